From an optimization exercise on the open Yosys and OpenROAD flow, aimed at small area; shortcuts taken in it are not production practice.
Where RTL was checked, it was by simulation tests only, not by an equivalence proof against the original.
The runs stand in the order in which they began. Some may have run side by side, so a run need not build on the results above it, and the first need not be the original design.
Not every run is shown, and edits may drop behaviour that the tests do not exercise.
Function not checked in run 1: the RTL went through the layout flow alone.
Power is estimated from default activity; no workload was simulated. The clock port is modelled as an ideal driver; clocking choices that lean on that would not hold on a real chip.

[flow/run.sh]
#!/bin/bash
# synth_recipe.tcl (not shown) runs the flow's synth.tcl, then flattens the netlist and writes it again
# the make line also repeats each setting of config.mk as NAME=value (left out here)
make -C /OpenROAD-flow-scripts/flow DESIGN_CONFIG=/design/flow/config.mk WORK_HOME=/design/flow/orfs CLKGATE_MAP_FILE= SYNTH_SCRIPT=/design/flow/synth_recipe.tcl finish
[flow/config.mk]
export PLATFORM = sky130hd
export DESIGN_NAME = mips_register_file
export DESIGN_NICKNAME = mips_register_file
export VERILOG_FILES = /design/flow/design.v
export SDC_FILE = /design/flow/constraint.sdc
export NUM_CORES = 4
export LEC_CHECK = 0
export CAP_MARGIN = 30
export CORE_MARGIN = 2
export CORE_UTILIZATION = 30
export SLEW_MARGIN = 30
[flow/constraint.sdc]
create_clock -name core_clock -period 5.0 [get_ports {clk}]
set_input_delay 1.0000 -clock core_clock [delete_from_list [all_inputs] [get_ports {clk}]]
set_output_delay 1.0000 -clock core_clock [all_outputs]
set_load 0.01 [all_outputs]
[flow/design.v]
module mips_register_file #(
  parameter int DATA_W = 32,
  parameter int ADDR_W = 5
) (
  input  logic              clk,
  input  logic              rst_n,
  input  logic              rd_req,
  input  logic [31:0]       instruction_set,
  output logic [DATA_W-1:0] rs_data,
  output logic [DATA_W-1:0] rt_data,
  output logic              rd_valid,
  input  logic              wr_en,
  input  logic [ADDR_W-1:0] wr_addr,
  input  logic [DATA_W-1:0] wr_data,
  output logic [15:0]       wr_count
);
  localparam int NREG = 1 << ADDR_W;
  typedef enum logic {
    IDLE = 1'b0,
    RESP = 1'b1
  } state_t;
  state_t             state_q, state_d;
  logic [DATA_W-1:0]  regs_q [NREG];
  logic [DATA_W-1:0]  rs_q, rs_d;
  logic [DATA_W-1:0]  rt_q, rt_d;
  logic [15:0]        cnt_q, cnt_d;
  logic [ADDR_W-1:0]  rs_idx, rt_idx;
  logic               wr_fire;
  logic               unused_instr_bits;
  assign rs_idx  = instruction_set[21 +: ADDR_W];
  assign rt_idx  = instruction_set[16 +: ADDR_W];
  assign unused_instr_bits = ^{instruction_set[31:26], instruction_set[15:0]};
  assign wr_fire = wr_en && (wr_addr != '0);
  always_comb begin
    state_d = rd_req ? RESP : IDLE;
  end
  always_comb begin
    rs_d = rs_q;
    rt_d = rt_q;
    if (rd_req) begin
      rs_d = (rs_idx == '0) ? '0 : regs_q[rs_idx];
      rt_d = (rt_idx == '0) ? '0 : regs_q[rt_idx];
    end
  end
  always_comb begin
    cnt_d = cnt_q;
    if (wr_fire && (cnt_q != 16'hFFFF)) cnt_d = cnt_q + 16'd1;
  end
  always_ff @(posedge clk or negedge rst_n) begin
    if (!rst_n) begin
      state_q <= IDLE;
      rs_q    <= '0;
      rt_q    <= '0;
      cnt_q   <= '0;
    end else begin
      state_q <= state_d;
      rs_q    <= rs_d;
      rt_q    <= rt_d;
      cnt_q   <= cnt_d;
    end
  end
  always_ff @(posedge clk or negedge rst_n) begin
    if (!rst_n) begin
      for (int i = 0; i < NREG; i++) regs_q[i] <= '0;
    end else if (wr_fire) begin
      regs_q[wr_addr] <= wr_data;
    end
  end
  assign rs_data  = rs_q;
  assign rt_data  = rt_q;
  assign rd_valid = (state_q == RESP);
  assign wr_count = cnt_q;
endmodule
==> results of run 1 <==
[kinds of logic after synthesis]
logic type               count (synthesis)  synth area share [%]
adder cells (fa/ha/maj)                  1               0.02338
AND/OR/NAND/NOR                       1029                 11.00
multiplexers                          1005                 21.12
XOR/XNOR                                14                0.2291
flip-flops                            1073                 50.17
buffers and inverters                  475                 3.547
AO/OA/AOI/OAI                          985                 13.91
[registers in the layout, summed over array words and instances (netlist names)]
signal and flops:
regs_q 992, rs_q 32, rt_q 32, cnt_q 16, state_q 1
[power breakdown]
part | switching [mW] | leakage (nW) | internal (mW)
Combinational | 1.94 | 12.4 | 1.87
Clock | 3.89 | 2.00 | 5.42
Sequential | 1.63 | 13.7 | 10.4
[synth_stat cells, types with 24 or more instances]
cell       instances
nor4_1            64
a21oi_1           38
clkbuf_1         344
a2111oi_0        122
nand2_1          108
nor3_1            24
nor2_1            90
mux2_2           987
o21ai_0           72
a221oi_1          31
a22oi_1          572
buf_2             77
and3_1           384
buf_1             40
dfrtp_1         1073
nand4_1          134
o2bb2ai_1         60
nand3_1          114
[area by class of cell]
| class | instances | area, sq um |
|---|---|---|
| fillers | 17360 | 114000 |
| flip-flops and latches | 1073 | 26850 |
| multi-input cells | 3034 | 25470 |
| repair buffers | 438 | 4409 |
| clock buffers | 156 | 3273 |
| well taps | 2355 | 2947 |
| clock inverters | 57 | 803.3 |
| diodes | 38 | 95.09 |
| inverters | 11 | 42.54 |
[how the worst min path moves through the flow]
stage,startpoint,to,slack [ns],depth (start not counted)
5_1_grt,rst_n,regs_q[26][1],0.17,1
6_report,rst_n,regs_q[26][1],0.15,1
3_3_place_gp,rs_q[2],rs_q[2],0.47,1
4_1_cts,rst_n,rt_q[1],0.14,1
2_1_floorplan,regs_q[2][28],regs_q[2][28],0.48,1
3_5_place_dp,rs_q[12],rs_q[12],0.47,1
[per-stage QoR]
stage	utilization [%]	worst slack (ns)	cell area, sq um	power [mW]
after floorplan	-	2.184	53520	13.62
after global placement	33.46	0.4392	59500	15.59
after detailed placement	33.58	0.6386	59720	15.75
after CTS	35.88	1.473	63800	24.96
after global routing	35.88	1.313	63810	25.81
final	35.92	1.114	63890	25.15
[layer usage]
layer	up-vias	share of wire (%)
li1	17930	-
met1	24840	35
met2	4985	40
met3	1660	15
met4	40	9.4
met5	-	0.11
==> impl_metrics.py, run 1 <==
metrics = {
    "cts": {
        "clock_latency_ns": 0.78,
        "ctsResizeCount": 0,
        "cts_buffers": 114,
        "cts_sinks": 1073,
        "clk_pin_slew_worst_paths_ns": 0.06,
        "cts_hold_buf": 0,
        "postCtsSetupRepairBufs": 0,
        "h-tree-depth": 3,
        "cts_tree": "built",
        "cts_root_buf": "clkbuf_16",
        "cts_buffer_depth": 3,
    },
    "synth": {
        "netlist.area_leader.share_pct": 50.17,
        "syn_nets": 4656,
        "syn_area_sq_mm": 0.05352,
        "yosys-top-cells-area": "dfrtp_1 50%, mux2_2 21%, a22oi_1 8.0%",
        "ys_warn_count": 2,
        "syn_avg_cell_area_sq_um": 11.68,
        "synthArstFlopShare_pct": 100.0,
        "yosysUniqueCellTypes": 67,
        "synth_edf_count": 0,
        "synthCells": 4582,
        "yosysSeqAreaShare_pct": 50.17,
        "synth_seq_cells": 1073,
        "synth_top_area_cell": "dfrtp_1",
        "synth-main-ff-cell": "dfrtp_1",
    },
    "sta": {
        "finalCriticalPeriod_ns": 3.886,
        "tightest_slew_ns": 1.217,
        "slew_violations": 0,
        "fin_setup_tns_ns": 0,
        "grt_setup_unrepaired": "false",
        "fmax_mhz": 257.3,
        "slew_headroom_pct": 18.50,
        "finalSetupViolCount": 0,
        "timing.final.crit_share_pct": 77.72,
        "hold-worst-slack_ns": 0.1475,
        "final_hold_viol_count": 0,
        "fin_skew_ns": 0.05818,
    },
    "drt": {
        "drtPass1Iterations": 11,
        "wirelength_mm": 291.8,
        "wl_per_cell_microns": 40.74,
        "dr_total_vias": 49450,
        "drt_iter0_markers": 9386,
        "drc": 0,
        "vias_per_cell": 6.904,
        "drtAntennaViolNets": 0,
    },
    "final_layout": {
        "drive_gt1_share_pct": 34.95,
        "stdcell_count": 7162,
        "area_delta_synth_final_pct": 19.38,
        "nNetsFinal": 4746,
        "final_cell_mix": "1073 x dfrtp_1, 987 x mux2_2, 572 x a22oi_1",
        "layout.cells.most_common": "dfrtp_1",
    },
    "floorplanning": {
        "dieArea_sq_mm": 0.1818,
        "start_util_pct": 30.09,
        "ios": 154,
        "die_h_microns": 426.4,
        "die_w_microns": 426.4,
        "coreArea_sq_mm": 0.1778,
        "num_rows": 155,
    },
    "setup_path": {
        "slowest_stage": "nor4_1",
        "timing.rr.end": "rt_q[26]",
        "critPathMaxFanout": 19,
        "rr_worst_depth": 7,
        "path_cells": "buf_2 > buf_4 > nand3b_1 > buf_4 > nor2_4 > buf_4 > a22oi_1 > nand4_1 > nor4_1 > buf_4 > o2bb2ai_1",
        "path_class": "input pin to flop",
        "cp_top_family": "buffers and inverters",
        "crit_cells": 11,
        "cp-start-kind": "input pin",
        "required_ns": 5.66,
        "critPathMaxStageDelay_ns": 0.86,
        "critPathBufInv": 5,
        "critPathCapture": "rt_q[15]",
        "endpoint_kind": "flop",
        "reg2reg_slack_ns": 2.49,
        "reg2reg_from": "regs_q[26][26]",
        "crit_top_cell": "buf_4",
        "startpoint": "instruction_set[19]",
        "cp_data_arrival_time_ns": 4.55,
    },
    "placed_design": {
        "dp_cells": 6908,
        "gp_congestion": 1.023,
        "portBuffers": 131,
        "dpl.hpwl_mm": 178.9,
    },
    "global_route": {
        "antenna_found_initial": 46,
        "grt_pass1_wl_mm": 394.9,
        "use_met1_pct": 37.92,
        "grt_use_met2_pct": 43.26,
        "grt_max_degree": 97,
        "grtUsageMet3_pct": 14.00,
        "grt_pass1_vias": 46500,
        "gr-max-usage-layer": "met2",
        "grt.overflow.total": 0,
        "grt_usage_pct": 31.28,
    },
    "pwr": {
        "power_density_mw_per_mm2": 393.6,
        "power.leakage_nw": 28.17,
        "peakVddDrop_mv": 0.3046,
    },
    "run": {
        "cap_viol_max_count": 0,
    },
    "hold_path": {
        "hold_path_class": "input pin to async pin",
    },
    "outcome": {
        "outcome": "finished clean",
    },
}
==> run 2: changes to the inputs <==
==> flow/design.v (replaced) <==
module mips_rf_aoi222 (
  input  logic a0, b0, a1, b1, a2, b2,
  output logic y
);
  assign y = ~((a0 & b0) | (a1 & b1) | (a2 & b2));
endmodule
module mips_rf_aoi22 (
  input  logic a0, b0, a1, b1,
  output logic y
);
  assign y = ~((a0 & b0) | (a1 & b1));
endmodule
module mips_rf_rdbit (
  input  logic [31:0] sel,
  input  logic [31:0] din,
  output logic        y
);
  logic [10:0] n;
  for (genvar k = 0; k < 10; k++) begin : g_aoi
    mips_rf_aoi222 u (
      .a0(sel[3*k]),   .b0(din[3*k]),
      .a1(sel[3*k+1]), .b1(din[3*k+1]),
      .a2(sel[3*k+2]), .b2(din[3*k+2]),
      .y(n[k])
    );
  end
  mips_rf_aoi22 u_last (
    .a0(sel[30]), .b0(din[30]), .a1(sel[31]), .b1(din[31]), .y(n[10])
  );
  assign y = ~&n;
endmodule
module mips_register_file #(
  parameter int DATA_W = 32,
  parameter int ADDR_W = 5
) (
  input  logic              clk,
  input  logic              rst_n,
  input  logic              rd_req,
  input  logic [31:0]       instruction_set,
  output logic [DATA_W-1:0] rs_data,
  output logic [DATA_W-1:0] rt_data,
  output logic              rd_valid,
  input  logic              wr_en,
  input  logic [ADDR_W-1:0] wr_addr,
  input  logic [DATA_W-1:0] wr_data,
  output logic [15:0]       wr_count
);
  localparam int NREG = 1 << ADDR_W;
  logic [DATA_W-1:0]  regs_q [NREG];
  logic [NREG-1:0]    valid_q;
  logic [NREG-1:0]    we;
  logic [NREG-1:0]    rs_sel, rt_sel;
  logic [DATA_W-1:0]  rs_q, rs_d;
  logic [DATA_W-1:0]  rt_q, rt_d;
  logic [15:0]        cnt_q;
  logic               valid_rd_q;
  logic [ADDR_W-1:0]  rs_idx, rt_idx;
  logic               wr_fire;
  assign rs_idx  = instruction_set[21 +: ADDR_W];
  assign rt_idx  = instruction_set[16 +: ADDR_W];
  assign wr_fire = wr_en && (wr_addr != '0);
  always_comb begin
    for (int i = 0; i < NREG; i++) begin
      we[i] = (i != 0) && wr_fire && (wr_addr == ADDR_W'(i));
    end
    rs_sel[0] = !rd_req;
    rt_sel[0] = !rd_req;
    for (int i = 1; i < NREG; i++) begin
      rs_sel[i] = rd_req && valid_q[i] && (rs_idx == ADDR_W'(i));
      rt_sel[i] = rd_req && valid_q[i] && (rt_idx == ADDR_W'(i));
    end
  end
  for (genvar b = 0; b < DATA_W; b++) begin : g_rd
    logic [NREG-1:0] rs_din, rt_din;
    assign rs_din[0] = rs_q[b];
    assign rt_din[0] = rt_q[b];
    for (genvar i = 1; i < NREG; i++) begin : g_din
      assign rs_din[i] = regs_q[i][b];
      assign rt_din[i] = regs_q[i][b];
    end
    mips_rf_rdbit u_rs (.sel(rs_sel), .din(rs_din), .y(rs_d[b]));
    mips_rf_rdbit u_rt (.sel(rt_sel), .din(rt_din), .y(rt_d[b]));
  end
  always_ff @(posedge clk or negedge rst_n) begin
    if (!rst_n) begin
      valid_rd_q <= 1'b0;
      rs_q       <= '0;
      rt_q       <= '0;
      cnt_q      <= '0;
      valid_q    <= '0;
    end else begin
      valid_rd_q <= rd_req;
      rs_q       <= rs_d;
      rt_q       <= rt_d;
      if (wr_fire && (cnt_q != 16'hFFFF)) cnt_q <= cnt_q + 16'd1;
      valid_q    <= valid_q | we;
    end
  end
  for (genvar g = 1; g < NREG; g++) begin : g_reg
    always_ff @(posedge clk) begin
      if (we[g]) regs_q[g] <= wr_data;
    end
  end
  assign rs_data  = rs_q;
  assign rt_data  = rt_q;
  assign rd_valid = valid_rd_q;
  assign wr_count = cnt_q;
endmodule
--- a/flow/config.mk
+++ b/flow/config.mk
@@ -11 +11,2 @@
 export SLEW_MARGIN = 30
+export SYNTH_HIERARCHICAL = 1
==> run 2 against run 1 <==
Via count shrank 38%. Setup slack gained 0.36 ns. Critical path type unchanged. Synthesized cell count shrank 49%. Clock skew grew 0.016 ns. Die area shrank 20%. Still clean on timing, DRC and antenna. Largest cell class unchanged. Global-route usage shrank 9.3 points. Combinational power shrank 69%. Critical endpoint is now rs_q[29].
==> impl_metrics.py, run 2 <==
metrics = {
    "outcome": {
        "outcome": "finished clean",
    },
    "floorplanning": {
        "ios": 154,
        "start_util_pct": 30.28,
        "dieArea_sq_mm": 0.1463,
        "die_h_microns": 382.5,
        "coreArea_sq_mm": 0.1419,
        "die_w_microns": 382.5,
        "num_rows": 138,
    },
    "drt": {
        "drc": 0,
        "dr_total_vias": 30760,
        "wl_met3_mm": 25.05,
        "wirelength_mm": 166.2,
        "drtAntennaViolNets": 0,
        "highest_layer": "met5",
        "wl_met2_mm": 74.99,
        "drt-met1-wl_mm": 56.39,
        "drtPass1Iterations": 11,
        "drt_iter0_markers": 7319,
        "vias_per_cell": 6.650,
        "wl_per_cell_microns": 35.93,
    },
    "setup_path": {
        "cp-start-kind": "input pin",
        "required_ns": 5.58,
        "endpoint_kind": "flop",
        "critPathMaxFanout": 23,
        "cp_data_arrival_time_ns": 4.10,
        "path_class": "input pin to flop",
    },
    "synth": {
        "syn_avg_cell_area_sq_um": 18.47,
        "syn_nets": 2401,
        "syn_area_sq_mm": 0.04298,
        "synth-main-ff-cell": "edfxtp_1",
        "ys_warn_count": 8,
        "synth_edf_count": 992,
        "synthCells": 2327,
        "netlist.area_leader.share_pct": 69.31,
        "synth_seq_cells": 1104,
        "yosys-top-cells-area": "edfxtp_1 69%, a222oi_1 15%, dfrtp_1 6.5%",
        "yosysUniqueCellTypes": 34,
        "yosys-top-cells-count": "992 x edfxtp_1, 640 x a222oi_1, 134 x nand4_1, 112 x dfrtp_1, 74 x nand3_1",
        "yosysSeqAreaShare_pct": 75.84,
        "synthArstFlopShare_pct": 10.14,
        "yosysMostFrequentCell": "edfxtp_1",
        "synth_top_area_cell": "edfxtp_1",
    },
    "sta": {
        "grt_setup_unrepaired": "false",
        "fin_skew_ns": 0.07392,
        "fin_setup_tns_ns": 0,
        "slew_headroom_pct": 29.31,
        "finalCriticalPeriod_ns": 3.523,
        "fmax_mhz": 283.8,
        "slew_violations": 0,
        "finalSetupViolCount": 0,
        "timing.final.crit_share_pct": 70.47,
        "final_hold_viol_count": 0,
        "tightest_slew_ns": 1.060,
    },
    "final_layout": {
        "num-fill-cells": 13270,
        "area_delta_synth_final_pct": 19.70,
        "top_regs": "regs_q: 992 flops, rs_q: 32 flops, rt_q: 32 flops",
        "layout.cells.most_common": "edfxtp_1",
        "nNetsFinal": 2707,
        "drive_gt1_share_pct": 17.35,
        "largest_reg_flops": 992,
        "top_register": "regs_q",
        "final_cell_mix": "992 x edfxtp_1, 640 x a222oi_1, 134 x nand4_1",
    },
    "cts": {
        "postCtsSetupRepairBufs": 0,
        "h-tree-depth": 3,
        "cts_root_buf": "clkbuf_16",
        "cts_tree": "built",
        "clock_latency_ns": 0.76,
        "cts_sinks": 1104,
        "cts_buffers": 106,
        "cts_hold_buf": 0,
        "clk_pin_slew_worst_paths_ns": 0.06,
        "cts_buffer_depth": 3,
        "ctsResizeCount": 0,
    },
    "placed_design": {
        "dpl.hpwl_mm": 96.98,
        "portBuffers": 131,
        "gp_congestion": 0.8837,
    },
    "run": {
        "cap_viol_max_count": 0,
    },
    "pwr": {
        "power_density_mw_per_mm2": 390.0,
        "power.leakage_nw": 16.29,
        "peakVddDrop_mv": 0.3296,
        "fin_total_pwr_mw": 20.06,
    },
    "hold_path": {
        "hold_path_class": "input pin to async pin",
    },
    "global_route": {
        "grt_pass1_wl_mm": 226.7,
        "grt.overflow.total": 0,
        "grt_usage_pct": 21.97,
        "grt_max_degree": 84,
        "grt_pass1_vias": 30020,
        "antenna_found_initial": 17,
    },
}
## run 2: cell type report
type / count / area [sq um] / area share [%]
Tap cell: 1890 / 2365 / 4.597
Clock buffer: 152 / 3007 / 5.845
Sequential cell: 1104 / 32590 / 63.36
Clock inverter: 49 / 618.1 / 1.202
Multi-Input combinational cell: 1186 / 10450 / 20.32
Inverter: 1 / 3.754 / 0.007297
Timing Repair Buffer: 234 / 2382 / 4.631
Antenna cell: 9 / 22.52 / 0.04378
## run 2: worst paths after layout
path                        startpoint           to  slack, ns  cells past startpoint
min                              rst_n  valid_q[16]       0.36                      1
max                             rd_req     rs_q[29]       1.48                      7
max in group asynchronous        rst_n     rs_q[20]       3.55                      2
min reg2reg                 valid_q[8]   valid_q[8]       0.48                      1
min in group core_clock     valid_q[8]   valid_q[8]       0.48                      1
max reg2reg                valid_q[12]      rs_q[7]       2.36                      5
## run 2: metal layers
layer	track usage, %	vias up
li1	-	11910
met1	25.97	15610
met2	34.30	2690
met3	8.268	527
met4	12.47	14
met5	0.2315	-
## run 2: worst max-delay path: stages
cell	delay (ns)
clkdlybuf4s50_1	0.65
and3_1	0.31
and3_2	0.54
buf_4	0.36
a222oi_1	0.39
nand4_1	0.39
or3_1	0.45
## run 2: logic make-up (layout without fill, tap and decap cells)
| group | count (synthesis) | count (layout) | share of synthesized area [%] |
|---|---|---|---|
| flip-flops | 1104 | 1104 | 75.84 |
| AO/OA/AOI/OAI | 708 | 708 | 16.95 |
| AND/OR/NAND/NOR | 462 | 462 | 6.242 |
| buffers and inverters | 37 | 436 | 0.6201 |
| XOR/XNOR | 14 | 14 | 0.2853 |
| adder cells (fa/ha/maj) | 1 | 1 | 0.02911 |
| multiplexers | 1 | 1 | 0.03493 |
| other | 0 | 9 | 0 |
## run 2: power breakdown
part,internal (mW),switching [mW]
clock,4.73,3.58
combinational,0.512,0.661
sequential,10.3,0.238
## run 2: Yosys stat by module, one instance, submodules excluded
| module | flip-flops and latches | times used | area, sq um |
|---|---|---|---|
| mips_rf_rdbit | 0 | 64 | 23.77 |
| mips_rf_aoi22 | 0 | 64 | 12.51 |
| mips_rf_aoi222 | 0 | 640 | 10.01 |
| mips_register_file | 1104 | 1 | 34250 |
## run 2: per-stage QoR
| stage | worst slack [ns] | area, sq um | hold WS (ns) | util, % | std cells |
|---|---|---|---|---|---|
| global route | 1.432 | 51420 | 0.4161 | 36.23 | 4618 |
| floorplan | 1.334 | 42980 | 0.4393 | - | 2327 |
| detailed placement | 0.8551 | 47910 | 0.4613 | 33.76 | 4414 |
| finish | 1.477 | 51440 | 0.3607 | 36.24 | 4625 |
| global placement | 0.9155 | 47880 | 0.4540 | 33.73 | 4413 |
| CTS | 1.639 | 51540 | 0.3862 | 36.31 | 4615 |
==> run 3: changes to the inputs <==
==> flow/flow/run.sh (new file) <==
#!/bin/bash
# The standard ORFS layout (standard.sh), with two changes to how it is built:
#  - the ports are buffered with the smallest buffer (buf_1) instead of clkdlybuf4s50_1;
#  - clock tree synthesis uses clkbuf_16 only, larger sink clusters and no dummy loads.
set -euo pipefail
export BUFFER_PORTS_ARGS="-buffer_cell sky130_fd_sc_hd__buf_1"
export CTS_ARGS="-sink_clustering_enable -repair_clock_nets -dont_use_dummy_load -buf_list sky130_fd_sc_hd__clkbuf_16 -sink_clustering_size 30 -sink_clustering_max_diameter 100"
bash standard.sh > standard_make.log 2>&1
==> flow/standard.sh (new file) <==
#!/bin/bash
# synth_recipe.tcl (not shown) runs the flow's synth.tcl, then flattens the netlist and writes it again
# the make line also repeats each setting of config.mk as NAME=value (left out here)
make -C /OpenROAD-flow-scripts/flow DESIGN_CONFIG=/design/flow/config.mk WORK_HOME=/design/flow/orfs CLKGATE_MAP_FILE= SYNTH_SCRIPT=/design/flow/synth_recipe.tcl "${@:-finish}"
--- a/flow/config.mk
+++ b/flow/config.mk
@@ -9,3 +9,3 @@
 export CORE_MARGIN = 2
-export CORE_UTILIZATION = 30
+export CORE_UTILIZATION = 60
 export SLEW_MARGIN = 30
removed: flow/run.sh
==> run 3 against run 2 <==
Still clean on timing, DRC and antenna. Synthesized area stayed put. Final cell count down 23%. Maximum frequency is 5.4% higher. Design area decreased by 9.1%. Critical path depth increased by 1. Via count decreased by 0.64%. Clock-buffer cell count fell by 109. Wire length is 7.7% lower. First-iteration DRC count up 6.3%. Largest power group unchanged.
==> impl_metrics.py, run 3 <==
metrics = {
    "outcome": {
        "outcome": "finished clean",
    },
    "final_layout": {
        "final_cell_mix": "992 x edfxtp_1, 640 x a222oi_1, 134 x nand4_1",
        "stdcell_count": 3548,
        "fin_area_sq_mm": 0.04678,
        "drive_gt1_share_pct": 12.69,
        "nNetsFinal": 2668,
        "largest_reg_flops": 992,
        "top_register": "regs_q",
        "top_regs": "regs_q: 992 flops, rs_q: 32 flops, rt_q: 32 flops",
        "postLayoutCoreUtil_pct": 65.67,
        "layout.cells.most_common": "edfxtp_1",
        "num-fill-cells": 4927,
        "area_delta_synth_final_pct": 8.859,
    },
    "cts": {
        "clock_latency_ns": 0.64,
        "clk_pin_slew_worst_paths_ns": 0.11,
        "cts_buffer_depth": 3,
        "cts_hold_buf": 0,
        "h-tree-depth": 2,
        "ctsResizeCount": 0,
        "postCtsSetupRepairBufs": 0,
        "cts_root_buf": "clkbuf_16",
        "cts_buffers": 43,
        "cts_tree": "built",
        "cts_sinks": 1104,
    },
    "global_route": {
        "grt_pass1_wl_mm": 210.2,
        "grt_max_degree": 65,
        "antenna_found_initial": 14,
        "grt_pass1_vias": 29630,
        "grt_usage_pct": 40.70,
        "grt.overflow.total": 0,
    },
    "sta": {
        "setup_slack_ns": 1.658,
        "fin_setup_tns_ns": 0,
        "finalCriticalPeriod_ns": 3.342,
        "timing.final.crit_share_pct": 66.84,
        "tightest_slew_ns": 1.131,
        "finalSetupViolCount": 0,
        "slew_violations": 0,
        "fmax_mhz": 299.2,
        "grt_setup_unrepaired": "false",
        "final_hold_viol_count": 0,
        "fin_skew_ns": 0.06130,
        "hold-worst-slack_ns": 0.2385,
        "slew_headroom_pct": 24.61,
    },
    "drt": {
        "drc": 0,
        "vias_per_cell": 8.614,
        "drtAntennaViolNets": 0,
        "wl_per_cell_microns": 43.25,
        "drtPass1Iterations": 13,
        "dr_total_vias": 30560,
        "drt_iter0_markers": 7777,
        "wirelength_mm": 153.5,
    },
    "placed_design": {
        "dpl.hpwl_mm": 84.47,
        "gp_congestion": 0.9342,
        "dpl_cell_area_sq_mm": 0.04569,
        "dp_slack_ns": 1.192,
        "dp_cells": 3499,
        "portBuffers": 131,
    },
    "setup_path": {
        "crit_top_cell": "and3_1",
        "critPathMaxStageDelay_ns": 0.52,
        "path_class": "input pin to flop",
        "required_ns": 5.51,
        "cp_top_family": "simple AND/OR/NAND/NOR gates",
        "endpoint_kind": "flop",
        "critPathMaxFanout": 19,
        "cp-start-kind": "input pin",
        "critPathBufInv": 2,
        "cp_data_arrival_time_ns": 3.85,
        "path_cells": "buf_1 > nor2b_1 > and3_1 > and3_1 > buf_4 > a222oi_1 > nand4_1 > or3_1",
        "slowest_stage": "and3_1",
    },
    "pwr": {
        "power.leakage_nw": 14.81,
        "peakVddDrop_mv": 0.3186,
        "fin_total_pwr_mw": 15.77,
        "power_density_mw_per_mm2": 337.1,
    },
    "floorplanning": {
        "die_h_microns": 271.6,
        "die_w_microns": 271.6,
        "coreArea_sq_mm": 0.07124,
        "ios": 154,
        "start_util_pct": 60.33,
        "num_rows": 98,
        "dieArea_sq_mm": 0.07378,
    },
    "run": {
        "cap_viol_max_count": 0,
    },
    "hold_path": {
        "hold_path_class": "input pin to async pin",
    },
    "synth": {
        "synth-main-ff-cell": "edfxtp_1",
        "syn_avg_cell_area_sq_um": 18.47,
        "syn_nets": 2401,
        "yosys-top-cells-area": "edfxtp_1 69%, a222oi_1 15%, dfrtp_1 6.5%",
        "yosysMostFrequentCell": "edfxtp_1",
        "synth_edf_count": 992,
        "yosys-top-cells-count": "992 x edfxtp_1, 640 x a222oi_1, 134 x nand4_1, 112 x dfrtp_1, 74 x nand3_1",
        "syn_area_sq_mm": 0.04298,
        "yosysSeqAreaShare_pct": 75.84,
        "synth_top_area_cell": "edfxtp_1",
        "netlist.area_leader.share_pct": 69.31,
        "ys_warn_count": 8,
        "synth_seq_cells": 1104,
        "synthCells": 2327,
        "synthArstFlopShare_pct": 10.14,
        "yosysUniqueCellTypes": 34,
    },
}
run 3: Yosys stat by module, one instance, submodules excluded:
module | copies in the design | cells inside
mips_rf_aoi22 | 64 | 1
mips_register_file | 1 | 1367
mips_rf_aoi222 | 640 | 1
mips_rf_rdbit | 64 | 4
run 3: final cells by class:
type | count | area, sq um | share of cell area, %
Antenna cell | 6 | 15.01 | 0.03209
Inverter | 1 | 3.754 | 0.008023
Sequential cell | 1104 | 32590 | 69.66
Timing Repair Buffer | 258 | 1524 | 3.257
Multi-Input combinational cell | 1186 | 10390 | 22.20
Tap cell | 950 | 1189 | 2.541
Clock buffer | 43 | 1076 | 2.300
run 3: logic make-up after synthesis:
kind of cell,count (synthesis),synth area share (%)
buffers and inverters,37,0.6201
muxes,1,0.03493
AOI/OAI and AO/OA,708,16.95
xor gates and xnor gates,14,0.2853
adders and majority gates,1,0.02911
DFF,1104,75.84
and+or+nand+nor,462,6.242
run 3: worst reg2reg max path, delay by kind of cell, from the launching register on:
kind / cells / cell delay (ns)
buf+inv: 1 / 0.43
flops: 1 / 0.41
compound gates: 1 / 0.47
simple gates: 3 / 1.35
run 3: final timing paths:
kind | start | end | slack [ns] | cells past startpoint
hold / removal | rst_n | cnt_q[14] | 0.24 | 1
setup reg to reg | valid_q[20] | rs_q[23] | 2.26 | 5
min in group core_clock | valid_q[25] | valid_q[25] | 0.48 | 1
max in group asynchronous | rst_n | rs_q[5] | 3.64 | 2
setup / recovery | instruction_set[23] | rs_q[23] | 1.66 | 8
hold reg to reg | valid_q[25] | valid_q[25] | 0.48 | 1
run 3: per-layer routing:
layer | GRT usage, % | routed length [microns]
met2 | 61.19 | 68190
met4 | 18.75 | 7802
met5 | 0 | 51
met1 | 53.64 | 51690
met3 | 14.55 | 25730
run 3: report_power, final:
part,switching [mW],internal [mW],total (mW),leakage (nW)
logic,0.679,0.342,1.02,3.93
registers,0.228,10.3,10.6,10.3
clock network,2.63,1.56,4.19,0.530
==> run 4: changes to the inputs <==
--- a/flow/config.mk
+++ b/flow/config.mk
@@ -9,3 +9,3 @@
 export CORE_MARGIN = 2
-export CORE_UTILIZATION = 60
+export CORE_UTILIZATION = 75
 export SLEW_MARGIN = 30
==> run 4 against run 3 <==
Sequential share of layout area grew 0.58 points. Clock-buffer cell count shrank 1. Via count grew 1.4%. Flip-flop and latch count is the same. Global-route usage grew 6.6 points. Hold slack gained 0.24 ns. Die area shrank 20%. Core utilization grew 16 points. Register-to-register slack gained 0.04 ns.
==> impl_metrics.py, run 4 <==
metrics = {
    "placed_design": {
        "gp_congestion": 1.006,
        "dpl_cell_area_sq_mm": 0.04525,
        "dp_cells": 3281,
        "portBuffers": 131,
        "dp_slack_ns": 1.227,
        "dpl.hpwl_mm": 79.12,
    },
    "synth": {
        "synthAdderAreaFrac_pct": 0.02911,
        "yosys-top-cells-area": "edfxtp_1 69%, a222oi_1 15%, dfrtp_1 6.5%",
        "synthSimpleGateAreaFrac_pct": 6.242,
        "synth_top_area_cell": "edfxtp_1",
        "yosysMostFrequentCell": "edfxtp_1",
        "yosys-top-cells-count": "992 x edfxtp_1, 640 x a222oi_1, 134 x nand4_1, 112 x dfrtp_1, 74 x nand3_1",
        "synth-xor-area-share_pct": 0.2853,
        "yosysUniqueCellTypes": 34,
        "synthMuxAreaShare_pct": 0.03494,
        "ys_warn_count": 8,
        "netlist.area_leader.share_pct": 69.31,
        "synth_compound_area_share_pct": 16.95,
        "synth_seq_cells": 1104,
        "syn_nets": 2401,
        "syn_area_sq_mm": 0.04298,
        "synthArstFlopShare_pct": 10.14,
        "synth_comb_area_leader": "compound AO/OA/AOI/OAI gates",
        "syn_avg_cell_area_sq_um": 18.47,
        "synth-main-ff-cell": "edfxtp_1",
        "synthCells": 2327,
        "yosysSeqAreaShare_pct": 75.84,
        "synth_edf_count": 992,
    },
    "sta": {
        "fin_skew_ns": 0.05174,
        "fmax_mhz": 300.1,
        "finalSetupViolCount": 0,
        "tightest_slew_ns": 1.116,
        "slew_violations": 0,
        "finalCriticalPeriod_ns": 3.332,
        "final_hold_viol_count": 0,
        "grt_setup_unrepaired": "false",
        "hold-worst-slack_ns": 0.4795,
        "setup_slack_ns": 1.668,
        "slew_headroom_pct": 25.59,
        "timing.final.crit_share_pct": 66.65,
        "fin_setup_tns_ns": 0,
    },
    "floorplanning": {
        "coreArea_sq_mm": 0.05650,
        "dieArea_sq_mm": 0.05923,
        "ios": 154,
        "start_util_pct": 76.07,
        "die_h_microns": 243.4,
        "die_w_microns": 243.4,
        "num_rows": 87,
    },
    "drt": {
        "wirelength_mm": 141.7,
        "dr_total_vias": 30980,
        "drtAntennaViolNets": 0,
        "vias_per_cell": 9.300,
        "drtPass1Iterations": 14,
        "drc": 0,
        "wl_per_cell_microns": 42.53,
        "drt_iter0_markers": 8845,
    },
    "setup_path": {
        "reg2reg_slack_ns": 2.30,
        "cp-start-kind": "input pin",
        "rr_worst_depth": 5,
        "critPathCapture": "rt_q[26]",
        "timing.rr.end": "rt_q[26]",
        "reg2reg_from": "valid_q[12]",
        "cp_data_arrival_time_ns": 3.85,
        "required_ns": 5.52,
        "critPathMaxFanout": 21,
        "startpoint": "instruction_set[18]",
        "endpoint_kind": "flop",
        "path_class": "input pin to flop",
    },
    "pwr": {
        "comb_power_share_pct": 6.5,
        "pwr-share-seq_pct": 67.5,
        "power.leakage_nw": 14.72,
        "power_density_mw_per_mm2": 337.2,
        "fin_total_pwr_mw": 15.65,
        "p_sw_mw": 3.455,
        "peakVddDrop_mv": 0.3867,
        "clkPwrFrac_pct": 26.0,
        "p_sw_share_pct": 22.08,
        "p_int_mw": 12.19,
    },
    "global_route": {
        "grt_max_degree": 65,
        "antenna_found_initial": 16,
        "grt_usage_pct": 47.28,
        "grt_pass1_vias": 30400,
        "grt_pass1_wl_mm": 198.4,
        "grt.overflow.total": 0,
    },
    "final_layout": {
        "stdcell_count": 3331,
        "top_register": "regs_q",
        "postLayoutCoreUtil_pct": 82.13,
        "fin_area_sq_mm": 0.04640,
        "seq_area_sq_mm": 0.03259,
        "layout.cells.most_common": "edfxtp_1",
        "largest_reg_flops": 992,
        "drive_gt1_share_pct": 12.14,
        "final_cell_mix": "992 x edfxtp_1, 640 x a222oi_1, 134 x nand4_1",
        "num-fill-cells": 2844,
        "nNetsFinal": 2645,
        "area_delta_synth_final_pct": 7.966,
        "multi_input_area_sq_mm": 0.01041,
        "top_regs": "regs_q: 992 flops, rs_q: 32 flops, rt_q: 32 flops",
    },
    "cts": {
        "cts_buffer_depth": 3,
        "cts_hold_buf": 0,
        "ctsResizeCount": 0,
        "h-tree-depth": 2,
        "cts_buffers": 42,
        "cts_root_buf": "clkbuf_16",
        "postCtsSetupRepairBufs": 0,
        "cts_tree": "built",
        "cts_sinks": 1104,
        "clk_pin_slew_worst_paths_ns": 0.10,
        "clock_latency_ns": 0.65,
    },
    "outcome": {
        "outcome": "finished clean",
    },
    "run": {
        "cap_viol_max_count": 0,
    },
    "hold_path": {
        "hold_path_class": "input pin to async pin",
    },
}
[run 4: cell types whose count changed in the layout (fill, tap and decap cells not counted), moves of 5 or more]
cell	delta
buf_1	-11
and3_1	+5
and3_4	+7
and3_2	-12
buf_4	-21
buf_2	+10
[run 4: modules after synthesis, one instance, submodules excluded]
module / cells / flip-flops and latches
mips_register_file: 1367 / 1104
mips_rf_aoi22: 1 / 0
mips_rf_aoi222: 1 / 0
mips_rf_rdbit: 4 / 0
[run 4: how the worst min path moves through the flow]
| stage | end | slack [ns] | depth (start not counted) |
|---|---|---|---|
| 2_1_floorplan | valid_q[13] | 0.44 | 1 |
| 3_3_place_gp | valid_q[22] | 0.46 | 1 |
| 3_5_place_dp | valid_q[6] | 0.46 | 1 |
| 4_1_cts | valid_q[6] | 0.49 | 1 |
| 5_1_grt | valid_q[21] | 0.50 | 1 |
| 6_report | cnt_q[2] | 0.48 | 1 |
[run 4: logic make-up (layout without fill, tap and decap cells)]
family	Yosys count	in the layout
adder cells (fa/ha/maj)	1	1
other	0	6
flip-flops	1104	1104
XOR/XNOR	14	14
multiplexers	1	1
buffers and inverters	37	279
AND/OR/NAND/NOR	462	462
AO/OA/AOI/OAI	708	708
[run 4: final cells by class]
type	instances	share of cell area, %
inverters	1	0.008090
well taps	756	2.039
repair buffers	236	2.991
multi-input cells	1186	22.42
clock buffers	42	2.265
flip-flops and latches	1104	70.24
diodes	6	0.03236
[run 4: power by group through the flow]
stage	sequential [mW]	clock, mW	combinational [mW]
after floorplan	10.7	0	0.507
after global placement	10.7	0	0.922
after detailed placement	10.7	0	0.960
after CTS	10.5	4.02	0.971
after global routing	10.6	4.32	1.05
final	10.6	4.07	1.02
[run 4: per-layer routing]
layer  part of all wire [%]  GRT usage [%]  wire (microns)
met1                     29          60.37           41540
met2                     43          69.25           61560
met3                     20          20.35           28960
met4                    6.6          25.48            9304
met5                   0.20          1.961             284
[run 4: worst max-delay path, stage by stage]
cell and delay [ns]:
buf_1 0.14, and2_1 0.26, nor2b_1 0.20, and3_1 0.42
buf_4 0.36, a222oi_1 0.43, nand4_1 0.50, or3_1 0.52
==> run 5: changes to the inputs <==
--- a/flow/design.v
+++ b/flow/design.v
@@ -6,7 +6,7 @@
 endmodule
-module mips_rf_aoi22 (
-  input  logic a0, b0, a1, b1,
+module mips_rf_ao221 (
+  input  logic a0, b0, a1, b1, c,
   output logic y
 );
-  assign y = ~((a0 & b0) | (a1 & b1));
+  assign y = (a0 & b0) | (a1 & b1) | c;
 endmodule
@@ -17,3 +17,4 @@
 );
-  logic [10:0] n;
+  logic [9:0] n;
+  logic       d;
   for (genvar k = 0; k < 10; k++) begin : g_aoi
@@ -26,6 +27,6 @@
   end
-  mips_rf_aoi22 u_last (
-    .a0(sel[30]), .b0(din[30]), .a1(sel[31]), .b1(din[31]), .y(n[10])
+  assign d = ~&n;
+  mips_rf_ao221 u_last (
+    .a0(sel[30]), .b0(din[30]), .a1(sel[31]), .b1(din[31]), .c(d), .y(y)
   );
-  assign y = ~&n;
 endmodule
--- a/flow/config.mk
+++ b/flow/config.mk
@@ -9,3 +9,3 @@
 export CORE_MARGIN = 2
-export CORE_UTILIZATION = 75
+export CORE_UTILIZATION = 60
 export SLEW_MARGIN = 30
==> run 5 against run 4 <==
Sequential share of layout area barely moved. Setup slack got worse by 0.099 ns. Clock skew fell by 0.0068 ns. Clock-buffer cell count did not move. Core utilization fell by 16 points. Maximum frequency fell by 2.9%. Via count fell by 2.5%. Wire length rose by 4.7%. Final cell count rose by 5.5%. Largest cell class unchanged.
==> impl_metrics.py, run 5 <==
metrics = {
    "sta": {
        "fin_setup_tns_ns": 0,
        "finalCriticalPeriod_ns": 3.432,
        "slew_headroom_pct": 32.58,
        "final_hold_viol_count": 0,
        "finalSetupViolCount": 0,
        "tightest_slew_ns": 1.009,
        "fin_skew_ns": 0.04499,
        "timing.final.crit_share_pct": 68.64,
        "setup_slack_ns": 1.568,
        "grt_setup_unrepaired": "false",
        "slew_violations": 0,
        "fmax_mhz": 291.4,
    },
    "synth": {
        "yosys-top-cells-count": "992 x edfxtp_1, 640 x a222oi_1, 134 x nand4_1, 112 x dfrtp_1, 75 x nand2_1",
        "yosysUniqueCellTypes": 34,
        "syn_avg_cell_area_sq_um": 18.37,
        "synth_edf_count": 992,
        "synthArstFlopShare_pct": 10.14,
        "synth_top_area_cell": "edfxtp_1",
        "ys_warn_count": 8,
        "syn_nets": 2401,
        "yosys-top-cells-area": "edfxtp_1 70%, a222oi_1 15%, dfrtp_1 6.6%",
        "netlist.area_leader.share_pct": 69.70,
        "yosysMostFrequentCell": "edfxtp_1",
        "yosysSeqAreaShare_pct": 76.26,
        "synthCells": 2327,
        "synth_seq_cells": 1104,
        "synth-main-ff-cell": "edfxtp_1",
        "syn_area_sq_mm": 0.04274,
    },
    "final_layout": {
        "drive_gt1_share_pct": 9.786,
        "postLayoutCoreUtil_pct": 66.06,
        "top_register": "regs_q",
        "num-fill-cells": 4865,
        "multi_input_area_sq_mm": 0.01018,
        "fin_area_sq_mm": 0.04642,
        "top_regs": "regs_q: 992 flops, rs_q: 32 flops, rt_q: 32 flops",
        "diodes": 0,
        "final_cell_mix": "992 x edfxtp_1, 640 x a222oi_1, 134 x nand4_1",
        "layout.cells.most_common": "edfxtp_1",
        "nNetsFinal": 2651,
        "area_delta_synth_final_pct": 8.619,
        "largest_reg_flops": 992,
        "seq_area_sq_mm": 0.03259,
    },
    "cts": {
        "cts_buffer_depth": 3,
        "h-tree-depth": 2,
        "cts_buffers": 42,
        "clk_pin_slew_worst_paths_ns": 0.11,
        "clock_latency_ns": 0.65,
        "cts_hold_buf": 0,
        "ctsResizeCount": 0,
        "postCtsSetupRepairBufs": 0,
        "cts_tree": "built",
        "cts_root_buf": "clkbuf_16",
        "cts_sinks": 1104,
    },
    "floorplanning": {
        "num_rows": 97,
        "ios": 154,
        "die_w_microns": 270.9,
        "start_util_pct": 60.82,
        "coreArea_sq_mm": 0.07027,
        "dieArea_sq_mm": 0.07338,
        "die_h_microns": 270.9,
    },
    "placed_design": {
        "portBuffers": 131,
        "gp_congestion": 0.9387,
        "dpl.hpwl_mm": 82.87,
        "dp_slack_ns": 1.170,
        "dpl_cell_area_sq_mm": 0.04534,
    },
    "drt": {
        "drt_iter0_markers": 7306,
        "drtAntennaViolNets": 0,
        "wl_per_cell_microns": 42.19,
        "dr_total_vias": 30200,
        "drtPass1Iterations": 9,
        "wl_met3_mm": 25.52,
        "drt-met1-wl_mm": 49.08,
        "wirelength_mm": 148.3,
        "wl_met2_mm": 66.41,
        "drc": 0,
        "highest_layer": "met5",
        "vias_per_cell": 8.591,
    },
    "pwr": {
        "power_density_mw_per_mm2": 340.2,
        "peakVddDrop_mv": 0.3167,
        "fin_total_pwr_mw": 15.79,
        "power.leakage_nw": 14.96,
    },
    "global_route": {
        "antenna_found_initial": 7,
        "grt.overflow.total": 0,
        "grt_max_degree": 110,
        "grt_pass1_vias": 29380,
        "grt_usage_pct": 39.46,
        "grt_pass1_wl_mm": 204.7,
    },
    "setup_path": {
        "endpoint_kind": "flop",
        "critPathMaxFanout": 32,
        "cp_data_arrival_time_ns": 3.94,
        "cp-start-kind": "input pin",
        "required_ns": 5.51,
        "path_class": "input pin to flop",
    },
    "outcome": {
        "outcome": "finished clean",
    },
    "hold_path": {
        "hold_path_class": "input pin to async pin",
    },
    "run": {
        "cap_viol_max_count": 0,
    },
}
## run 5: cell families (layout without fill, tap and decap cells)
kind of cell               after synthesis  in the layout  synth area share [%]
AOI/OAI and AO/OA                      708            708                 16.67
xor gates and xnor gates                14             14                0.2869
adders and majority gates                1              1               0.02927
buffers and inverters                   37            285                0.6236
DFF                                   1104           1104                 76.26
muxes                                    1              1               0.03512
and+or+nand+nor                        462            462                 6.090
## run 5: report_power, final
part	total (mW)	internal [mW]	switching [mW]
logic	1.11	0.396	0.715
registers	10.5	10.3	0.215
clock network	4.13	1.53	2.61
total	15.8	12.3	3.54
## run 5: layout make-up
type	count	share of cell area, %
inverter	1	0.008086
sequential	1104	70.21
tap	940	2.534
clock buffer	42	2.264
timing repair buffer	242	3.049
multi-input combinational	1186	21.94
## run 5: per-module statistics from Yosys, one instance, submodules excluded
module | times used | flops+latches | cells inside | cell area [sq um]
mips_rf_ao221 | 64 | 0 | 1 | 10.01
mips_register_file | 1 | 1104 | 1367 | 34250
mips_rf_aoi222 | 640 | 0 | 1 | 10.01
mips_rf_rdbit | 64 | 0 | 4 | 22.52
## run 5: metal layers
metal | GRT usage [%] | vias up
li1 | - | 11670
met1 | 52.38 | 15170
met2 | 59.21 | 2840
met3 | 13.78 | 507
met4 | 17.80 | 6
met5 | 0.4605 | -
## run 5: worst max-delay path, cell delays in order
cell and delay [ns]:
buf_1 0.13, nor2b_1 0.23, and3_1 0.26, and3_1 0.19, buf_4 0.34, a222oi_1 0.47
nand4_1 0.53, or3_1 0.53, a221o_1 0.27
## run 5: metrics by stage
stage / instances / hold slack, ns
global placement: 3471 / 0.4574
CTS: 3514 / 0.1712
floorplan: 2327 / 0.4393
global route: 3515 / 0.1716
detailed placement: 3472 / 0.4600
finish: 3515 / 0.1999
## run 5: final timing paths
kind | from | to | slack, ns | cells past startpoint
max | instruction_set[17] | rt_q[21] | 1.57 | 9
min | rst_n | cnt_q[2] | 0.20 | 1
max reg2reg | valid_q[22] | rt_q[3] | 2.18 | 6
min reg2reg | regs_q[31][22] | rt_q[22] | 0.48 | 1
max in group asynchronous | rst_n | rt_q[10] | 3.76 | 2
min in group core_clock | regs_q[31][22] | rt_q[22] | 0.48 | 1
==> run 6: changes to the inputs <==
--- a/flow/design.v
+++ b/flow/design.v
@@ -53,4 +53,4 @@
   logic [NREG-1:0]    rs_sel, rt_sel;
-  logic [DATA_W-1:0]  rs_q, rs_d;
-  logic [DATA_W-1:0]  rt_q, rt_d;
+  logic [DATA_W-1:0]  rs_d;
+  logic [DATA_W-1:0]  rt_d;
   logic [15:0]        cnt_q;
@@ -74,11 +74,8 @@
   for (genvar b = 0; b < DATA_W; b++) begin : g_rd
-    logic [NREG-1:0] rs_din, rt_din;
-    assign rs_din[0] = rs_q[b];
-    assign rt_din[0] = rt_q[b];
-    for (genvar i = 1; i < NREG; i++) begin : g_din
-      assign rs_din[i] = regs_q[i][b];
-      assign rt_din[i] = regs_q[i][b];
+    logic [NREG-1:1] col;
+    for (genvar i = 1; i < NREG; i++) begin : g_col
+      assign col[i] = regs_q[i][b];
     end
-    mips_rf_rdbit u_rs (.sel(rs_sel), .din(rs_din), .y(rs_d[b]));
-    mips_rf_rdbit u_rt (.sel(rt_sel), .din(rt_din), .y(rt_d[b]));
+    mips_rf_rdbit u_rs (.sel(rs_sel), .din({col, rs_data[b]}), .y(rs_d[b]));
+    mips_rf_rdbit u_rt (.sel(rt_sel), .din({col, rt_data[b]}), .y(rt_d[b]));
   end
@@ -87,4 +84,4 @@
       valid_rd_q <= 1'b0;
-      rs_q       <= '0;
-      rt_q       <= '0;
+      rs_data    <= '0;
+      rt_data    <= '0;
       cnt_q      <= '0;
@@ -93,4 +90,4 @@
       valid_rd_q <= rd_req;
-      rs_q       <= rs_d;
-      rt_q       <= rt_d;
+      rs_data    <= rs_d;
+      rt_data    <= rt_d;
       if (wr_fire && (cnt_q != 16'hFFFF)) cnt_q <= cnt_q + 16'd1;
@@ -104,4 +101,2 @@
   end
-  assign rs_data  = rs_q;
-  assign rt_data  = rt_q;
   assign rd_valid = valid_rd_q;
==> run 6 against run 5 <==
Critical path depth unchanged. Still clean on timing, DRC and antenna. Non-clock buffer count up 3. Combinational power hardly changed. Clock power is 1% higher. Clock skew shrank 0.018 ns. Design area hardly changed. Critical path type unchanged. Via count fell by 0.32%.
==> impl_metrics.py, run 6 <==
metrics = {
    "outcome": {
        "outcome": "finished clean",
    },
    "cts": {
        "cts_tree": "built",
        "clock_latency_ns": 0.65,
        "cts_root_buf": "clkbuf_16",
        "cts_sinks": 1104,
        "h-tree-depth": 2,
        "cts_hold_buf": 0,
        "ctsResizeCount": 0,
        "cts_buffer_depth": 3,
        "cts_buffers": 42,
        "clk_pin_slew_worst_paths_ns": 0.12,
        "postCtsSetupRepairBufs": 0,
    },
    "pwr": {
        "peakVddDrop_mv": 0.3237,
        "fin_total_pwr_mw": 15.83,
        "power.leakage_nw": 14.97,
        "power_density_mw_per_mm2": 341.3,
    },
    "sta": {
        "slew_headroom_pct": 29.30,
        "timing.final.crit_share_pct": 72.82,
        "finalCriticalPeriod_ns": 3.641,
        "grt_setup_unrepaired": "false",
        "final_hold_viol_count": 0,
        "fmax_mhz": 274.7,
        "fin_skew_ns": 0.02660,
        "fin_setup_tns_ns": 0,
        "slew_violations": 0,
        "hold-worst-slack_ns": 0.4665,
        "finalSetupViolCount": 0,
        "tightest_slew_ns": 1.061,
    },
    "setup_path": {
        "timing.rr.end": "rt_data[29]",
        "required_ns": 5.54,
        "cp-start-kind": "input pin",
        "path_class": "input pin to flop",
        "reg2reg_from": "valid_q[26]",
        "rr_worst_depth": 6,
        "cp_data_arrival_time_ns": 4.19,
        "startpoint": "instruction_set[17]",
        "critPathMaxFanout": 17,
        "reg2reg_slack_ns": 1.98,
        "endpoint_kind": "flop",
    },
    "synth": {
        "synth-main-ff-cell": "edfxtp_1",
        "synthArstFlopShare_pct": 10.14,
        "synth_seq_cells": 1104,
        "synthCells": 2295,
        "syn_avg_cell_area_sq_um": 18.52,
        "synth_edf_count": 992,
        "yosysSeqAreaShare_pct": 76.69,
        "yosysUniqueCellTypes": 33,
        "yosysMostFrequentCell": "edfxtp_1",
        "yosys-top-cells-area": "edfxtp_1 70%, a222oi_1 15%, dfrtp_1 6.6%",
        "yosys-top-cells-count": "992 x edfxtp_1, 640 x a222oi_1, 134 x nand4_1, 112 x dfrtp_1, 75 x nand2_1",
        "ys_warn_count": 8,
        "syn_nets": 2369,
        "netlist.area_leader.share_pct": 70.10,
        "syn_area_sq_mm": 0.04250,
        "synth_top_area_cell": "edfxtp_1",
    },
    "final_layout": {
        "nNetsFinal": 2654,
        "layout.cells.most_common": "edfxtp_1",
        "largest_reg_flops": 992,
        "drive_gt1_share_pct": 9.853,
        "postLayoutCoreUtil_pct": 66.23,
        "final_cell_mix": "992 x edfxtp_1, 640 x a222oi_1, 134 x nand4_1",
        "stdcell_count": 3525,
        "top_register": "regs_q",
        "area_delta_synth_final_pct": 9.139,
        "num-fill-cells": 4814,
        "top_regs": "regs_q: 992 flops, rs_data: 32 flops, rt_data: 32 flops",
    },
    "placed_design": {
        "dp_cells": 3476,
        "gp_congestion": 0.9203,
        "portBuffers": 131,
        "dpl.hpwl_mm": 85.46,
    },
    "floorplanning": {
        "coreArea_sq_mm": 0.07003,
        "die_w_microns": 270.1,
        "dieArea_sq_mm": 0.07297,
        "num_rows": 97,
        "die_h_microns": 270.1,
        "start_util_pct": 60.68,
        "ios": 154,
    },
    "drt": {
        "drt_iter0_markers": 7613,
        "wl_per_cell_microns": 41.92,
        "vias_per_cell": 8.539,
        "drtPass1Iterations": 17,
        "wirelength_mm": 147.8,
        "drc": 0,
        "dr_total_vias": 30100,
        "drtAntennaViolNets": 0,
    },
    "global_route": {
        "antenna_found_initial": 11,
        "grt_usage_pct": 39.45,
        "grt_pass1_wl_mm": 204.4,
        "grt.overflow.total": 0,
        "grt_max_degree": 65,
        "grt_pass1_vias": 29730,
    },
    "hold_path": {
        "hold_path_class": "input pin to async pin",
    },
    "run": {
        "cap_viol_max_count": 0,
    },
}
## run 6: changes by cell type in the layout (fill, tap and decap cells not counted), sizes merged
cell	before	now
diode	0	7
buf	241	244
## run 6: layer usage
metal | routed length [microns] | up-vias | global-route usage, %
li1 | - | 11690 | -
met3 | 24190 | 543 | 12.09
met2 | 66130 | 2877 | 59.64
met5 | 182 | - | 1.579
met1 | 48680 | 14980 | 51.46
met4 | 8585 | 6 | 21.65
## run 6: how the worst max path moves through the flow
stage | cells past startpoint | end | slack (ns)
after floorplan | 8 | rs_data[0] | 1.10
after global placement | 9 | rt_data[7] | 0.87
after detailed placement | 9 | rt_data[7] | 0.92
after CTS | 9 | rt_data[7] | 1.60
after global routing | 9 | rt_data[9] | 1.41
final | 9 | rt_data[29] | 1.36
## run 6: through the flow
stage               cell area, sq um  worst slack, ns
finish                         46380            1.359
global route                   46370            1.410
CTS                            46360            1.598
detailed placement             45310           0.9215
global placement               45250           0.8738
floorplan                      42500            1.097
## run 6: worst max-delay path, cell delays in order
cell and delay (ns):
buf_1 0.12, nor2b_1 0.24, and3_1 0.26, and3_1 0.53, buf_4 0.42, a222oi_1 0.35
nand4_1 0.45, or3_1 0.52, a221o_1 0.26
## run 6: area by class of cell
| type | instances | area [sq um] | area share, % |
|---|---|---|---|
| Antenna cell | 7 | 17.52 | 0.03777 |
| Clock buffer | 42 | 1051 | 2.266 |
| Inverter | 1 | 3.754 | 0.008093 |
| Multi-Input combinational cell | 1186 | 10160 | 21.90 |
| Sequential cell | 1104 | 32590 | 70.27 |
| Tap cell | 940 | 1176 | 2.536 |
| Timing Repair Buffer | 245 | 1384 | 2.984 |
## run 6: kinds of logic (layout without fill, tap and decap cells)
kind of cell	Yosys count	after routing	synth area share, %
buffers and inverters	5	288	0.06182
flip-flops	1104	1104	76.69
XOR/XNOR	14	14	0.2885
adder cells (fa/ha/maj)	1	1	0.02944
multiplexers	1	1	0.03532
AO/OA/AOI/OAI	708	708	16.77
other	0	7	0
AND/OR/NAND/NOR	462	462	6.124
## run 6: report_power, final
| group | internal, mW | total, mW | switching [mW] | leakage, nW |
|---|---|---|---|---|
| Combinational | 0.394 | 1.11 | 0.712 | 4.10 |
| Sequential | 10.3 | 10.5 | 0.216 | 10.3 |
| Clock | 1.53 | 4.18 | 2.65 | 0.518 |
| Total | 12.3 | 15.8 | 3.58 | 15.0 |
## run 6: per-module statistics from Yosys, one instance, submodules excluded
module | area (sq um) | copies in the design | flops+latches
mips_register_file | 34010 | 1 | 1104
mips_rf_rdbit | 22.52 | 64 | 0
mips_rf_ao221 | 10.01 | 64 | 0
mips_rf_aoi222 | 10.01 | 640 | 0
==> run 7: changes to the inputs <==
==> flow/flow/run.sh (replaced) <==
#!/bin/bash
# The standard ORFS layout (standard.sh), with two changes to how it is built:
#  - the ports are buffered with the smallest buffer (buf_1) instead of clkdlybuf4s50_1;
#  - clock tree synthesis uses clkbuf_16 at the leaves and clkbuf_8 above them, larger sink clusters and no dummy loads.
set -euo pipefail
export BUFFER_PORTS_ARGS="-buffer_cell sky130_fd_sc_hd__buf_1"
export CTS_ARGS="-sink_clustering_enable -repair_clock_nets -dont_use_dummy_load -buf_list sky130_fd_sc_hd__clkbuf_16 -sink_clustering_size 30 -sink_clustering_max_diameter 100 -root_buf sky130_fd_sc_hd__clkbuf_8 -tree_buf sky130_fd_sc_hd__clkbuf_8"
bash standard.sh > standard_make.log 2>&1
--- a/flow/config.mk
+++ b/flow/config.mk
@@ -10,2 +10,3 @@
 export CORE_UTILIZATION = 60
+export PLACE_DENSITY = 0.8
 export SLEW_MARGIN = 30
==> run 7 against run 6 <==
Power shrank 0.91%. Non-clock buffer count shrank 13. Clock skew grew 0.013 ns. Synthesized cell count is the same. Global-route usage shrank 1.4 points. Synthesized area is the same. Design area shrank 0.41%. Critical path type unchanged. Largest power group unchanged. Highest routed layer unchanged.
==> impl_metrics.py, run 7 <==
metrics = {
    "outcome": {
        "outcome": "finished clean",
    },
    "cts": {
        "ctsResizeCount": 0,
        "cts_root_buf": "clkbuf_8",
        "cts_hold_buf": 0,
        "postCtsSetupRepairBufs": 0,
        "cts_tree": "built",
        "cts_sinks": 1104,
        "cts_buffer_depth": 3,
        "clock_latency_ns": 0.79,
        "cts_buffers": 42,
        "h-tree-depth": 2,
        "clk_pin_slew_worst_paths_ns": 0.12,
    },
    "synth": {
        "syn_nets": 2369,
        "synthCells": 2295,
        "synth_edf_count": 992,
        "synthArstFlopShare_pct": 10.14,
        "yosys-top-cells-area": "edfxtp_1 70%, a222oi_1 15%, dfrtp_1 6.6%",
        "ys_warn_count": 8,
        "yosysUniqueCellTypes": 33,
        "yosys-top-cells-count": "992 x edfxtp_1, 640 x a222oi_1, 134 x nand4_1, 112 x dfrtp_1, 75 x nand2_1",
        "syn_area_sq_mm": 0.04250,
        "synth-main-ff-cell": "edfxtp_1",
        "yosysMostFrequentCell": "edfxtp_1",
        "syn_avg_cell_area_sq_um": 18.52,
        "yosysSeqAreaShare_pct": 76.69,
        "synth_top_area_cell": "edfxtp_1",
        "netlist.area_leader.share_pct": 70.10,
        "synth_seq_cells": 1104,
    },
    "drt": {
        "wirelength_mm": 142.8,
        "drt-met1-wl_mm": 41.64,
        "dr_total_vias": 30820,
        "drtPass1Iterations": 14,
        "wl_per_cell_microns": 40.69,
        "highest_layer": "met5",
        "drc": 0,
        "drt_iter0_markers": 9079,
        "vias_per_cell": 8.783,
        "wl_met2_mm": 62.70,
        "drtAntennaViolNets": 0,
        "wl_met3_mm": 27.77,
    },
    "final_layout": {
        "seq_area_sq_mm": 0.03259,
        "multi_input_area_sq_mm": 0.01011,
        "postLayoutCoreUtil_pct": 65.96,
        "nNetsFinal": 2641,
        "top_register": "regs_q",
        "top_regs": "regs_q: 992 flops, rs_data: 32 flops, rt_data: 32 flops",
        "final_cell_mix": "992 x edfxtp_1, 640 x a222oi_1, 134 x nand4_1",
        "layout.cells.most_common": "edfxtp_1",
        "drive_gt1_share_pct": 9.084,
        "area_delta_synth_final_pct": 8.692,
        "largest_reg_flops": 992,
        "num-fill-cells": 4534,
    },
    "global_route": {
        "grt_pass1_vias": 30950,
        "grt.overflow.total": 0,
        "grt_pass1_wl_mm": 201.1,
        "antenna_found_initial": 12,
        "grt_max_degree": 65,
        "grt_usage_pct": 38.09,
    },
    "setup_path": {
        "endpoint_kind": "flop",
        "reg2reg_slack_ns": 2.28,
        "critPathCapture": "rs_data[14]",
        "cp-start-kind": "input pin",
        "required_ns": 5.71,
        "timing.rr.end": "rs_data[9]",
        "reg2reg_from": "valid_q[21]",
        "critPathMaxFanout": 14,
        "path_class": "input pin to flop",
        "cp_data_arrival_time_ns": 4.00,
        "rr_worst_depth": 6,
        "startpoint": "instruction_set[21]",
    },
    "sta": {
        "final_hold_viol_count": 0,
        "fin_skew_ns": 0.03929,
        "slew_headroom_pct": 24.19,
        "tightest_slew_ns": 1.134,
        "finalSetupViolCount": 0,
        "fin_setup_tns_ns": 0,
        "fmax_mhz": 303.7,
        "finalCriticalPeriod_ns": 3.293,
        "slew_violations": 0,
        "grt_setup_unrepaired": "false",
        "timing.final.crit_share_pct": 65.85,
    },
    "hold_path": {
        "hold_path_class": "input pin to async pin",
    },
    "placed_design": {
        "dpl.hpwl_mm": 79.97,
        "portBuffers": 131,
        "gp_congestion": 0.9495,
    },
    "floorplanning": {
        "dieArea_sq_mm": 0.07297,
        "coreArea_sq_mm": 0.07003,
        "num_rows": 97,
        "die_h_microns": 270.1,
        "ios": 154,
        "die_w_microns": 270.1,
        "start_util_pct": 60.68,
    },
    "pwr": {
        "power_density_mw_per_mm2": 339.6,
        "power.leakage_nw": 14.93,
        "fin_total_pwr_mw": 15.69,
        "peakVddDrop_mv": 0.2055,
    },
    "run": {
        "cap_viol_max_count": 0,
    },
}
[run 7: kinds of logic (layout without fill, tap and decap cells)]
family	after synthesis	after routing	synth area share (%)
buffers and inverters	5	275	0.06182
other	0	4	0
and+or+nand+nor	462	462	6.124
DFF	1104	1104	76.69
xor gates and xnor gates	14	14	0.2885
adders and majority gates	1	1	0.02944
AOI/OAI and AO/OA	708	708	16.77
muxes	1	1	0.03532
[run 7: modules after synthesis (local to each module, per instance)]
module	times used	flip-flops and latches
mips_rf_ao221	64	0
mips_register_file	1	1104
mips_rf_aoi222	640	0
mips_rf_rdbit	64	0
[run 7: layout make-up]
class / count / share of cell area, %
flip-flops and latches: 1104 / 70.56
inverters: 1 / 0.008127
well taps: 940 / 2.546
multi-input cells: 1186 / 21.89
diodes: 4 / 0.02167
repair buffers: 232 / 2.817
clock buffers: 42 / 2.154
[run 7: worst max-delay path, stage by stage]
cell      delay (ns)
buf_1           0.19
nor2b_1         0.41
nor3b_1         0.55
and3_1          0.86
buf_4           0.41
a222oi_1        0.13
nand4_1         0.16
or3_1           0.14
a221o_1         0.13
[run 7: worst min path at each step]
stage	from	slack, ns	depth (start not counted)	end
2_1_floorplan	valid_q[13]	0.44	1	valid_q[13]
3_3_place_gp	valid_q[13]	0.46	1	valid_q[13]
3_5_place_dp	valid_q[29]	0.46	1	valid_q[29]
4_1_cts	rst_n	0.42	1	cnt_q[5]
5_1_grt	rst_n	0.37	1	cnt_q[5]
6_report	rst_n	0.31	1	cnt_q[5]
[run 7: metal layers]
metal,global-route usage (%),vias up
li1,-,11660
met2,56.77,3527
met1,46.52,14800
met3,15.64,826
met5,0.2632,-
met4,23.68,10
[run 7: power breakdown]
part / leakage [nW] / total (mW) / internal (mW) / switching [mW]
Sequential: 10.3 / 10.6 / 10.3 / 0.228
Clock: 0.492 / 4.03 / 1.42 / 2.61
Combinational: 4.09 / 1.10 / 0.389 / 0.707
[run 7: per-stage QoR]
stage | instance area, sq um | std cells | worst slack, ns | hold WS [ns]
final | 46190 | 3509 | 1.707 | 0.3054
after global routing | 46180 | 3506 | 1.733 | 0.3681
after CTS | 46180 | 3505 | 1.877 | 0.4238
after detailed placement | 45180 | 3463 | 1.109 | 0.4589
after global placement | 45150 | 3463 | 1.158 | 0.4551
after floorplan | 42500 | 2295 | 1.097 | 0.4393
==> run 8: changes to the inputs <==
--- a/flow/config.mk
+++ b/flow/config.mk
@@ -9,4 +9,3 @@
 export CORE_MARGIN = 2
-export CORE_UTILIZATION = 60
-export PLACE_DENSITY = 0.8
+export CORE_UTILIZATION = 70
 export SLEW_MARGIN = 30
==> run 8 against run 7 <==
Still clean on timing, DRC and antenna. Design area is 0.11% lower. Wire length shrank 2.1%. Final cell count fell by 4.4%. Die area shrank 14%. Sequential power about the same. Clock skew grew 0.0059 ns. Flip-flop and latch count did not move. Combinational power is essentially flat. Critical path type unchanged. Critical endpoint is now rs_data[28]. Largest cell class unchanged. Largest power group unchanged.
==> impl_metrics.py, run 8 <==
metrics = {
    "setup_path": {
        "cp-start-kind": "input pin",
        "critPathMaxStageDelay_ns": 0.54,
        "endpoint_kind": "flop",
        "timing.rr.end": "rt_data[27]",
        "rr_worst_depth": 6,
        "critPathMaxFanout": 19,
        "path_class": "input pin to flop",
        "path_cells": "buf_1 > nor2b_1 > and3_1 > and3_1 > buf_4 > a222oi_1 > nand4_1 > or3_1 > a221o_1",
        "critPathCapture": "rs_data[28]",
        "required_ns": 5.65,
        "reg2reg_slack_ns": 2.00,
        "reg2reg_from": "valid_q[21]",
        "crit_top_cell": "and3_1",
        "slowest_stage": "and3_1",
        "cp_data_arrival_time_ns": 4.09,
        "startpoint": "instruction_set[23]",
    },
    "sta": {
        "fmax_mhz": 290.4,
        "tightest_slew_ns": 1.085,
        "setup_slack_ns": 1.556,
        "fin_skew_ns": 0.04522,
        "timing.final.crit_share_pct": 68.88,
        "final_hold_viol_count": 0,
        "slew_violations": 0,
        "finalCriticalPeriod_ns": 3.444,
        "fin_setup_tns_ns": 0,
        "finalSetupViolCount": 0,
        "grt_setup_unrepaired": "false",
        "slew_headroom_pct": 27.47,
    },
    "synth": {
        "synth_edf_count": 992,
        "synth_comb_area_leader": "compound AO/OA/AOI/OAI gates",
        "synthCells": 2295,
        "synth-main-ff-cell": "edfxtp_1",
        "synthArstFlopShare_pct": 10.14,
        "yosysMostFrequentCell": "edfxtp_1",
        "syn_nets": 2369,
        "synth_top_area_cell": "edfxtp_1",
        "synthSimpleGateAreaFrac_pct": 6.124,
        "synth_seq_cells": 1104,
        "synthMuxAreaShare_pct": 0.03533,
        "yosys-top-cells-count": "992 x edfxtp_1, 640 x a222oi_1, 134 x nand4_1, 112 x dfrtp_1, 75 x nand2_1",
        "synth-xor-area-share_pct": 0.2885,
        "syn_avg_cell_area_sq_um": 18.52,
        "ys_warn_count": 8,
        "synthAdderAreaFrac_pct": 0.02944,
        "syn_area_sq_mm": 0.04250,
        "netlist.area_leader.share_pct": 70.10,
        "yosysUniqueCellTypes": 33,
        "synth_compound_area_share_pct": 16.77,
        "yosysSeqAreaShare_pct": 76.69,
        "yosys-top-cells-area": "edfxtp_1 70%, a222oi_1 15%, dfrtp_1 6.6%",
    },
    "floorplanning": {
        "coreArea_sq_mm": 0.06013,
        "dieArea_sq_mm": 0.06270,
        "start_util_pct": 70.67,
        "num_rows": 90,
        "die_h_microns": 250.4,
        "ios": 154,
        "die_w_microns": 250.4,
    },
    "cts": {
        "cts_hold_buf": 0,
        "cts_sinks": 1104,
        "cts_tree": "built",
        "clk_pin_slew_worst_paths_ns": 0.11,
        "ctsResizeCount": 0,
        "cts_root_buf": "clkbuf_8",
        "cts_buffers": 42,
        "postCtsSetupRepairBufs": 0,
        "h-tree-depth": 2,
        "clock_latency_ns": 0.77,
        "cts_buffer_depth": 3,
    },
    "placed_design": {
        "dpl_cell_area_sq_mm": 0.04500,
        "dpl.hpwl_mm": 79.50,
        "dp_slack_ns": 0.9121,
        "portBuffers": 131,
        "gp_congestion": 0.9436,
    },
    "global_route": {
        "antenna_found_initial": 11,
        "grt_pass1_vias": 29700,
        "grt.overflow.total": 0,
        "grt_max_degree": 113,
        "grt_usage_pct": 43.80,
        "grt_pass1_wl_mm": 194.8,
    },
    "drt": {
        "wl_per_cell_microns": 41.67,
        "dr_total_vias": 30190,
        "drtPass1Iterations": 15,
        "drtAntennaViolNets": 0,
        "vias_per_cell": 8.995,
        "wirelength_mm": 139.8,
        "drc": 0,
        "drt_iter0_markers": 7946,
    },
    "final_layout": {
        "drive_gt1_share_pct": 9.218,
        "layout.cells.most_common": "edfxtp_1",
        "postLayoutCoreUtil_pct": 76.73,
        "final_cell_mix": "992 x edfxtp_1, 640 x a222oi_1, 134 x nand4_1",
        "area_delta_synth_final_pct": 8.574,
        "nNetsFinal": 2647,
        "fin_area_sq_mm": 0.04614,
        "num-fill-cells": 3464,
        "largest_reg_flops": 992,
        "top_regs": "regs_q: 992 flops, rs_data: 32 flops, rt_data: 32 flops",
        "top_register": "regs_q",
    },
    "outcome": {
        "outcome": "finished clean",
    },
    "hold_path": {
        "hold_path_class": "input pin to async pin",
    },
    "pwr": {
        "power_density_mw_per_mm2": 338.5,
        "power.leakage_nw": 14.97,
        "peakVddDrop_mv": 0.2967,
    },
    "run": {
        "cap_viol_max_count": 0,
    },
}
run 8: Yosys stat by module (local to each module, per instance):
module | cells inside | area, sq um | times used | flip-flops and latches
mips_register_file | 1335 | 34010 | 1 | 1104
mips_rf_rdbit | 4 | 22.52 | 64 | 0
mips_rf_ao221 | 1 | 10.01 | 64 | 0
mips_rf_aoi222 | 1 | 10.01 | 640 | 0
run 8: cell families after synthesis:
group	Yosys count
AO/OA/AOI/OAI	708
XOR/XNOR	14
adder cells (fa/ha/maj)	1
buffers and inverters	5
flip-flops	1104
multiplexers	1
AND/OR/NAND/NOR	462
run 8: worst min path at each step:
stage	start	endpoint	slack (ns)	cells past startpoint
3_3_place_gp	valid_q[13]	valid_q[13]	0.46	1
5_1_grt	rst_n	cnt_q[13]	0.39	2
6_report	rst_n	cnt_q[15]	0.34	2
2_1_floorplan	valid_q[13]	valid_q[13]	0.44	1
4_1_cts	rst_n	cnt_q[13]	0.35	2
3_5_place_dp	valid_q[31]	valid_q[31]	0.46	1
run 8: cell type report:
class | instances | area, sq um | share of cell area, %
inverters | 1 | 3.754 | 0.008135
diodes | 3 | 7.507 | 0.01627
repair buffers | 238 | 1439 | 3.119
multi-input cells | 1186 | 10120 | 21.94
well taps | 782 | 978.4 | 2.121
clock buffers | 42 | 994.7 | 2.156
flip-flops and latches | 1104 | 32590 | 70.64
run 8: critical path, delay by kind of cell:
kind,cells,cell delay [ns]
buffers and inverters,2,0.50
AND/OR/NAND/NOR,5,1.87
AO/OA/AOI/OAI,2,0.68
run 8: layer usage:
layer  vias to the layer above  GRT usage, %  wire [microns]
met3                       633         16.65           26200
met2                      3318         66.67           62730
met1                     14560         55.55           42680
met5                         -        0.5405              91
li1                      11670             -               -
met4                         8         22.69            8154
run 8: where the power goes:
part	total (mW)	internal [mW]	switching, mW	leakage [nW]
sequential	10.6	10.3	0.221	10.3
combinational	1.09	0.393	0.696	4.13
clock	3.98	1.42	2.56	0.492
total	15.6	12.1	3.47	15.0
run 8: metrics by stage:
step / hold WS [ns] / power, mW / instances
finish: 0.3364 / 15.62 / 3356
detailed placement: 0.4607 / 11.80 / 3306
CTS: 0.3502 / 15.53 / 3348
global placement: 0.4555 / 11.74 / 3305
global route: 0.3929 / 15.95 / 3355
floorplan: 0.4393 / 11.21 / 2295
==> run 9: changes to the inputs <==
--- a/flow/design.v
+++ b/flow/design.v
@@ -55,3 +55,3 @@
   logic [DATA_W-1:0]  rt_d;
-  logic [15:0]        cnt_q;
+  logic [15:0]        cnt_q, cnt_t;
   logic               valid_rd_q;
@@ -81,2 +81,6 @@
   end
+  always_comb begin
+    cnt_t[0] = wr_fire && !(&cnt_q);
+    for (int k = 1; k < 16; k++) cnt_t[k] = cnt_t[k-1] && cnt_q[k-1];
+  end
   always_ff @(posedge clk or negedge rst_n) begin
@@ -92,3 +96,3 @@
       rt_data    <= rt_d;
-      if (wr_fire && (cnt_q != 16'hFFFF)) cnt_q <= cnt_q + 16'd1;
+      cnt_q      <= cnt_q ^ cnt_t;
       valid_q    <= valid_q | we;
==> run 9 against run 8 <==
Hold slack lost 0.012 ns. Register-to-register slack worse by 0.93 ns. Power is essentially flat. Via count increased by 1.4%. Global-route usage grew 1.1 points. Largest cell class unchanged. Die area decreased by 0.23%. Wire length rose by 1.5%. Critical path type unchanged. Maximum frequency down 18%. Highest routed layer unchanged. Setup slack got worse by 0.74 ns. Clock-buffer cell count stayed put. Clock power is essentially flat.
==> impl_metrics.py, run 9 <==
metrics = {
    "synth": {
        "synth_top_area_cell": "edfxtp_1",
        "synthCells": 2270,
        "synth_edf_count": 992,
        "synth_seq_cells": 1104,
        "yosysSeqAreaShare_pct": 76.87,
        "synthArstFlopShare_pct": 10.14,
        "yosys-top-cells-count": "992 x edfxtp_1, 640 x a222oi_1, 134 x nand4_1, 112 x dfrtp_1, 69 x nand2_1",
        "syn_avg_cell_area_sq_um": 18.68,
        "synth-main-ff-cell": "edfxtp_1",
        "yosysMostFrequentCell": "edfxtp_1",
        "syn_nets": 2358,
        "netlist.area_leader.share_pct": 70.26,
        "syn_area_sq_mm": 0.04240,
        "ys_warn_count": 8,
        "yosys-top-cells-area": "edfxtp_1 70%, a222oi_1 15%, dfrtp_1 6.6%",
        "yosysUniqueCellTypes": 35,
    },
    "sta": {
        "fin_skew_ns": 0.04258,
        "slew_headroom_pct": 22.86,
        "final_hold_viol_count": 0,
        "fin_setup_tns_ns": 0,
        "grt_setup_unrepaired": "false",
        "fmax_mhz": 239.1,
        "setup_slack_ns": 0.8171,
        "tightest_slew_ns": 1.157,
        "finalSetupViolCount": 0,
        "hold-worst-slack_ns": 0.3244,
        "slew_violations": 0,
        "timing.final.crit_share_pct": 83.66,
        "finalCriticalPeriod_ns": 4.183,
    },
    "outcome": {
        "outcome": "finished clean",
    },
    "drt": {
        "drtAntennaViolNets": 0,
        "wirelength_mm": 141.9,
        "vias_per_cell": 9.165,
        "drt_iter0_markers": 8417,
        "drtPass1Iterations": 14,
        "dr_total_vias": 30600,
        "wl_per_cell_microns": 42.50,
        "drc": 0,
    },
    "setup_path": {
        "endpoint_kind": "flop",
        "required_ns": 5.62,
        "critPathMaxFanout": 4,
        "cp-start-kind": "input pin",
        "path_class": "input pin to flop",
        "cp_data_arrival_time_ns": 4.80,
    },
    "final_layout": {
        "postLayoutCoreUtil_pct": 76.58,
        "top_regs": "regs_q: 992 flops, rs_data: 32 flops, rt_data: 32 flops",
        "nNetsFinal": 2645,
        "area_delta_synth_final_pct": 8.615,
        "stdcell_count": 3339,
        "fin_area_sq_mm": 0.04605,
        "largest_reg_flops": 992,
        "final_cell_mix": "992 x edfxtp_1, 640 x a222oi_1, 134 x nand4_1",
        "top_register": "regs_q",
        "drive_gt1_share_pct": 9.159,
        "num-fill-cells": 3443,
        "layout.cells.most_common": "edfxtp_1",
    },
    "cts": {
        "cts_buffers": 42,
        "clock_latency_ns": 0.76,
        "ctsResizeCount": 0,
        "cts_sinks": 1104,
        "clk_pin_slew_worst_paths_ns": 0.12,
        "cts_tree": "built",
        "cts_buffer_depth": 3,
        "postCtsSetupRepairBufs": 0,
        "cts_hold_buf": 0,
        "cts_root_buf": "clkbuf_8",
        "h-tree-depth": 2,
    },
    "global_route": {
        "antenna_found_initial": 11,
        "grt_usage_pct": 44.86,
        "grt_pass1_vias": 30310,
        "grt.overflow.total": 0,
        "grt_pass1_wl_mm": 199.5,
        "grt_max_degree": 65,
    },
    "floorplanning": {
        "dieArea_sq_mm": 0.06255,
        "num_rows": 90,
        "start_util_pct": 70.50,
        "coreArea_sq_mm": 0.06013,
        "die_h_microns": 250.1,
        "ios": 154,
        "die_w_microns": 250.1,
    },
    "pwr": {
        "power.leakage_nw": 15.04,
        "peakVddDrop_mv": 0.3970,
        "fin_total_pwr_mw": 15.60,
        "power_density_mw_per_mm2": 338.8,
    },
    "placed_design": {
        "portBuffers": 131,
        "dp_cells": 3294,
        "dp_slack_ns": 0.08767,
        "gp_congestion": 0.9652,
        "dpl_cell_area_sq_mm": 0.04503,
        "dpl.hpwl_mm": 80.47,
    },
    "run": {
        "cap_viol_max_count": 0,
    },
    "hold_path": {
        "hold_path_class": "input pin to async pin",
    },
}
-- run 9: cell types whose count changed in the layout (fill, tap and decap cells not counted), moves of 6 or more --
cell,before,now
nor2b_1,14,7
or2_2,21,5
xnor2_1,11,0
buf_4,100,115
ha_1,1,15
and3_1,66,55
nand3_1,10,1
o21bai_1,0,15
nand2_1,75,69
-- run 9: final timing paths --
check / from / to / slack (ns) / cells after the start
min in group core_clock: valid_q[26] / valid_q[26] / 0.49 / 1
worst min register to register: valid_q[26] / valid_q[26] / 0.49 / 1
max in group asynchronous: rst_n / rt_data[3] / 3.65 / 2
worst max-delay path: wr_addr[0] / cnt_q[15] / 0.82 / 21
worst max register to register: cnt_q[15] / cnt_q[15] / 1.07 / 19
worst min-delay path: rst_n / rs_data[30] / 0.32 / 1
-- run 9: layout make-up --
class / count / area (sq um) / share of cell area (%)
antenna: 2 / 5.005 / 0.01087
multi-input combinational: 1158 / 10020 / 21.76
timing repair buffer: 250 / 1455 / 3.160
tap: 782 / 978.4 / 2.125
clock buffer: 42 / 994.7 / 2.160
inverter: 1 / 3.754 / 0.008152
sequential: 1104 / 32590 / 70.78
-- run 9: per-module statistics from Yosys, one instance, submodules excluded --
module	flip-flops and latches	times used	cells
mips_register_file	1104	1	1310
mips_rf_ao221	0	64	1
mips_rf_aoi222	0	640	1
mips_rf_rdbit	0	64	4
-- run 9: worst max-delay path, stage by stage --
cell     delay, ns
buf_1         0.11
or2_1         0.25
o41ai_1       0.30
buf_4         0.21
nor2_1        0.04
ha_1          0.19
ha_1          0.18
ha_1          0.18
ha_1          0.18
ha_1          0.18
ha_1          0.18
ha_1          0.18
ha_1          0.20
ha_1          0.19
ha_1          0.18
ha_1          0.18
ha_1          0.18
ha_1          0.19
ha_1          0.18
ha_1          0.19
xor2_1        0.14
-- run 9: per-layer routing --
| layer | track usage (%) | part of all wire, % | wire length [microns] | up-vias |
|---|---|---|---|---|
| met2 | 66.06 | 44 | 62160 | 3550 |
| met1 | 58.80 | 30 | 42680 | 14710 |
| met3 | 15.81 | 19 | 27510 | 712 |
| li1 | - | - | - | 11620 |
| met4 | 25.71 | 6.6 | 9398 | 10 |
| met5 | 1.390 | 0.10 | 147 | - |
-- run 9: logic make-up (layout without fill, tap and decap cells) --
family          Yosys count  after routing  synth area share [%]
simple gates            422            422                 5.646
compound gates          720            720                 16.91
flops                  1104           1104                 76.87
other cells               0              2                     0
fa+ha+maj                15             15                0.4427
buf+inv                   8            293                0.1092
xor+xnor                  1              1               0.02066
-- run 9: where the power goes --
group | internal, mW | switching [mW] | leakage [nW] | total, mW
registers | 10.3 | 0.207 | 10.4 | 10.5
logic | 0.367 | 0.688 | 4.19 | 1.05
clock network | 1.42 | 2.59 | 0.492 | 4.01
total | 12.1 | 3.49 | 15.0 | 15.6
==> run 10: changes to the inputs <==
--- a/flow/config.mk
+++ b/flow/config.mk
@@ -9,3 +9,4 @@
 export CORE_MARGIN = 2
-export CORE_UTILIZATION = 70
+export CORE_UTILIZATION = 60
+export PLACE_DENSITY = 0.8
 export SLEW_MARGIN = 30
==> run 10 against run 9 <==
Final cell count grew 5.3%. Synthesized cell count is the same. Maximum frequency shrank 3.5%. Via count is essentially flat. Critical path depth is the same. Clock-buffer cell count is the same. Sequential share of layout area shrank 0.42 points. Combinational power is essentially flat. Wire length shrank 1.4%. Register-to-register slack lost 0.07 ns. Largest cell class unchanged.
==> impl_metrics.py, run 10 <==
metrics = {
    "floorplanning": {
        "dieArea_sq_mm": 0.07280,
        "num_rows": 97,
        "start_util_pct": 60.54,
        "coreArea_sq_mm": 0.07003,
        "ios": 154,
        "die_w_microns": 269.8,
        "die_h_microns": 269.8,
    },
    "final_layout": {
        "final_cell_mix": "992 x edfxtp_1, 640 x a222oi_1, 134 x nand4_1",
        "top_register": "regs_q",
        "seq_area_sq_mm": 0.03259,
        "area_delta_synth_final_pct": 9.267,
        "multi_input_area_sq_mm": 0.01001,
        "top_regs": "regs_q: 992 flops, rs_data: 32 flops, rt_data: 32 flops",
        "largest_reg_flops": 992,
        "drive_gt1_share_pct": 9.165,
        "num-fill-cells": 4512,
        "nNetsFinal": 2654,
        "layout.cells.most_common": "edfxtp_1",
        "postLayoutCoreUtil_pct": 66.15,
        "stdcell_count": 3516,
    },
    "synth": {
        "yosysSeqAreaShare_pct": 76.87,
        "ys_warn_count": 8,
        "netlist.area_leader.share_pct": 70.26,
        "yosysMostFrequentCell": "edfxtp_1",
        "yosys-top-cells-count": "992 x edfxtp_1, 640 x a222oi_1, 134 x nand4_1, 112 x dfrtp_1, 69 x nand2_1",
        "synth_top_area_cell": "edfxtp_1",
        "yosys-top-cells-area": "edfxtp_1 70%, a222oi_1 15%, dfrtp_1 6.6%",
        "syn_avg_cell_area_sq_um": 18.68,
        "syn_area_sq_mm": 0.04240,
        "synth_edf_count": 992,
        "synthArstFlopShare_pct": 10.14,
        "yosysUniqueCellTypes": 35,
        "synth_seq_cells": 1104,
        "synth-main-ff-cell": "edfxtp_1",
        "syn_nets": 2358,
        "synthCells": 2270,
    },
    "placed_design": {
        "dpl.hpwl_mm": 81.06,
        "gp_congestion": 0.9504,
        "portBuffers": 131,
        "dp_cells": 3462,
    },
    "setup_path": {
        "reg2reg_slack_ns": 1.00,
        "reg2reg_from": "cnt_q[15]",
        "cp-start-kind": "input pin",
        "required_ns": 5.69,
        "rr_worst_depth": 19,
        "endpoint_kind": "flop",
        "path_class": "input pin to flop",
        "critPathMaxFanout": 4,
        "cp_data_arrival_time_ns": 5.03,
        "timing.rr.end": "cnt_q[15]",
    },
    "cts": {
        "cts_buffer_depth": 3,
        "clock_latency_ns": 0.82,
        "ctsResizeCount": 0,
        "h-tree-depth": 2,
        "cts_sinks": 1104,
        "postCtsSetupRepairBufs": 0,
        "cts_root_buf": "clkbuf_8",
        "cts_tree": "built",
        "cts_buffers": 42,
        "cts_hold_buf": 0,
        "clk_pin_slew_worst_paths_ns": 0.11,
    },
    "pwr": {
        "pwr-share-seq_pct": 67.5,
        "power_density_mw_per_mm2": 337.2,
        "p_sw_mw": 3.505,
        "power.leakage_nw": 15.09,
        "peakVddDrop_mv": 0.2445,
        "clkPwrFrac_pct": 25.7,
        "p_int_mw": 12.11,
        "p_sw_share_pct": 22.44,
        "comb_power_share_pct": 6.8,
    },
    "sta": {
        "finalSetupViolCount": 0,
        "final_hold_viol_count": 0,
        "tightest_slew_ns": 1.134,
        "fmax_mhz": 230.8,
        "grt_setup_unrepaired": "false",
        "fin_setup_tns_ns": 0,
        "finalCriticalPeriod_ns": 4.333,
        "fin_skew_ns": 0.07078,
        "slew_violations": 0,
        "slew_headroom_pct": 24.37,
        "timing.final.crit_share_pct": 86.66,
    },
    "drt": {
        "drtPass1Iterations": 13,
        "drt_iter0_markers": 8660,
        "vias_per_cell": 8.696,
        "wl_per_cell_microns": 39.78,
        "dr_total_vias": 30570,
        "wirelength_mm": 139.9,
        "drtAntennaViolNets": 0,
        "drc": 0,
    },
    "global_route": {
        "grt_pass1_wl_mm": 197.6,
        "grt_usage_pct": 37.42,
        "grt_max_degree": 65,
        "antenna_found_initial": 23,
        "grt_pass1_vias": 30460,
        "grt.overflow.total": 0,
    },
    "outcome": {
        "outcome": "finished clean",
    },
    "run": {
        "cap_viol_max_count": 0,
    },
    "hold_path": {
        "hold_path_class": "input pin to async pin",
    },
}
run 10: cell type report:
cell class | count | share of cell area (%)
flip-flops and latches | 1104 | 70.35
well taps | 940 | 2.539
inverters | 1 | 0.008103
clock buffers | 42 | 2.147
diodes | 12 | 0.06482
multi-input cells | 1158 | 21.62
repair buffers | 259 | 3.271
run 10: modules after synthesis (local to each module, per instance):
module,cell area (sq um),flip-flops and latches
mips_register_file,33910,1104
mips_rf_aoi222,10.01,0
mips_rf_rdbit,22.52,0
mips_rf_ao221,10.01,0
run 10: power groups by stage:
stage / combinational (mW) / sequential (mW) / clock (mW)
global route: 1.12 / 10.6 / 4.27
finish: 1.07 / 10.5 / 4.01
detailed placement: 1.03 / 10.7 / 0
CTS: 1.03 / 10.5 / 3.96
global placement: 0.987 / 10.7 / 0
floorplan: 0.436 / 10.7 / 0
run 10: how the worst max path moves through the flow:
stage	startpoint	end	slack, ns
finish	wr_addr[0]	cnt_q[15]	0.67
global route	wr_addr[0]	cnt_q[15]	0.46
CTS	wr_addr[0]	cnt_q[15]	0.47
detailed placement	wr_addr[0]	cnt_q[15]	-0.34
global placement	wr_addr[0]	cnt_q[15]	-0.35
floorplan	wr_addr[0]	cnt_q[15]	0.50
run 10: worst max-delay path, stage by stage:
cell and delay (ns):
buf_1 0.12, or2_1 0.26, o41ai_2 0.49, buf_4 0.21, nor2_1 0.04, ha_1 0.20, ha_1 0.18, ha_1 0.18
ha_1 0.19, ha_1 0.19, ha_1 0.18, ha_1 0.18, ha_1 0.19, ha_1 0.18, ha_1 0.18, ha_1 0.18
ha_1 0.19, ha_1 0.18, ha_1 0.18, ha_1 0.19, xor2_1 0.14
run 10: stage by stage:
step                cell area [sq um]  total power [mW]  hold WS, ns  setup slack, ns
finish                          46320             15.62       0.3121           0.6670
global route                    46300             15.95       0.3724           0.4572
CTS                             46280             15.51       0.3863           0.4658
detailed placement              45290             11.76       0.4644          -0.3365
global placement                45260             11.70       0.4559          -0.3528
floorplan                       42400             11.16       0.4393           0.4970
run 10: logic make-up (layout without fill, tap and decap cells):
group	Yosys count	after routing	synth area share, %
compound gates	720	720	16.91
xor+xnor	1	1	0.02066
fa+ha+maj	15	15	0.4427
buf+inv	8	302	0.1092
flops	1104	1104	76.87
other cells	0	12	0
simple gates	422	422	5.646
run 10: metal layers:
| metal | routed length, microns | share of wire [%] | vias to the layer above | GRT usage (%) |
|---|---|---|---|---|
| met5 | 104 | 0.074 | - | 0 |
| met3 | 25560 | 18 | 808 | 11.86 |
| met1 | 41280 | 30 | 14650 | 46.37 |
| met2 | 62540 | 45 | 3447 | 58.17 |
| li1 | - | - | 11660 | - |
| met4 | 10380 | 7.4 | 16 | 22.46 |
==> run 11: changes to the inputs <==
--- a/flow/design.v
+++ b/flow/design.v
@@ -11,2 +11,11 @@
   assign y = (a0 & b0) | (a1 & b1) | c;
+endmodule
+module mips_rf_wdec (
+  input  logic        wr_en,
+  input  logic [4:0]  wr_addr,
+  output logic [31:1] we
+);
+  for (genvar i = 1; i < 32; i++) begin : g_we
+    assign we[i] = wr_en && (wr_addr == 5'(i));
+  end
 endmodule
@@ -62,6 +71,7 @@
   assign wr_fire = wr_en && (wr_addr != '0);
+  mips_rf_wdec u_wdec (
+    .wr_en(wr_en), .wr_addr(wr_addr), .we(we[NREG-1:1])
+  );
+  assign we[0] = 1'b0;
   always_comb begin
-    for (int i = 0; i < NREG; i++) begin
-      we[i] = (i != 0) && wr_fire && (wr_addr == ADDR_W'(i));
-    end
     rs_sel[0] = !rd_req;
==> run 11 against run 10 <==
Sequential power is essentially flat. Clock-buffer cell count grew 1. Critical path depth shrank 1. Synthesized cell count shrank 0.31%. Register-to-register slack gained 0.08 ns. Sequential share of layout area grew 0.18 points. First-iteration DRC count grew 2.6%. Core utilization shrank 0.16 points. Global-route usage grew 0.61 points. Clock skew shrank 0.0085 ns. Largest cell class unchanged. Largest power group unchanged.
==> impl_metrics.py, run 11 <==
metrics = {
    "outcome": {
        "outcome": "finished clean",
    },
    "pwr": {
        "power_density_mw_per_mm2": 338.9,
        "power.leakage_nw": 15.09,
        "fin_total_pwr_mw": 15.66,
        "peakVddDrop_mv": 0.2560,
    },
    "setup_path": {
        "path_cells": "buf_1 > or4_1 > o21ai_0 > nor2_1 > ha_1 > ha_1 > ha_1 > ha_1 > ha_1 > ha_1 > ha_1 > ha_1 > ha_1 > ha_1 > ha_1 > ha_1 > ha_1 > ha_1 > ha_1 > xor2_1",
        "slowest_stage": "or4_1",
        "critPathMaxStageDelay_ns": 0.50,
        "critPathMaxFanout": 2,
        "endpoint_kind": "flop",
        "reg2reg_slack_ns": 1.08,
        "rr_worst_depth": 19,
        "reg2reg_from": "cnt_q[8]",
        "cp-start-kind": "input pin",
        "cp_data_arrival_time_ns": 4.87,
        "path_class": "input pin to flop",
        "crit_top_cell": "ha_1",
        "required_ns": 5.66,
        "critPathCapture": "cnt_q[15]",
        "startpoint": "wr_addr[4]",
        "timing.rr.end": "cnt_q[15]",
    },
    "cts": {
        "postCtsSetupRepairBufs": 0,
        "cts_sinks": 1104,
        "ctsResizeCount": 0,
        "cts_root_buf": "clkbuf_8",
        "h-tree-depth": 2,
        "cts_tree": "built",
        "clock_latency_ns": 0.79,
        "clk_pin_slew_worst_paths_ns": 0.11,
        "cts_buffer_depth": 3,
        "cts_buffers": 43,
        "cts_hold_buf": 0,
    },
    "sta": {
        "fin_skew_ns": 0.06225,
        "hold-worst-slack_ns": 0.2913,
        "slew_violations": 0,
        "timing.final.crit_share_pct": 84.19,
        "tightest_slew_ns": 1.072,
        "fmax_mhz": 237.6,
        "finalSetupViolCount": 0,
        "finalCriticalPeriod_ns": 4.209,
        "slew_headroom_pct": 28.54,
        "final_hold_viol_count": 0,
        "grt_setup_unrepaired": "false",
    },
    "run": {
        "cap_viol_max_count": 0,
    },
    "global_route": {
        "grt_pass1_wl_mm": 201.2,
        "grt.overflow.total": 0,
        "antenna_found_initial": 16,
        "grt_max_degree": 59,
        "grt_usage_pct": 38.02,
        "grt_pass1_vias": 30840,
    },
    "placed_design": {
        "dpl.hpwl_mm": 80.53,
        "portBuffers": 131,
        "gp_congestion": 0.9451,
    },
    "synth": {
        "yosysUniqueCellTypes": 30,
        "yosys-top-cells-area": "edfxtp_1 70%, a222oi_1 15%, dfrtp_1 6.6%",
        "synth_seq_cells": 1104,
        "synth_top_area_cell": "edfxtp_1",
        "synthCells": 2263,
        "syn_nets": 2351,
        "synth_edf_count": 992,
        "ys_warn_count": 8,
        "yosysMostFrequentCell": "edfxtp_1",
        "yosys-top-cells-count": "992 x edfxtp_1, 640 x a222oi_1, 133 x nand4_1, 112 x dfrtp_1, 69 x and3_1",
        "netlist.area_leader.share_pct": 70.32,
        "synth-main-ff-cell": "edfxtp_1",
        "yosysSeqAreaShare_pct": 76.93,
        "synthArstFlopShare_pct": 10.14,
        "syn_avg_cell_area_sq_um": 18.72,
        "syn_area_sq_mm": 0.04236,
    },
    "drt": {
        "drt_iter0_markers": 8883,
        "drtAntennaViolNets": 0,
        "wl_per_cell_microns": 40.59,
        "wirelength_mm": 141.7,
        "drc": 0,
        "dr_total_vias": 30760,
        "vias_per_cell": 8.815,
        "drtPass1Iterations": 15,
    },
    "final_layout": {
        "nNetsFinal": 2637,
        "layout.cells.most_common": "edfxtp_1",
        "top_register": "regs_q",
        "final_cell_mix": "992 x edfxtp_1, 640 x a222oi_1, 133 x nand4_1",
        "largest_reg_flops": 992,
        "top_regs": "regs_q: 992 flops, rs_data: 32 flops, rt_data: 32 flops",
        "area_delta_synth_final_pct": 9.076,
        "drive_gt1_share_pct": 9.737,
    },
    "floorplanning": {
        "die_h_microns": 269.7,
        "start_util_pct": 60.50,
        "die_w_microns": 269.7,
        "num_rows": 97,
        "dieArea_sq_mm": 0.07275,
        "ios": 154,
        "coreArea_sq_mm": 0.07003,
    },
    "hold_path": {
        "hold_path_class": "input pin to async pin",
    },
}
## run 11: changes by cell type in the layout (fill, tap and decap cells not counted), sizes merged, moves of 2 or more
cell | previous run | this run
o21bai | 15 | 0
or2 | 17 | 32
nor3b | 2 | 4
nand2 | 69 | 66
nand2b | 6 | 3
and3 | 63 | 69
nand3b | 2 | 0
nand4bb | 0 | 3
diode | 12 | 3
buf | 258 | 244
nor2 | 43 | 36
## run 11: cell families after synthesis
family                   synth area share (%)
adder cells (fa/ha/maj)                0.4430
buffers and inverters                 0.04723
XOR/XNOR                              0.02068
flip-flops                              76.93
AND/OR/NAND/NOR                         5.913
AO/OA/AOI/OAI                           16.65
## run 11: critical path: cells and delay by family
kind,cells,cell delay [ns]
adder cells (fa/ha/maj),15,2.76
AND/OR/NAND/NOR,2,0.58
AO/OA/AOI/OAI,1,0.31
XOR/XNOR,1,0.14
buffers and inverters,1,0.08
## run 11: stage by stage
step	area (sq um)	instances	setup WS [ns]	utilization (%)	TNS (ns)
after CTS	46170	3486	0.7824	65.93	0
after floorplan	42360	2263	0.4685	-	0
after global routing	46200	3488	0.6334	65.98	0
after global placement	45110	3442	0.06667	64.41	0
after detailed placement	45150	3443	-0.007126	64.48	-0.007126
final	46210	3490	0.7905	65.99	0
## run 11: how the worst min path moves through the flow
| stage | start | to | slack (ns) | depth (start not counted) |
|---|---|---|---|---|
| floorplan | valid_q[10] | valid_q[10] | 0.44 | 1 |
| CTS | rst_n | cnt_q[6] | 0.37 | 1 |
| finish | rst_n | cnt_q[6] | 0.29 | 1 |
| global placement | valid_q[18] | valid_q[18] | 0.46 | 1 |
| detailed placement | valid_q[12] | valid_q[12] | 0.46 | 1 |
| global route | rst_n | cnt_q[7] | 0.36 | 1 |
## run 11: metal layers
metal	global-route usage [%]	up-vias	wire, microns
li1	-	11590	-
met1	47.34	14760	42080
met2	57.95	3618	63180
met3	14.17	779	26920
met4	21.27	18	9298
met5	0	-	200
## run 11: layout make-up
cell class / instances / area, sq um
Clock buffer: 43 / 1020
Fill cell: 4605 / 23820
Timing Repair Buffer: 245 / 1423
Multi-Input combinational cell: 1154 / 9988
Sequential cell: 1104 / 32590
Antenna cell: 3 / 7.507
Inverter: 1 / 3.754
Tap cell: 940 / 1176
## run 11: per-module statistics from Yosys, one instance, submodules excluded
| module | cells inside | cell area, sq um |
|---|---|---|
| mips_rf_wdec | 46 | 230.2 |
| mips_rf_rdbit | 4 | 22.52 |
| mips_rf_aoi222 | 1 | 10.01 |
| mips_register_file | 1257 | 33650 |
| mips_rf_ao221 | 1 | 10.01 |
## run 11: report_power, final
part           switching (mW)  total, mW  leakage, nW  internal [mW]
Sequential              0.211       10.5         10.4           10.3
Clock                    2.60       4.05        0.504           1.45
Combinational           0.700       1.07         4.23          0.370
Total                    3.51       15.7         15.1           12.2

-- afterwards: timing with drivers on the ports --
No port has a modelled driver above. Below, the same layouts with a new extraction and two added sets of constraints. Step 1: set_driving_cell puts a clkbuf_16 on clk and a buf_2 on each other input, an assumption about the parent block. Step 2 adds t to the input delays and takes it off the output delays; t is the mean of the earliest and latest rising clock arrival at the registers after step 1. Input paths then give back, and output paths get back, about the clock's delay inside the block. Three values: ideal ports, drivers, drivers and shift; two values: the first two.
run | t, ns | slack for setup (ns) | worst hold slack (ns) | worst setup path at the end | worst slew at a driven data input, ns
run 1 | 0.843 | 1.114 / 1.180 / 0.338 | 0.147 / 0.112 / 0.483 | input to register | 0.18
run 2 | 0.806 | 1.477 / 1.519 / 0.713 | 0.361 / 0.311 / 0.482 | input to register | 0.25
run 3 | 0.686 | 1.658 / 1.707 / 1.021 | 0.239 / 0.193 / 0.483 | input to register | 0.07
run 4 | 0.680 | 1.668 / 1.709 / 1.029 | 0.480 / 0.444 / 0.489 | input to register | 0.05
run 5 | 0.695 | 1.568 / 1.607 / 0.912 | 0.200 / 0.151 / 0.482 | input to register | 0.04
run 6 | 0.700 | 1.359 / 1.400 / 0.700 | 0.467 / 0.422 / 0.489 | input to register | 0.09
run 7 | 0.827 | 1.707 / 1.734 / 0.907 | 0.305 / 0.286 / 0.491 | input to register | 0.08
run 8 | 0.805 | 1.556 / 1.601 / 0.795 | 0.336 / 0.309 / 0.492 | input to register | 0.07
run 9 | 0.806 | 0.817 / 0.857 / 0.051 | 0.324 / 0.287 / 0.489 | input to register | 0.06
run 10 | 0.848 | 0.667 / 0.713 / -0.135 | 0.312 / 0.269 / 0.484 | input to register | 0.08
run 11 | 0.812 | 0.791 / 0.822 / 0.010 | 0.291 / 0.259 / 0.486 | input to register | 0.06
Met with ideal ports but missed after step 2: setup timing in run 10. The setup slack of run 10, which loses most, moves by +0.046 ns with the drivers and by -0.802 ns with both steps.
